Source: an optimization exercise on an open RTL-to-GDS flow (aim: small area and a short achievable clock period). Production flows keep margins and buffers that such runs may drop. Where RTL was checked, it was by simulation tests only, not by an equivalence proof against the original. The runs stand in the order in which they began. Some may have run side by side, so a run need not build on the results above it, and the first need not be the original design. Some runs may be left out. An edit can pass the tests and still lose a function that they never use. The RTL of run 2 was laid out without a check of its function. Power figures rest on the tool's default switching activity, not on a simulated workload.

<file path="flow/config.mk">
export PLATFORM = sky130hd
export DESIGN_NAME = mipsPipeline
export DESIGN_NICKNAME = mipsPipeline
export VERILOG_FILES = /design/flow/design.v
export SDC_FILE = /design/flow/constraint.sdc
export NUM_CORES = 4
export LEC_CHECK = 0
export CAP_MARGIN = 20
export CORE_MARGIN = 2
export CORE_UTILIZATION = 40
export SLEW_MARGIN = 20
</file>
<file path="flow/constraint.sdc">
create_clock -name core_clock -period 6.0 [get_ports {CLOCK}]
set_input_delay 1.2000 -clock core_clock [delete_from_list [all_inputs] [get_ports {CLOCK}]]
set_output_delay 1.2000 -clock core_clock [all_outputs]
set_load 0.01 [all_outputs]
</file>
<file path="flow/design.v">
package cpuPkg;
    typedef logic [31:0] dataWord;      
    typedef logic [4:0]  regIndex;
    typedef logic [5:0]  opcodeField;
    typedef logic [5:0]  functField;
    typedef logic [4:0]  shiftAmount;
    typedef logic [3:0]  aluOperation;
    localparam opcodeField opRType = 6'b000000;
    localparam opcodeField opJ     = 6'b000010;
    localparam opcodeField opBeq   = 6'b000100;
    localparam opcodeField opBne   = 6'b000101;
    localparam opcodeField opAddi  = 6'b001000;
    localparam opcodeField opAddiu = 6'b001001;
    localparam opcodeField opAndi  = 6'b001100;
    localparam opcodeField opOri   = 6'b001101;
    localparam opcodeField opXori  = 6'b001110;
    localparam opcodeField opLw    = 6'b100011;
    localparam opcodeField opSw    = 6'b101011;
    localparam functField fnSll  = 6'b000000;
    localparam functField fnSrl  = 6'b000010;
    localparam functField fnSra  = 6'b000011;
    localparam functField fnAdd  = 6'b100000;
    localparam functField fnAddu = 6'b100001;
    localparam functField fnSub  = 6'b100010;
    localparam functField fnSubu = 6'b100011;
    localparam functField fnAnd  = 6'b100100;
    localparam functField fnOr   = 6'b100101;
    localparam functField fnXor  = 6'b100110;
    localparam functField fnNor  = 6'b100111;
    localparam functField fnSlt  = 6'b101010;
    localparam aluOperation aluAdd   = 4'd0;
    localparam aluOperation aluSub   = 4'd1;
    localparam aluOperation aluAnd   = 4'd2;
    localparam aluOperation aluOr    = 4'd3;
    localparam aluOperation aluXor   = 4'd4;
    localparam aluOperation aluNor   = 4'd5;
    localparam aluOperation aluSlt   = 4'd6;    
    localparam aluOperation aluSll   = 4'd7;
    localparam aluOperation aluSrl   = 4'd8;
    localparam aluOperation aluSra   = 4'd9;
    localparam aluOperation aluPass  = 4'd10;   
    localparam aluOperation aluEqual = 4'd11;   
    localparam dataWord nopWord = 32'h0000_0000;
endpackage
`timescale 1ns/1ps
module registerFile (
    input  logic            CLOCK,
    input  logic            RESET,
    input  cpuPkg::regIndex readIndexA,
    input  cpuPkg::regIndex readIndexB,
    input  logic            writeEnable,
    input  cpuPkg::regIndex writeIndex,
    input  cpuPkg::dataWord writeData,
    output cpuPkg::dataWord readDataA,
    output cpuPkg::dataWord readDataB
);
    cpuPkg::dataWord registers [32];
    always_ff @(posedge CLOCK)
    begin
        if (RESET)
        begin
            for (int i = 0; i < 32; i++)
            begin
                registers[i] <= '0;
            end
        end
        else if (writeEnable && writeIndex != '0)
        begin
            registers[writeIndex] <= writeData;
        end
    end
    assign readDataA = (readIndexA == '0) ? '0 :
                       (writeEnable && writeIndex == readIndexA) ? writeData
                                                                 : registers[readIndexA];
    assign readDataB = (readIndexB == '0) ? '0 :
                       (writeEnable && writeIndex == readIndexB) ? writeData
                                                                 : registers[readIndexB];
endmodule
`timescale 1ns/1ps
module fetchStage #(
    parameter cpuPkg::dataWord resetAddress = 32'h0000_0000
) (
    input  logic            CLOCK,
    input  logic            RESET,
    input  logic            redirect,
    input  cpuPkg::dataWord redirectTarget,
    input  cpuPkg::dataWord instrData,
    output cpuPkg::dataWord instrAddress,
    output cpuPkg::dataWord instrDecode,
    output cpuPkg::dataWord pcPlus4Decode
);
    cpuPkg::dataWord programCounter;
    cpuPkg::dataWord pcPlus4;
    assign pcPlus4 = programCounter + 32'd4;
    assign instrAddress = programCounter;
    always_ff @(posedge CLOCK)
    begin
        if (RESET)
            programCounter <= resetAddress;
        else if (redirect)
            programCounter <= redirectTarget;    
        else
            programCounter <= pcPlus4;
    end
    always_ff @(posedge CLOCK)
    begin
        if (RESET || redirect)
            instrDecode <= cpuPkg::nopWord;      
        else
            instrDecode <= instrData;
        pcPlus4Decode <= pcPlus4;
    end
endmodule
`timescale 1ns/1ps
module decodeStage (
    input  logic                CLOCK,
    input  logic                RESET,
    input  logic                flush,
    input  cpuPkg::dataWord     instrDecode,
    input  cpuPkg::dataWord     pcPlus4Decode,
    input  logic                writeEnable,
    input  cpuPkg::regIndex     writeIndex,
    input  cpuPkg::dataWord     writeData,
    output logic                regWriteExecute,
    output logic                memToRegExecute,
    output logic                memWriteExecute,
    output logic                branchExecute,
    output logic                branchOnEqualExecute,
    output logic                jumpExecute,
    output logic                aluSrcExecute,
    output logic                regDstExecute,
    output cpuPkg::aluOperation aluOpExecute,
    output cpuPkg::shiftAmount  shamtExecute,
    output cpuPkg::dataWord     srcAExecute,
    output cpuPkg::dataWord     storeDataExecute,
    output cpuPkg::dataWord     immediateExecute,
    output cpuPkg::dataWord     jumpTargetExecute,
    output cpuPkg::dataWord     pcPlus4Execute,
    output cpuPkg::regIndex     rtExecute,
    output cpuPkg::regIndex     rdExecute
);
    cpuPkg::opcodeField  opcode;
    cpuPkg::functField   funct;
    cpuPkg::regIndex     rs;
    cpuPkg::regIndex     rt;
    cpuPkg::regIndex     rd;
    cpuPkg::regIndex     destination;
    cpuPkg::dataWord     readDataA;
    cpuPkg::dataWord     readDataB;
    cpuPkg::dataWord     immediate;
    cpuPkg::aluOperation aluOp;
    logic regWrite, memToRegSel, memWrite, branch, branchOnEqual;
    logic jump, aluSrc, regDst, zeroExtend;
    assign opcode = instrDecode[31:26];
    assign rs = instrDecode[25:21];
    assign rt = instrDecode[20:16];
    assign rd = instrDecode[15:11];
    assign funct = instrDecode[5:0];
    assign destination = regDst ? rd : rt;
    assign immediate = zeroExtend ? {16'b0, instrDecode[15:0]}
                                  : {{16{instrDecode[15]}}, instrDecode[15:0]};
    always_comb
    begin
        regWrite = 1'b0;
        memToRegSel = 1'b0;
        memWrite = 1'b0;
        branch = 1'b0;
        branchOnEqual = 1'b0;
        jump = 1'b0;
        aluSrc = 1'b0;
        regDst = 1'b0;
        zeroExtend = 1'b0;
        aluOp = cpuPkg::aluPass;
        case (opcode)
            cpuPkg::opRType:
            begin
                regWrite = 1'b1;
                regDst = 1'b1;
                case (funct)
                    cpuPkg::fnAdd, cpuPkg::fnAddu: aluOp = cpuPkg::aluAdd;
                    cpuPkg::fnSub, cpuPkg::fnSubu: aluOp = cpuPkg::aluSub;
                    cpuPkg::fnAnd: aluOp = cpuPkg::aluAnd;
                    cpuPkg::fnOr:  aluOp = cpuPkg::aluOr;
                    cpuPkg::fnXor: aluOp = cpuPkg::aluXor;
                    cpuPkg::fnNor: aluOp = cpuPkg::aluNor;
                    cpuPkg::fnSlt: aluOp = cpuPkg::aluSlt;
                    cpuPkg::fnSll: aluOp = cpuPkg::aluSll;
                    cpuPkg::fnSrl: aluOp = cpuPkg::aluSrl;
                    cpuPkg::fnSra: aluOp = cpuPkg::aluSra;
                    default:       regWrite = 1'b0;   
                endcase
            end
            cpuPkg::opAddi, cpuPkg::opAddiu, cpuPkg::opLw:
            begin
                regWrite = 1'b1;
                aluSrc = 1'b1;
                memToRegSel = (opcode == cpuPkg::opLw);
                aluOp = cpuPkg::aluAdd;
            end
            cpuPkg::opAndi, cpuPkg::opOri, cpuPkg::opXori:
            begin
                regWrite = 1'b1;
                aluSrc = 1'b1;
                zeroExtend = 1'b1;
                aluOp = (opcode == cpuPkg::opAndi) ? cpuPkg::aluAnd :
                        (opcode == cpuPkg::opOri)  ? cpuPkg::aluOr : cpuPkg::aluXor;
            end
            cpuPkg::opSw:
            begin
                memWrite = 1'b1;
                aluSrc = 1'b1;
                aluOp = cpuPkg::aluAdd;
            end
            cpuPkg::opBeq, cpuPkg::opBne:
            begin
                branch = 1'b1;
                branchOnEqual = (opcode == cpuPkg::opBeq);
                aluOp = cpuPkg::aluEqual;
            end
            cpuPkg::opJ: jump = 1'b1;
            default: ;                        
        endcase
    end
    registerFile i_registerFile (
        .CLOCK(CLOCK),
        .RESET(RESET),
        .readIndexA(rs),
        .readIndexB(rt),
        .writeEnable(writeEnable),
        .writeIndex(writeIndex),
        .writeData(writeData),
        .readDataA(readDataA),
        .readDataB(readDataB)
    );
    always_ff @(posedge CLOCK)
    begin
        if (RESET || flush)
        begin
            regWriteExecute <= 1'b0;
            memToRegExecute <= 1'b0;
            memWriteExecute <= 1'b0;
            branchExecute <= 1'b0;
            branchOnEqualExecute <= 1'b0;
            jumpExecute <= 1'b0;
            aluSrcExecute <= 1'b0;
            regDstExecute <= 1'b0;
        end
        else
        begin
            regWriteExecute <= regWrite && (destination != '0);   
            memToRegExecute <= memToRegSel;
            memWriteExecute <= memWrite;
            branchExecute <= branch;
            branchOnEqualExecute <= branchOnEqual;
            jumpExecute <= jump;
            aluSrcExecute <= aluSrc;
            regDstExecute <= regDst;
        end
        aluOpExecute <= aluOp;
        shamtExecute <= instrDecode[10:6];
        srcAExecute <= readDataA;
        storeDataExecute <= readDataB;
        immediateExecute <= immediate;
        jumpTargetExecute <= {pcPlus4Decode[31:28], instrDecode[25:0], 2'b00};
        pcPlus4Execute <= pcPlus4Decode;
        rtExecute <= rt;
        rdExecute <= rd;
    end
endmodule
`timescale 1ns/1ps
module executeStage (
    input  logic                CLOCK,
    input  logic                RESET,
    input  logic                flush,
    input  logic                regWriteExecute,
    input  logic                memToRegExecute,
    input  logic                memWriteExecute,
    input  logic                branchExecute,
    input  logic                branchOnEqualExecute,
    input  logic                jumpExecute,
    input  logic                aluSrcExecute,
    input  logic                regDstExecute,
    input  cpuPkg::aluOperation aluOpExecute,
    input  cpuPkg::shiftAmount  shamtExecute,
    input  cpuPkg::dataWord     srcAExecute,
    input  cpuPkg::dataWord     storeDataExecute,
    input  cpuPkg::dataWord     immediateExecute,
    input  cpuPkg::dataWord     jumpTargetExecute,
    input  cpuPkg::dataWord     pcPlus4Execute,
    input  cpuPkg::regIndex     rtExecute,
    input  cpuPkg::regIndex     rdExecute,
    output logic                regWriteMemory,
    output logic                memToRegMemory,
    output logic                memWriteMemory,
    output logic                takeBranchMemory,
    output cpuPkg::dataWord     aluResultMemory,
    output cpuPkg::dataWord     storeDataMemory,
    output cpuPkg::regIndex     writeIndexMemory,
    output cpuPkg::dataWord     branchTargetMemory
);
    cpuPkg::dataWord srcB;
    cpuPkg::dataWord aluResult;
    cpuPkg::dataWord branchTarget;
    cpuPkg::regIndex writeIndex;
    logic            takeBranch;
    assign srcB = aluSrcExecute ? immediateExecute : storeDataExecute;
    assign writeIndex = regDstExecute ? rdExecute : rtExecute;
    always_comb
    begin
        case (aluOpExecute)
            cpuPkg::aluAdd:   aluResult = srcAExecute + srcB;
            cpuPkg::aluSub:   aluResult = srcAExecute - srcB;
            cpuPkg::aluAnd:   aluResult = srcAExecute & srcB;
            cpuPkg::aluOr:    aluResult = srcAExecute | srcB;
            cpuPkg::aluXor:   aluResult = srcAExecute ^ srcB;
            cpuPkg::aluNor:   aluResult = ~(srcAExecute | srcB);
            cpuPkg::aluSlt:   aluResult = {31'b0, $signed(srcAExecute) < $signed(srcB)};
            cpuPkg::aluSll:   aluResult = srcB << shamtExecute;
            cpuPkg::aluSrl:   aluResult = srcB >> shamtExecute;
            cpuPkg::aluSra:   aluResult = $signed(srcB) >>> shamtExecute;
            cpuPkg::aluEqual: aluResult = {31'b0, srcAExecute == srcB};
            default:          aluResult = srcB;    
        endcase
    end
    assign takeBranch = jumpExecute ||
                        (branchExecute && (aluResult[0] == branchOnEqualExecute));
    assign branchTarget = jumpExecute ? jumpTargetExecute
                                      : pcPlus4Execute + {immediateExecute[29:0], 2'b00};
    always_ff @(posedge CLOCK)
    begin
        if (RESET || flush)
        begin
            regWriteMemory <= 1'b0;
            memToRegMemory <= 1'b0;
            memWriteMemory <= 1'b0;
            takeBranchMemory <= 1'b0;
        end
        else
        begin
            regWriteMemory <= regWriteExecute;
            memToRegMemory <= memToRegExecute;
            memWriteMemory <= memWriteExecute;
            takeBranchMemory <= takeBranch;
        end
        aluResultMemory <= aluResult;
        storeDataMemory <= storeDataExecute;
        writeIndexMemory <= writeIndex;
        branchTargetMemory <= branchTarget;
    end
endmodule
`timescale 1ns/1ps
module memoryWriteback (
    input  logic            CLOCK,
    input  logic            RESET,
    input  logic            regWriteMemory,
    input  logic            memToRegMemory,
    input  logic            memWriteMemory,
    input  logic            takeBranchMemory,
    input  cpuPkg::dataWord aluResultMemory,
    input  cpuPkg::dataWord storeDataMemory,
    input  cpuPkg::regIndex writeIndexMemory,
    input  cpuPkg::dataWord branchTargetMemory,
    input  cpuPkg::dataWord dataReadData,
    output logic            redirect,
    output cpuPkg::dataWord redirectTarget,
    output cpuPkg::dataWord dataAddress,
    output cpuPkg::dataWord dataWriteData,
    output logic            dataWrite,
    output logic            regWriteEnable,
    output cpuPkg::regIndex regWriteIndex,
    output cpuPkg::dataWord regWriteData
);
    logic            memToRegWriteback;
    cpuPkg::dataWord aluResultWriteback;
    cpuPkg::dataWord readDataWriteback;
    assign redirect = takeBranchMemory;    
    assign redirectTarget = branchTargetMemory;
    assign dataAddress = aluResultMemory;
    assign dataWriteData = storeDataMemory;
    assign dataWrite = memWriteMemory;
    always_ff @(posedge CLOCK)
    begin
        if (RESET)
        begin
            regWriteEnable <= 1'b0;
            memToRegWriteback <= 1'b0;
        end
        else
        begin
            regWriteEnable <= regWriteMemory;
            memToRegWriteback <= memToRegMemory;
        end
        regWriteIndex <= writeIndexMemory;
        aluResultWriteback <= aluResultMemory;
        readDataWriteback <= dataReadData;
    end
    assign regWriteData = memToRegWriteback ? readDataWriteback : aluResultWriteback;
endmodule
`timescale 1ns/1ps
module mipsPipeline #(
    parameter cpuPkg::dataWord resetAddress = 32'h0000_0000
) (
    input  logic            CLOCK,
    input  logic            RESET,
    input  cpuPkg::dataWord instrData,
    input  cpuPkg::dataWord dataReadData,
    output cpuPkg::dataWord instrAddress,
    output cpuPkg::dataWord dataAddress,
    output cpuPkg::dataWord dataWriteData,
    output logic            dataWrite,
    output logic            regWriteEnable,
    output cpuPkg::regIndex regWriteIndex,
    output cpuPkg::dataWord regWriteData
);
    logic               redirect;
    cpuPkg::dataWord    redirectTarget;
    cpuPkg::dataWord    instrDecode;
    cpuPkg::dataWord    pcPlus4Decode;
    logic               regWriteExecute;
    logic               memToRegExecute;
    logic               memWriteExecute;
    logic               branchExecute;
    logic               branchOnEqualExecute;
    logic               jumpExecute;
    logic               aluSrcExecute;
    logic               regDstExecute;
    cpuPkg::aluOperation aluOpExecute;
    cpuPkg::shiftAmount shamtExecute;
    cpuPkg::dataWord    srcAExecute;
    cpuPkg::dataWord    storeDataExecute;
    cpuPkg::dataWord    immediateExecute;
    cpuPkg::dataWord    jumpTargetExecute;
    cpuPkg::dataWord    pcPlus4Execute;
    cpuPkg::regIndex    rtExecute;
    cpuPkg::regIndex    rdExecute;
    logic               regWriteMemory;
    logic               memToRegMemory;
    logic               memWriteMemory;
    logic               takeBranchMemory;
    cpuPkg::dataWord    aluResultMemory;
    cpuPkg::dataWord    storeDataMemory;
    cpuPkg::regIndex    writeIndexMemory;
    cpuPkg::dataWord    branchTargetMemory;
    fetchStage #(
        .resetAddress(resetAddress)
    ) i_fetchStage (
        .*
    );
    decodeStage i_decodeStage (
        .flush(redirect),
        .writeEnable(regWriteEnable),    
        .writeIndex(regWriteIndex),
        .writeData(regWriteData),
        .*
    );
    executeStage i_executeStage (
        .flush(redirect),
        .*
    );
    memoryWriteback i_memoryWriteback (
        .*
    );
endmodule
</file>
<file path="flow/run.sh">
#!/bin/bash
# synth_recipe.tcl (not shown) runs the flow's synth.tcl, then flattens the netlist and writes it again
# the make line also repeats each setting of config.mk as NAME=value (left out here)
make -C /OpenROAD-flow-scripts/flow DESIGN_CONFIG=/design/flow/config.mk WORK_HOME=/design/flow/orfs CLKGATE_MAP_FILE= SYNTH_SCRIPT=/design/flow/synth_recipe.tcl finish
</file>
==> impl_metrics.tcl, run 1 <==
set metrics [dict create \
    nFillCells 16676 \
    drc 0 \
    numCtsBuffers 158 \
    io_buffers 200 \
    power.ir.vdd_worst_v 0.0003595 \
    antenna_found_initial 20 \
    seq_area_frac_synth 0.5237 \
    grtUsageTotal 0.2963 \
    synth_top_area_frac 0.4140 \
    ctsHoldBuffers 0 \
    synthArstFlopShare 0 \
    post-cts-setup-buffers 0 \
    synth_ff_type "edfxtp_1" \
    fin_crit_sh 0.8381 \
    core_mm2 0.1850 \
    status "no timing/DRC/antenna violations" \
    power_leakage_nw 30.24 \
    cts_root_buf "clkbuf_16" \
    die-height_um 434.9 \
    fmax_ghz 0.1989 \
    required_ns 6.69 \
    clk_latency_ns 0.83 \
    clock_path_buffers 3 \
    synthTopCellsByArea "edfxtp_1, mux4_2, dfxtp_1, nor2_1, mux2i_1" \
    hold_viol 0 \
    instances_no_fill 8787 \
    h-tree-depth 4 \
    nNetsFinal 6371 \
    endpoint_kind "flop" \
    syn_avg_cell_area_um2 12.11 \
    yosysMostFrequentCell "nor2_1" \
    dieArea_mm2 0.1892 \
    period_needed_ns 5.028 \
    cts_resized 0 \
    wl_per_cell_um 32.52 \
    ys_top_cells_by_count "nor2_1, edfxtp_1, mux4_2, dfxtp_1, clkbuf_1" \
    gp_congestion 0.9800 \
    power_density_mw_per_mm2 323.8 \
    yosys_warnings 5 \
    ios 201 \
    worst_slew_pin_slew_ns 1.184 \
    finalClockSkew_ns 0.03732 \
    crit_arrival_ns 5.72 \
    seq_area_mm2 0.03895 \
    netlist_instances 6133 \
    maxCapViolCount 0 \
    vias 55156 \
    drive_gt1_frac 0.1926 \
    synth_edf_count 1024 \
    slew_violations 0 \
    area_growth_pct 14.25 \
    grt_pass1_wl_um 405400 \
    hold_path.class "flop to flop" \
    start_kind "flop" \
    multi_input_area_mm2 0.03324 \
    yosysTopAreaCell "edfxtp_1" \
    max_slew_margin 0.2059 \
    fp-row-count 158 \
    ys_ff_latch 1431 \
    clock-sinks 1431 \
    synth_cell_types 94 \
    ant_nets 0 \
    dp.cells 8495 \
    grt_max_degree 76 \
    path_max_fanout 30 \
    tritoncts "done" \
    firstDrtPassIters 6 \
    fin_tns_setup_ns 0 \
    dieWidth_um 434.9 \
    drt_iter0_drc 7106 \
    synthesis.area_mm2 0.07428 \
    setup_viol_count_final 0 \
    start_util 0.4014 \
    grt_pass1_vias 54636 \
    dpl.hpwl_um 192000 \
    path_class "flop to flop" \
    path_clk_slew_ns 0.06 \
    rsz0062_at_grt "false" \
    drt-vias-per-instance 6.277 \
    grt-ovfl-total 0 \
    drt-total-wl_um 285700 \
]
[power breakdown]
group / internal, W / switching (W)
Combinational: 0.00203 / 0.00386
Sequential: 0.0111 / 0.000696
Clock: 0.00554 / 0.00422
Total: 0.0187 / 0.00877
[routing by layer]
| layer | GRT usage | part of all wire | vias to the layer above |
|---|---|---|---|
| met1 | 0.3727 | 0.37 | 27950 |
| li1 | - | - | 23038 |
| met5 | 0 | 0.00023 | - |
| met2 | 0.4736 | 0.47 | 3421 |
| met4 | 0.1687 | 0.063 | 10 |
| met3 | 0.06398 | 0.098 | 737 |
[kinds of logic (layout without fill, tap and decap cells)]
| logic type | count (synthesis) | in the layout | synth area share |
|---|---|---|---|
| and+or+nand+nor | 1859 | 1859 | 0.1054 |
| DFF | 1431 | 1431 | 0.5237 |
| AOI/OAI and AO/OA | 1026 | 1026 | 0.09502 |
| muxes | 886 | 886 | 0.2052 |
| buffers and inverters | 721 | 860 | 0.03920 |
| adders and majority gates | 131 | 131 | 0.02234 |
| xor gates and xnor gates | 78 | 78 | 0.009197 |
| other | 1 | 36 | 0.00005049 |
[sequential cells by signal, summed over array words and instances (netlist names), 14 cells and up]
register / cells
i_decodeStage.i_registerFile.registers: 1024
i_decodeStage.storeDataExecute: 32
i_executeStage.branchTargetMemory: 32
i_memoryWriteback.readDataWriteback: 32
i_fetchStage.instrDecode: 32
i_memoryWriteback.aluResultWriteback: 32
i_fetchStage.programCounter: 32
i_decodeStage.pcPlus4Execute: 32
i_decodeStage.jumpTargetExecute: 14
i_executeStage.aluResultMemory: 32
i_fetchStage.pcPlus4Decode: 32
i_decodeStage.srcAExecute: 32
i_executeStage.storeDataMemory: 32
[area by class of cell]
class                      instances  share of cell area
antenna                            4           0.0001179
clock buffer                     210             0.05160
clock inverter                    78            0.008639
inverter                         163            0.007209
multi-input combinational       4012              0.3916
sequential                      1431              0.4590
tap                             2480             0.03656
timing repair buffer             409             0.04523
[final timing paths]
| check | slack, ns | start | cells past startpoint | end |
|---|---|---|---|---|
| setup reg to reg | 0.97 | i_decodeStage.aluSrcExecute | 12 | i_executeStage.aluResultMemory[29] |
| hold / removal | 0.33 | i_fetchStage.pcPlus4Decode[30] | 0 | i_decodeStage.pcPlus4Execute[30] |
| setup / recovery | 0.97 | i_decodeStage.aluSrcExecute | 12 | i_executeStage.aluResultMemory[29] |
| hold reg to reg | 0.33 | i_fetchStage.pcPlus4Decode[30] | 0 | i_decodeStage.pcPlus4Execute[30] |
[placed cells by master, fill, tap and decap left out, types with 31 or more instances in the layout]
| cell | count |
|---|---|
| a221oi_1 | 61 |
| mux2i_1 | 259 |
| edfxtp_1 | 1024 |
| dfxtp_1 | 388 |
| o22ai_1 | 70 |
| inv_1 | 152 |
| clkdlybuf4s50_1 | 199 |
| clkbuf_1 | 34 |
| a21o_1 | 32 |
| o221ai_1 | 34 |
| nand3_1 | 43 |
| and2_1 | 49 |
| a21oi_1 | 206 |
| mux4_2 | 499 |
| mux2_2 | 93 |
| nor3_1 | 59 |
| nand2_2 | 61 |
| mux2i_4 | 32 |
| nor2_1 | 1209 |
| ha_1 | 127 |
| a211oi_1 | 144 |
| nor2b_1 | 63 |
| xor2_1 | 32 |
| conb_1 | 32 |
| xnor2_1 | 46 |
| buf_4 | 189 |
| a22oi_1 | 34 |
| nand2b_1 | 48 |
| o211ai_1 | 63 |
| a221o_1 | 31 |
| o21ai_0 | 166 |
| nand2_1 | 224 |
| clkbuf_16 | 163 |
[per-stage QoR]
stage	hold WS (ns)	setup WS, ns	utilization	instance area, um^2	total power, W
finish	0.3254	0.9715	0.4586	84870	0.02748
global route	0.3289	0.8196	0.4586	84860	0.02818
CTS	0.3273	1.049	0.4586	84850	0.02739
detailed placement	0.3121	1.130	0.4309	79740	0.01774
global placement	0.3126	1.031	0.4308	79710	0.01774
floorplan	0.3096	2.220	-	74400	0.01495
[worst max-delay path: stages, from the launching register on]
cell       delay (ns)
dfxtp_2          0.66
buf_4            0.41
mux2_2           0.49
inv_1            0.13
ha_1             0.38
or4_4            0.63
a2111oi_1        0.86
o31ai_1          0.38
a21oi_2          0.28
a221oi_1         0.15
mux2i_1          0.18
nor3_1           0.25
a22oi_2          0.07
==> inputs of run 2 (changes only) <==
==> flow/design.v (replaced) <==
package cpuPkg;
    function automatic logic [31:0] prefixAdd(input logic [31:0] a, input logic [31:0] b,
                                              input logic carryIn);
        logic [32:0] g, t, gNext, tNext;
        logic [31:0] sum;
        g[0] = carryIn;
        t[0] = 1'b0;
        for (int i = 0; i < 32; i++)
        begin
            g[i+1] = a[i] & b[i];
            t[i+1] = a[i] | b[i];
        end
        for (int l = 0; l < 6; l++)
        begin
            for (int i = 0; i <= 32; i++)
                if (i >= (1 << l))
                begin
                    gNext[i] = g[i] | (t[i] & g[i - (1 << l)]);
                    tNext[i] = t[i] & t[i - (1 << l)];
                end
                else
                begin
                    gNext[i] = g[i];
                    tNext[i] = t[i];
                end
            g = gNext;
            t = tNext;
        end
        for (int i = 0; i < 32; i++)
            sum[i] = a[i] ^ b[i] ^ g[i];
        prefixAdd = sum;
    endfunction
endpackage
`timescale 1ns/1ps
module readGroup3 (
    input  logic [2:0] select,
    input  logic [2:0] data,
    output logic       anyLow
);
    assign anyLow = !(|(select & data));
endmodule
module registerFile (
    input  logic        CLOCK,
    input  logic        RESET,
    input  logic [31:1] selectA,        
    input  logic [31:1] selectB,
    input  logic        writeEnable,    
    input  logic [4:0]  writeIndex,
    input  logic [31:0] writeData,
    output logic [31:0] readDataA,
    output logic [31:0] readDataB
);
    logic [31:0] registers [1:31];
    logic [31:0] loadData;
    logic [31:1] load;
    assign loadData = RESET ? 32'b0 : writeData;
    always_comb
        for (int i = 1; i < 32; i++)
            load[i] = RESET || (writeEnable && writeIndex == 5'(i));
    always_ff @(posedge CLOCK)
        for (int i = 1; i < 32; i++)
            if (load[i])
                registers[i] <= loadData;
    for (genvar b = 0; b < 32; b++)
    begin : g_bit
        logic [9:0] lowA, lowB;
        for (genvar k = 0; k < 10; k++)
        begin : g_group
            readGroup3 i_a (.select(selectA[3*k+3:3*k+1]),
                            .data({registers[3*k+3][b], registers[3*k+2][b], registers[3*k+1][b]}),
                            .anyLow(lowA[k]));
            readGroup3 i_b (.select(selectB[3*k+3:3*k+1]),
                            .data({registers[3*k+3][b], registers[3*k+2][b], registers[3*k+1][b]}),
                            .anyLow(lowB[k]));
        end
        assign readDataA[b] = !(&lowA) || (selectA[31] && registers[31][b]);
        assign readDataB[b] = !(&lowB) || (selectB[31] && registers[31][b]);
    end
endmodule
`timescale 1ns/1ps
module mipsPipeline #(
    parameter logic [31:0] resetAddress = 32'h0000_0000
) (
    input  logic        CLOCK,
    input  logic        RESET,
    input  logic [31:0] instrData,
    input  logic [31:0] dataReadData,
    output logic [31:0] instrAddress,
    output logic [31:0] dataAddress,
    output logic [31:0] dataWriteData,
    output logic        dataWrite,
    output logic        regWriteEnable,
    output logic [4:0]  regWriteIndex,
    output logic [31:0] regWriteData
);
    logic [31:0] programCounter;
    logic        redirect;
    logic [31:2] targetExecute;      
    always_ff @(posedge CLOCK)
    begin
        if (RESET)
            programCounter <= resetAddress;
        else if (redirect)
            programCounter[31:2] <= targetExecute;
        else
            programCounter[31:2] <= programCounter[31:2] + 30'd1;
    end
    assign instrAddress = programCounter;
    logic [31:0] instrDecode;
    logic        validDecode;
    logic [31:1] selectADecode, selectBDecode;    
    always_ff @(posedge CLOCK)
    begin
        validDecode <= !(RESET || redirect);
        instrDecode <= instrData;
        for (int i = 1; i < 32; i++)
        begin
            selectADecode[i] <= (instrData[25:21] == 5'(i));
            selectBDecode[i] <= (instrData[20:16] == 5'(i));
        end
    end
    logic [5:0] opcode, funct;
    logic [4:0] rs, rt, rd;
    assign opcode = instrDecode[31:26];
    assign rs = instrDecode[25:21];
    assign rt = instrDecode[20:16];
    assign rd = instrDecode[15:11];
    assign funct = instrDecode[5:0];
    logic isRType, isAddImm, isLoad, isStore, isAndi, isOri, isXori;
    logic isBeq, isBne, isJump;
    logic fnAdd, fnSub, fnAnd, fnOr, fnXor, fnNor, fnSlt, fnSll, fnSrl, fnSra;
    assign isRType  = (opcode == 6'b000000);
    assign isJump   = (opcode == 6'b000010);
    assign isBeq    = (opcode == 6'b000100);
    assign isBne    = (opcode == 6'b000101);
    assign isAddImm = (opcode == 6'b001000) || (opcode == 6'b001001);
    assign isAndi   = (opcode == 6'b001100);
    assign isOri    = (opcode == 6'b001101);
    assign isXori   = (opcode == 6'b001110);
    assign isLoad   = (opcode == 6'b100011);
    assign isStore  = (opcode == 6'b101011);
    assign fnAdd = isRType && (funct == 6'b100000 || funct == 6'b100001);
    assign fnSub = isRType && (funct == 6'b100010 || funct == 6'b100011);
    assign fnAnd = isRType && (funct == 6'b100100);
    assign fnOr  = isRType && (funct == 6'b100101);
    assign fnXor = isRType && (funct == 6'b100110);
    assign fnNor = isRType && (funct == 6'b100111);
    assign fnSlt = isRType && (funct == 6'b101010);
    assign fnSll = isRType && (funct == 6'b000000);
    assign fnSrl = isRType && (funct == 6'b000010);
    assign fnSra = isRType && (funct == 6'b000011);
    logic rTypeKnown, immediateOp, regWrite;
    logic [4:0] destination;
    assign rTypeKnown = fnAdd || fnSub || fnAnd || fnOr || fnXor || fnNor ||
                        fnSlt || fnSll || fnSrl || fnSra;
    assign immediateOp = isAddImm || isAndi || isOri || isXori || isLoad;
    assign regWrite = rTypeKnown || immediateOp;
    assign destination = isRType ? rd : rt;
    logic [31:0] readDataA, readDataB;
    logic [31:0] writebackData, memoryResult;
    logic        regWriteMemory;
    logic [4:0]  writeIndexMemory;
    registerFile i_registerFile (
        .CLOCK(CLOCK),
        .RESET(RESET),
        .selectA(selectADecode),
        .selectB(selectBDecode),
        .writeEnable(regWriteMemory),
        .writeIndex(writeIndexMemory),
        .writeData(memoryResult),
        .readDataA(readDataA),
        .readDataB(readDataB)
    );
    logic [31:0] immediate, reversedB, operandB;
    logic        zeroExtend, useImmediate, invertB, reverseB;
    assign zeroExtend = isAndi || isOri || isXori;
    assign useImmediate = !isRType;
    assign invertB = fnSub || fnSlt;
    assign reverseB = fnSll;
    assign immediate = {{16{instrDecode[15] && !zeroExtend}}, instrDecode[15:0]};
    always_comb
    begin
        for (int i = 0; i < 32; i++)
            reversedB[i] = readDataB[31 - i];
        if (useImmediate)
            operandB = immediate;
        else if (invertB)
            operandB = ~readDataB;
        else if (reverseB)
            operandB = reversedB;
        else
            operandB = readDataB;
    end
    logic [31:2] target, branchTarget;
    logic [31:0] branchSum;
    assign branchSum = cpuPkg::prefixAdd({2'b00, programCounter[31:2]},
                                         {{16{instrDecode[15]}}, instrDecode[15:0]}, 1'b0);
    assign branchTarget = branchSum[29:0];
    assign target = isJump ? {programCounter[31:28], instrDecode[25:0]} : branchTarget;
    logic        regWriteExecute, loadExecute, storeExecute;
    logic        branchExecute, branchOnEqualExecute, jumpExecute;
    logic        addExecute, subExecute, andExecute, orExecute, xorExecute, norExecute;
    logic        sltExecute, shiftExecute, sllExecute, arithExecute;
    logic [4:0]  shamtExecute, writeIndexExecute;
    logic [31:0] srcAExecute, operandBExecute, storeDataExecute;
    logic        takeBranch;
    always_ff @(posedge CLOCK)
    begin
        if (RESET || redirect || !validDecode)
        begin
            regWriteExecute <= 1'b0;
            loadExecute <= 1'b0;
            storeExecute <= 1'b0;
            branchExecute <= 1'b0;
            jumpExecute <= 1'b0;
        end
        else
        begin
            regWriteExecute <= regWrite && (destination != 5'd0);
            loadExecute <= isLoad;
            storeExecute <= isStore;
            branchExecute <= isBeq || isBne;
            jumpExecute <= isJump;
        end
        branchOnEqualExecute <= isBeq;
        addExecute <= isAddImm || isLoad || isStore || fnAdd || fnSub;
        subExecute <= fnSub || fnSlt;
        andExecute <= fnAnd || isAndi;
        orExecute  <= fnOr || isOri;
        xorExecute <= fnXor || isXori;
        norExecute <= fnNor;
        sltExecute <= fnSlt;
        shiftExecute <= fnSll || fnSrl || fnSra;
        sllExecute <= fnSll;
        arithExecute <= fnSra;
        shamtExecute <= instrDecode[10:6];
        writeIndexExecute <= destination;
        srcAExecute <= readDataA;
        operandBExecute <= operandB;
        storeDataExecute <= readDataB;
        if (!takeBranch)
            targetExecute <= target;
    end
    logic [31:0] sum, logicResult, rightShift, shiftResult, aluResult;
    logic        lessThan;
    assign sum = cpuPkg::prefixAdd(srcAExecute, operandBExecute, subExecute);
    assign lessThan = (srcAExecute[31] == operandBExecute[31]) ? srcAExecute[31] : sum[31];
    always_comb
    begin
        logicResult = ({32{andExecute}} & (srcAExecute & operandBExecute)) |
                      ({32{orExecute}}  & (srcAExecute | operandBExecute)) |
                      ({32{xorExecute}} & (srcAExecute ^ operandBExecute)) |
                      ({32{norExecute}} & ~(srcAExecute | operandBExecute));
        rightShift = 32'($signed({arithExecute && operandBExecute[31], operandBExecute}) >>> shamtExecute);
        for (int i = 0; i < 32; i++)
            shiftResult[i] = sllExecute ? rightShift[31 - i] : rightShift[i];
        aluResult = ({32{addExecute}} & sum) | logicResult |
                    ({32{shiftExecute}} & shiftResult) |
                    {31'b0, sltExecute && lessThan};
    end
    assign takeBranch = jumpExecute ||
                        (branchExecute && ((srcAExecute == storeDataExecute) == branchOnEqualExecute));
    logic        loadMemory, storeMemory, takeBranchMemory;
    logic [31:0] aluResultMemory, storeDataMemory;
    always_ff @(posedge CLOCK)
    begin
        if (RESET || redirect)
        begin
            regWriteMemory <= 1'b0;
            loadMemory <= 1'b0;
            storeMemory <= 1'b0;
            takeBranchMemory <= 1'b0;
        end
        else
        begin
            regWriteMemory <= regWriteExecute;
            loadMemory <= loadExecute;
            storeMemory <= storeExecute;
            takeBranchMemory <= takeBranch;
        end
        writeIndexMemory <= writeIndexExecute;
        aluResultMemory <= aluResult;
        storeDataMemory <= storeDataExecute;
    end
    assign redirect = takeBranchMemory;
    assign dataAddress = aluResultMemory;
    assign dataWriteData = storeDataMemory;
    assign dataWrite = storeMemory;
    assign memoryResult = loadMemory ? dataReadData : aluResultMemory;
    always_ff @(posedge CLOCK)
    begin
        if (RESET)
            regWriteEnable <= 1'b0;
        else
            regWriteEnable <= regWriteMemory;
        regWriteIndex <= writeIndexMemory;
        writebackData <= memoryResult;
    end
    assign regWriteData = writebackData;
endmodule
==> flow/flow/run.sh (new file) <==
#!/bin/bash
# The standard ORFS layout with three changes:
#  - ports are buffered with buf_2 instead of the default (a slow delay buffer),
#  - the resizer may swap cells across footprints,
#  - clock tree: clkbuf_8 buffers, larger sink clusters, no dummy loads.
set -euo pipefail
bash standard.sh finish \
    MATCH_CELL_FOOTPRINT=0 \
    "BUFFER_PORTS_ARGS=-buffer_cell sky130_fd_sc_hd__buf_2" \
    "CTS_ARGS=-sink_clustering_enable -repair_clock_nets -buf_list sky130_fd_sc_hd__clkbuf_8 -dont_use_dummy_load -sink_clustering_size 24 -sink_clustering_max_diameter 60" \
    > flow_make.log 2>&1
==> flow/standard.sh (new file) <==
#!/bin/bash
# synth_recipe.tcl (not shown) runs the flow's synth.tcl, then flattens the netlist and writes it again
# the make line also repeats each setting of config.mk as NAME=value (left out here)
make -C /OpenROAD-flow-scripts/flow DESIGN_CONFIG=/design/flow/config.mk WORK_HOME=/design/flow/orfs CLKGATE_MAP_FILE= SYNTH_SCRIPT=/design/flow/synth_recipe.tcl "${@:-finish}"
--- a/flow/config.mk
+++ b/flow/config.mk
@@ -9,3 +9,7 @@
 export CORE_MARGIN = 2
 export CORE_UTILIZATION = 40
+export PLACE_DENSITY = 0.45
+export SETUP_SLACK_MARGIN = 3.5
 export SLEW_MARGIN = 20
+export SYNTH_HIERARCHICAL = 1
+export TNS_END_PERCENT = 100
removed: flow/run.sh
==> impl_metrics.tcl, run 2 <==
set metrics [dict create \
    fin_hold_ws_ns 0.3308 \
    hold_viol 0 \
    area_growth_pct 19.21 \
    worstHoldEndpoint "writeIndexMemory[1]" \
    pwr-share-seq 0.599 \
    met3_usage 0.07715 \
    hold_path.class "flop to flop" \
    fin_crit_sh 0.5237 \
    crit_start "srcAExecute[0]" \
    use_met1 0.4115 \
    clockPowerShare 0.267 \
    busiest_layer "met2" \
    endpoint_kind "flop" \
    antenna_found_initial 11 \
    fmax_ghz 0.3182 \
    min-delay-start "writeIndexExecute[1]" \
    drt-total-wl_um 235300 \
    die-height_um 383.6 \
    path_clk_slew_ns 0.11 \
    gr-usage-met2 0.4841 \
    power_leakage_nw 25.05 \
    syn_avg_cell_area_um2 14.30 \
    mostFrequentLayoutCells "edfxtp_1, a222oi_1, buf_4" \
    switching_power_w 0.005167 \
    synthTopCellsByArea "edfxtp_1, dfxtp_1, a222oi_1, ha_1, mux2_2" \
    finalPower_w 0.01893 \
    period_needed_ns 3.142 \
    r2r_slack_ns 2.86 \
    seq_area_frac_synth 0.6567 \
    rsz0062_at_grt "true" \
    synth_ff_type "edfxtp_1" \
    numCtsBuffers 131 \
    clock_path_buffers 3 \
    grt_max_degree 61 \
    slew_violations 0 \
    yosysTopAreaCell "edfxtp_1" \
    dpl.hpwl_um 148200 \
    yosysMostFrequentCell "edfxtp_1" \
    ant_nets 0 \
    internal_power_w 0.01376 \
    dpl_worst_slack_ns 2.390 \
    drc 0 \
    largest_reg_flops 992 \
    cts_root_buf "clkbuf_8" \
    dieArea_mm2 0.1472 \
    finalClockSkew_ns 0.09107 \
    drt-vias-per-instance 6.620 \
    power.ir.vdd_worst_v 0.0001854 \
    h-tree-depth 4 \
    synthesis.area_mm2 0.05765 \
    drive_gt1_frac 0.2828 \
    pwr-share-comb 0.133 \
    path_class "flop to flop" \
    crit_arrival_ns 3.88 \
    tritoncts "done" \
    worst_slew_pin_slew_ns 0.9634 \
    clk_latency_ns 0.92 \
    ys_top_cells_by_count "edfxtp_1, a222oi_1, dfxtp_1, nor2_1, nand2_1" \
    hold_path_depth 0 \
    netlist_instances 4030 \
    yosys_warnings 9 \
    start_util 0.4023 \
    start_kind "flop" \
    io_buffers 198 \
    reg2reg_depth 10 \
    worstReg2RegStart "srcAExecute[0]" \
    worstReg2RegEnd "aluResultMemory[29]" \
    required_ns 6.74 \
    synth_cell_types 86 \
    wl_per_cell_um 36.15 \
    setup_slack_ns 2.858 \
    ys_ff_latch 1380 \
    synth_edf_count 1022 \
    top_register "i_registerFile.registers" \
    clock-sinks 1380 \
    grt_pass1_wl_um 322100 \
    nNetsFinal 4795 \
    dieWidth_um 383.6 \
    setup_viol_count_final 0 \
    path_max_fanout 6 \
    core_mm2 0.1433 \
    grtUsageTotal 0.3104 \
    gp_congestion 0.9350 \
    firstDrtPassIters 12 \
    maxCapViolCount 0 \
    status "no timing/DRC/antenna violations" \
    vias 43099 \
    drt_iter0_drc 7254 \
    max_slew_margin 0.3577 \
    final_common_cell "edfxtp_1" \
    fp-row-count 139 \
    switching_share 0.2729 \
    synthArstFlopShare 0 \
    synth_top_area_frac 0.5324 \
    ios 201 \
    power_density_mw_per_mm2 275.5 \
    grt-ovfl-total 0 \
    fin_tns_setup_ns 0 \
    grt_pass1_vias 41015 \
]
-- run 2: power by group through the flow --
stage	sequential [W]	clock, W	combinational, W
after floorplan	0.0114	0	0.00109
after global placement	0.0115	0	0.00205
after detailed placement	0.0116	0	0.00205
after CTS	0.0113	0.00518	0.00234
after global routing	0.0114	0.00552	0.00264
final	0.0113	0.00506	0.00252
-- run 2: what timing repair did --
item                       CTS  global route
pin swaps                  120           140
gates cloned                12             3
setup buffers              157            48
resized for setup          543           246
hold buffers                 0             0
setup endpoints to repair  875           279
-- run 2: per-module statistics from Yosys, one instance, submodules excluded --
| module | area [um^2] | times used | cells inside |
|---|---|---|---|
| readGroup3 | 10.01 | 640 | 1 |
| mipsPipeline | 19030 | 1 | 2042 |
| registerFile | 32210 | 1 | 1348 |
-- run 2: through the flow --
stage / std cells / cell area [um^2] / utilization
after floorplan: 4031 / 57900 / -
after global placement: 6150 / 62080 / 0.4332
after detailed placement: 6153 / 62170 / 0.4338
after CTS: 6453 / 67430 / 0.4705
after global routing: 6506 / 68710 / 0.4795
final: 6510 / 68720 / 0.4795
-- run 2: cells by family after synthesis --
family	synth area share
mux	0.03562
other cells	0.00006505
xor+xnor	0.01626
flops	0.6567
fa+ha+maj	0.02761
compound gates	0.1768
simple gates	0.06778
buf+inv	0.01914
-- run 2: area by class of cell --
type	instances	area (um^2)
Tap cell	1903	2381
Antenna cell	6	15.01
Clock buffer	131	1803
Timing Repair inverter	1	7.507
Fill cell	12635	74590
Multi-Input combinational cell	2374	20460
Inverter	167	663.1
Timing Repair Buffer	548	5102
Sequential cell	1380	38290
-- run 2: worst max-delay path by stage --
stage,depth (start not counted),end
3_3_place_gp,11,operandBExecute[24]
3_5_place_dp,11,operandBExecute[23]
5_1_grt,10,aluResultMemory[29]
4_1_cts,10,aluResultMemory[29]
6_report,10,aluResultMemory[29]
2_1_floorplan,4,i_registerFile.registers[23][0]
-- run 2: critical path, stage by stage (launching register included) --
cell       delay [ns]
dfxtp_4          0.38
fa_2             0.37
nand2b_4         0.10
a2111oi_4        0.09
o31ai_4          0.46
a2111oi_4        0.16
a221o_2          0.43
a31oi_4          0.32
o311ai_4         0.13
xor2_1           0.19
a221o_1          0.32
-- run 2: per-layer routing --
metal	wire length, um	up-vias
li1	-	18282
met3	23390	416
met5	34	-
met2	107700	2357
met4	10900	4
met1	93280	22040
==> inputs of run 3 (changes only) <==
--- a/flow/design.v
+++ b/flow/design.v
@@ -1,35 +1,2 @@
-package cpuPkg;
-    function automatic logic [31:0] prefixAdd(input logic [31:0] a, input logic [31:0] b,
-                                              input logic carryIn);
-        logic [32:0] g, t, gNext, tNext;
-        logic [31:0] sum;
-        g[0] = carryIn;
-        t[0] = 1'b0;
-        for (int i = 0; i < 32; i++)
-        begin
-            g[i+1] = a[i] & b[i];
-            t[i+1] = a[i] | b[i];
-        end
-        for (int l = 0; l < 6; l++)
-        begin
-            for (int i = 0; i <= 32; i++)
-                if (i >= (1 << l))
-                begin
-                    gNext[i] = g[i] | (t[i] & g[i - (1 << l)]);
-                    tNext[i] = t[i] & t[i - (1 << l)];
-                end
-                else
-                begin
-                    gNext[i] = g[i];
-                    tNext[i] = t[i];
-                end
-            g = gNext;
-            t = tNext;
-        end
-        for (int i = 0; i < 32; i++)
-            sum[i] = a[i] ^ b[i] ^ g[i];
-        prefixAdd = sum;
-    endfunction
-endpackage
 `timescale 1ns/1ps
 module readGroup3 (
@@ -193,8 +160,5 @@
     end
     logic [31:2] target, branchTarget;
-    logic [31:0] branchSum;
-    assign branchSum = cpuPkg::prefixAdd({2'b00, programCounter[31:2]},
-                                         {{16{instrDecode[15]}}, instrDecode[15:0]}, 1'b0);
-    assign branchTarget = branchSum[29:0];
+    assign branchTarget = programCounter[31:2] + {{14{instrDecode[15]}}, instrDecode[15:0]};
     assign target = isJump ? {programCounter[31:28], instrDecode[25:0]} : branchTarget;
     logic        regWriteExecute, loadExecute, storeExecute;
@@ -242,8 +206,8 @@
             targetExecute <= target;
     end
-    logic [31:0] sum, logicResult, rightShift, shiftResult, aluResult;
-    logic        lessThan;
-    assign sum = cpuPkg::prefixAdd(srcAExecute, operandBExecute, subExecute);
-    assign lessThan = (srcAExecute[31] == operandBExecute[31]) ? srcAExecute[31] : sum[31];
+    logic [32:0] sumCarry;
+    logic [31:0] sum, logicResult, rightShift, shiftResult, otherResult;
+    assign sumCarry = {srcAExecute, 1'b1} + {operandBExecute, subExecute};
+    assign sum = sumCarry[32:1];
     always_comb
     begin
@@ -255,12 +219,12 @@
         for (int i = 0; i < 32; i++)
             shiftResult[i] = sllExecute ? rightShift[31 - i] : rightShift[i];
-        aluResult = ({32{addExecute}} & sum) | logicResult |
-                    ({32{shiftExecute}} & shiftResult) |
-                    {31'b0, sltExecute && lessThan};
+        otherResult = logicResult | ({32{shiftExecute}} & shiftResult);
     end
     assign takeBranch = jumpExecute ||
                         (branchExecute && ((srcAExecute == storeDataExecute) == branchOnEqualExecute));
     logic        loadMemory, storeMemory, takeBranchMemory;
-    logic [31:0] aluResultMemory, storeDataMemory;
+    logic        addMemory, sltMemory, signsDifferMemory, signAMemory;
+    logic [31:0] sumMemory, otherMemory, storeDataMemory;
+    logic        lessThan;
     always_ff @(posedge CLOCK)
     begin
@@ -280,12 +244,20 @@
         end
         writeIndexMemory <= writeIndexExecute;
-        aluResultMemory <= aluResult;
+        sumMemory <= sum;
+        otherMemory <= otherResult;
+        addMemory <= addExecute;
+        sltMemory <= sltExecute;
+        signsDifferMemory <= (srcAExecute[31] == operandBExecute[31]);
+        signAMemory <= srcAExecute[31];
         storeDataMemory <= storeDataExecute;
     end
     assign redirect = takeBranchMemory;
-    assign dataAddress = aluResultMemory;
+    assign dataAddress = sumMemory;
     assign dataWriteData = storeDataMemory;
     assign dataWrite = storeMemory;
-    assign memoryResult = loadMemory ? dataReadData : aluResultMemory;
+    assign lessThan = signsDifferMemory ? signAMemory : sumMemory[31];
+    assign memoryResult = loadMemory ? dataReadData :
+                          (({32{addMemory}} & sumMemory) | otherMemory |
+                           {31'b0, sltMemory && lessThan});
     always_ff @(posedge CLOCK)
     begin
==> flow/flow/run.sh (replaced) <==
#!/bin/bash
# The standard ORFS layout with three changes:
#  - ports are buffered with buf_2 instead of the default (a slow delay buffer),
#  - the resizer may swap cells across footprints,
#  - clock tree: clkbuf_16 root, clkbuf_8 elsewhere, smaller sink clusters,
#    no dummy loads.
set -euo pipefail
bash standard.sh finish \
    MATCH_CELL_FOOTPRINT=0 \
    "BUFFER_PORTS_ARGS=-buffer_cell sky130_fd_sc_hd__buf_2" \
    "CTS_ARGS=-sink_clustering_enable -repair_clock_nets -root_buf sky130_fd_sc_hd__clkbuf_16 -buf_list sky130_fd_sc_hd__clkbuf_8 -dont_use_dummy_load -sink_clustering_size 18 -sink_clustering_max_diameter 50" \
    > flow_make.log 2>&1
--- a/flow/config.mk
+++ b/flow/config.mk
@@ -10,5 +10,5 @@
 export CORE_UTILIZATION = 40
 export PLACE_DENSITY = 0.45
-export SETUP_SLACK_MARGIN = 3.5
+export SETUP_SLACK_MARGIN = 3.3
 export SLEW_MARGIN = 20
 export SYNTH_HIERARCHICAL = 1
==> impl_metrics.tcl, run 3 <==
set metrics [dict create \
    hold_path.class "flop to flop" \
    met3_usage 0.07084 \
    fmax_ghz 0.3423 \
    numCtsBuffers 151 \
    dieWidth_um 385.6 \
    synth_cell_types 95 \
    status "no timing/DRC/antenna violations" \
    synthArstFlopShare 0 \
    dpl_worst_slack_ns 2.429 \
    synthTopCellsByArea "edfxtp_1, dfxtp_1, a222oi_1, ha_1, nand4_1" \
    nNetsFinal 4702 \
    maxCapViolCount 0 \
    start_util 0.4016 \
    placed_area_mm2 0.06239 \
    path_clk_slew_ns 0.09 \
    use_met1 0.4351 \
    path_buf_inv 5 \
    antenna_found_initial 16 \
    die-height_um 385.6 \
    endpoint_kind "flop" \
    synth_edf_count 1022 \
    final_common_cell "edfxtp_1" \
    crit_chain "buf_8 > clkbuf_16 > buf_4 > buf_12 > a222oi_1 > nand4_1 > a2111o_1 > buf_6 > a221oi_2 > o21ai_1" \
    fin_hold_ws_ns 0.3286 \
    dp.cells 6161 \
    dpl.hpwl_um 147900 \
    ctsHoldBuffers 0 \
    ant_nets 0 \
    drt_iter0_drc 7756 \
    setup_viol_count_final 0 \
    yosysTopAreaCell "edfxtp_1" \
    cts_root_buf "clkbuf_16" \
    busiest_layer "met2" \
    h-tree-depth 4 \
    area_growth_pct 15.31 \
    rsz0062_at_grt "true" \
    path_class "flop to flop" \
    clock_path_buffers 3 \
    crit_arrival_ns 3.53 \
    vias 44524 \
    core_mm2 0.1450 \
    ys_ff_latch 1416 \
    start_kind "flop" \
    drive_gt1_frac 0.2265 \
    fp-row-count 140 \
    ys_top_cells_by_count "edfxtp_1, a222oi_1, dfxtp_1, nand2_1, nor2_1" \
    grt-ovfl-total 0 \
    firstDrtPassIters 10 \
    power.ir.vdd_worst_v 0.0001988 \
    multi_input_area_mm2 0.01999 \
    fin_tns_setup_ns 0 \
    gr-usage-met2 0.5380 \
    required_ns 6.61 \
    netlist_instances 4059 \
    power_density_mw_per_mm2 292.7 \
    critical-path-top-delay-family "compound AO/OA/AOI/OAI gates" \
    grt_max_degree 56 \
    finalInstanceArea_mm2 0.06716 \
    wl_per_cell_um 39.70 \
    power_leakage_nw 24.52 \
    grt_pass1_vias 42588 \
    period_needed_ns 2.921 \
    grt_pass1_wl_um 343600 \
    mostFrequentLayoutCells "edfxtp_1, a222oi_1, dfxtp_1" \
    finalClockSkew_ns 0.08096 \
    drc 0 \
    synth_top_area_frac 0.5269 \
    slew_violations 0 \
    io_buffers 198 \
    worst_slew_pin_slew_ns 1.077 \
    gp_congestion 0.8688 \
    timing.critical_path.slowest_cell_delay_ns 0.55 \
    path_max_fanout 3 \
    setup_slack_ns 3.079 \
    grtUsageTotal 0.3343 \
    tritoncts "done" \
    drt-vias-per-instance 6.891 \
    nFillCells 12964 \
    instances_no_fill 6461 \
    crit_slowest_cell "a2111o_1" \
    syn_avg_cell_area_um2 14.35 \
    largest_reg_flops 992 \
    hold_viol 0 \
    clk_latency_ns 0.78 \
    synthesis.area_mm2 0.05824 \
    seq_area_mm2 0.03876 \
    fin_crit_sh 0.4869 \
    dieArea_mm2 0.1487 \
    yosys_warnings 9 \
    seq_area_frac_synth 0.6624 \
    drt-total-wl_um 256500 \
    yosysMostFrequentCell "edfxtp_1" \
    synth_ff_type "edfxtp_1" \
    top_register "i_registerFile.registers" \
    max_slew_margin 0.2815 \
    ios 201 \
    clock-sinks 1416 \
]
-- run 3: worst paths after layout --
kind / depth (start not counted) / startpoint / slack [ns] / end
hold reg to reg: 0 / writeIndexExecute[1] / 0.33 / writeIndexMemory[1]
setup / recovery: 10 / selectBDecode[9] / 3.08 / operandBExecute[9]
hold / removal: 0 / writeIndexExecute[1] / 0.33 / writeIndexMemory[1]
setup reg to reg: 10 / selectBDecode[9] / 3.08 / operandBExecute[9]
-- run 3: routing by layer --
| layer | vias to the layer above | part of all wire | wire (um) |
|---|---|---|---|
| met5 | - | 0.00023 | 58 |
| met4 | 8 | 0.050 | 12770 |
| met3 | 595 | 0.095 | 24300 |
| met2 | 2630 | 0.46 | 118500 |
| met1 | 22965 | 0.39 | 100900 |
| li1 | 18326 | - | - |
-- run 3: final cells by class --
type	instances	share of cell area
sequential	1416	0.5772
inverter	96	0.005422
timing repair buffer	455	0.05274
tap	1917	0.03571
antenna	6	0.0002236
clock buffer	151	0.03111
multi-input combinational	2420	0.2976
-- run 3: cells by family after synthesis --
kind of cell               share of synthesized area
muxes                                        0.03066
DFF                                           0.6624
and+or+nand+nor                              0.07033
xor gates and xnor gates                     0.01519
buffers and inverters                        0.01699
other                                     0.00006439
adders and majority gates                    0.02088
AOI/OAI and AO/OA                             0.1835
-- run 3: stage by stage --
step	utilization	total power, W
floorplan	-	0.01281
finish	0.4630	0.01966
CTS	0.4558	0.01960
global route	0.4630	0.02025
global placement	0.4295	0.01407
detailed placement	0.4301	0.01406
-- run 3: per-module statistics from Yosys (local to each module, per instance) --
module,cells,flip-flops and latches,times used
mipsPipeline,2071,424,1
readGroup3,1,0,640
registerFile,1348,992,1
-- run 3: timing repair --
action / CTS / global route
setup buffers: 60 / 53
pin swaps: 77 / 81
endpoints found under the setup margin: 1002 / 524
gates resized for setup: 251 / 142
gates cloned: 23 / 7
-- run 3: where the power goes --
part | switching, W | total, W | internal (W)
sequential | 0.000509 | 0.0117 | 0.0111
combinational | 0.00164 | 0.00246 | 0.000821
clock | 0.00329 | 0.00554 | 0.00225
==> inputs of run 4 (changes only) <==
--- a/flow/config.mk
+++ b/flow/config.mk
@@ -10,5 +10,5 @@
 export CORE_UTILIZATION = 40
 export PLACE_DENSITY = 0.45
-export SETUP_SLACK_MARGIN = 3.3
+export SETUP_SLACK_MARGIN = 3.6
 export SLEW_MARGIN = 20
 export SYNTH_HIERARCHICAL = 1
==> impl_metrics.tcl, run 4 <==
set metrics [dict create \
    h-tree-depth 4 \
    syn_avg_cell_area_um2 14.35 \
    worstHoldEndpoint "writeIndexMemory[2]" \
    path_max_fanout 6 \
    worst_slew_pin_slew_ns 1.172 \
    synth_mux_area_frac 0.03066 \
    finalClockSkew_ns 0.07801 \
    power.ir.vdd_worst_v 0.0002380 \
    hold_viol 0 \
    switching_power_w 0.005453 \
    ant_nets 0 \
    clock-sinks 1416 \
    die-height_um 385.6 \
    fin_tns_setup_ns 0 \
    gp_congestion 0.9043 \
    synth_ff_type "edfxtp_1" \
    yosysTopAreaCell "edfxtp_1" \
    top_register "i_registerFile.registers" \
    max_slew_margin 0.2185 \
    firstDrtPassIters 14 \
    final_common_cell "edfxtp_1" \
    clock_path_buffers 3 \
    largest_reg_flops 992 \
    yosys.area_share.xor_xnor 0.01519 \
    mostFrequentLayoutCells "edfxtp_1, a222oi_1, nand2_1" \
    yosysMostFrequentCell "edfxtp_1" \
    setup_viol_count_final 0 \
    synth_top_area_frac 0.5269 \
    internal_power_w 0.01460 \
    fin_crit_sh 0.5107 \
    drt_iter0_drc 7678 \
    worstReg2RegStart "selectBDecode[16]" \
    ys_ff_latch 1416 \
    synth_cell_types 95 \
    ys_top_cells_by_count "edfxtp_1, a222oi_1, dfxtp_1, nand2_1, nor2_1" \
    grt-ovfl-total 0 \
    switching_share 0.2719 \
    grt_max_degree 57 \
    ios 201 \
    wl_per_cell_um 36.92 \
    fp-row-count 140 \
    clockPowerShare 0.280 \
    endpoint_kind "flop" \
    drt-total-wl_um 241500 \
    instances_no_fill 6541 \
    fmax_ghz 0.3263 \
    ctsHoldBuffers 0 \
    dieArea_mm2 0.1487 \
    clk_latency_ns 0.78 \
    power_leakage_nw 25.35 \
    antenna_found_initial 5 \
    cts_root_buf "clkbuf_16" \
    crit_arrival_ns 3.67 \
    maxCapViolCount 0 \
    nNetsFinal 4783 \
    status "no timing/DRC/antenna violations" \
    slew_violations 0 \
    min-delay-start "writeIndexExecute[2]" \
    synthArstFlopShare 0 \
    tritoncts "done" \
    fin_util 0.4813 \
    drive_gt1_frac 0.2895 \
    core_mm2 0.1450 \
    drc 0 \
    synthTopCellsByArea "edfxtp_1, dfxtp_1, a222oi_1, ha_1, nand4_1" \
    synth_edf_count 1022 \
    area_growth_pct 19.87 \
    nFillCells 12786 \
    synth-simple-area-share 0.07033 \
    start_util 0.4016 \
    dieWidth_um 385.6 \
    power_density_mw_per_mm2 287.3 \
    synth_comb_area_leader "compound AO/OA/AOI/OAI gates" \
    synthesis.area_mm2 0.05824 \
    netlist_instances 4059 \
    grt_pass1_vias 41339 \
    dp.cells 6140 \
    hold_path.class "flop to flop" \
    vias 43792 \
    io_buffers 198 \
    r2r_slack_ns 2.94 \
    start_kind "flop" \
    pwr-share-seq 0.584 \
    required_ns 6.60 \
    rsz0062_at_grt "true" \
    grt_pass1_wl_um 325600 \
    synth_compound_area_frac 0.1835 \
    dpl.hpwl_um 151300 \
    numCtsBuffers 158 \
    path_class "flop to flop" \
    yosys_warnings 9 \
    reg2reg_depth 8 \
    seq_area_frac_synth 0.6624 \
    pwr-share-comb 0.136 \
    hold_path_depth 0 \
    synth_fa_ha_area_frac 0.02088 \
    path_clk_slew_ns 0.10 \
    worstReg2RegEnd "operandBExecute[15]" \
    drt-vias-per-instance 6.695 \
    grtUsageTotal 0.3120 \
    period_needed_ns 3.064 \
    fin_hold_ws_ns 0.3289 \
]
## run 4: cell counts after synthesis
No cell type changed its count.
## run 4: timing repair
| item | in CTS | in global routing |
|---|---|---|
| pin swaps | 131 | 161 |
| setup buffers | 129 | 78 |
| gates cloned | 19 | 12 |
| gates resized for setup | 592 | 238 |
| setup endpoints to repair | 1625 | 922 |
## run 4: Yosys stat by module, one instance, submodules excluded
module	flip-flops and latches	area (um^2)
readGroup3	0	10.01
mipsPipeline	424	19630
registerFile	992	32210
## run 4: how the worst max path moves through the flow
stage	start	end	slack, ns
finish	selectBDecode[16]	operandBExecute[15]	2.94
global route	selectBDecode[16]	operandBExecute[5]	3.01
CTS	selectBDecode[16]	operandBExecute[15]	3.02
detailed placement	instrDecode[26]	operandBExecute[7]	2.39
global placement	instrDecode[26]	operandBExecute[30]	2.43
floorplan	RESET	i_registerFile.registers[26][0]	3.10
## run 4: critical path: stages (launching register included)
cell and delay (ns):
dfxtp_4 0.37, buf_12 0.16, buf_8 0.14, a222oi_1 0.44, nand4_1 0.57, a2111o_1 0.67, mux2_4 0.34, a21oi_2 0.11
o21ai_1 0.07
## run 4: cell type report
class,count,area (um^2),share of cell area
well taps,1917,2399,0.03436
clock buffers,158,2186,0.03131
diodes,5,12.51,0.0001792
flip-flops and latches,1416,39040,0.5592
repair buffers,529,5031,0.07207
inverters,96,365.4,0.005233
multi-input cells,2420,20780,0.2977
## run 4: logic make-up (layout without fill, tap and decap cells)
family                     Yosys count  after routing
DFF                               1416           1416
other                                1              7
AOI/OAI and AO/OA                 1260           1260
and+or+nand+nor                    818            834
adders and majority gates           96             96
muxes                              127            127
xor gates and xnor gates           101            101
buffers and inverters              240            783
## run 4: per-stage QoR
stage               setup WS, ns  cell area [um^2]  power, W
global route               3.007             69800   0.02073
CTS                        3.023             68060   0.02000
detailed placement         2.393             62520   0.01402
finish                     2.936             69810   0.02005
global placement           2.428             62480   0.01402
floorplan                  3.097             58710   0.01282
## run 4: layer usage
metal	vias up	routed length (um)	track usage
met3	388	21850	0.06961
met1	22547	98420	0.4210
met5	-	19	0
met2	2365	112300	0.4958
li1	18490	-	-
met4	2	8874	0.1080
## run 4: power groups by stage
stage	sequential, W	combinational, W	clock, W
finish	0.0117	0.00274	0.00561
global route	0.0118	0.00286	0.00610
CTS	0.0117	0.00255	0.00575
detailed placement	0.0119	0.00214	0
global placement	0.0119	0.00215	0
floorplan	0.0117	0.00109	0
==> inputs of run 5 (changes only) <==
--- a/flow/design.v
+++ b/flow/design.v
@@ -139,24 +139,11 @@
         .readDataB(readDataB)
     );
-    logic [31:0] immediate, reversedB, operandB;
-    logic        zeroExtend, useImmediate, invertB, reverseB;
+    logic [31:0] immediate, operandB;
+    logic        zeroExtend, useImmediate, invertB;
     assign zeroExtend = isAndi || isOri || isXori;
     assign useImmediate = !isRType;
     assign invertB = fnSub || fnSlt;
-    assign reverseB = fnSll;
     assign immediate = {{16{instrDecode[15] && !zeroExtend}}, instrDecode[15:0]};
-    always_comb
-    begin
-        for (int i = 0; i < 32; i++)
-            reversedB[i] = readDataB[31 - i];
-        if (useImmediate)
-            operandB = immediate;
-        else if (invertB)
-            operandB = ~readDataB;
-        else if (reverseB)
-            operandB = reversedB;
-        else
-            operandB = readDataB;
-    end
+    assign operandB = useImmediate ? immediate : (readDataB ^ {32{invertB}});
     logic [31:2] target, branchTarget;
     assign branchTarget = programCounter[31:2] + {{14{instrDecode[15]}}, instrDecode[15:0]};
@@ -207,5 +194,5 @@
     end
     logic [32:0] sumCarry;
-    logic [31:0] sum, logicResult, rightShift, shiftResult, otherResult;
+    logic [31:0] sum, logicResult, shiftInput, rightShift, shiftResult, otherResult;
     assign sumCarry = {srcAExecute, 1'b1} + {operandBExecute, subExecute};
     assign sum = sumCarry[32:1];
@@ -216,5 +203,7 @@
                       ({32{xorExecute}} & (srcAExecute ^ operandBExecute)) |
                       ({32{norExecute}} & ~(srcAExecute | operandBExecute));
-        rightShift = 32'($signed({arithExecute && operandBExecute[31], operandBExecute}) >>> shamtExecute);
+        for (int i = 0; i < 32; i++)
+            shiftInput[i] = sllExecute ? operandBExecute[31 - i] : operandBExecute[i];
+        rightShift = 32'($signed({arithExecute && shiftInput[31], shiftInput}) >>> shamtExecute);
         for (int i = 0; i < 32; i++)
             shiftResult[i] = sllExecute ? rightShift[31 - i] : rightShift[i];
--- a/flow/config.mk
+++ b/flow/config.mk
@@ -10,5 +10,5 @@
 export CORE_UTILIZATION = 40
 export PLACE_DENSITY = 0.45
-export SETUP_SLACK_MARGIN = 3.6
+export SETUP_SLACK_MARGIN = 3.3
 export SLEW_MARGIN = 20
 export SYNTH_HIERARCHICAL = 1
==> impl_metrics.tcl, run 5 <==
set metrics [dict create \
    dp.cells 6199 \
    min-delay-start "writeIndexExecute[2]" \
    synthesis.area_mm2 0.05832 \
    vias 43168 \
    maxCapViolCount 0 \
    hold_viol 0 \
    clock_path_buffers 3 \
    core_mm2 0.1452 \
    synth_cell_types 76 \
    worstHoldEndpoint "writeIndexMemory[2]" \
    slew_violations 0 \
    fin_tns_setup_ns 0 \
    start_util 0.4016 \
    syn_avg_cell_area_um2 14.29 \
    grt_pass1_vias 41580 \
    path_clk_slew_ns 0.09 \
    top_register "i_registerFile.registers" \
    crit_arrival_ns 3.40 \
    drc 0 \
    grt-ovfl-total 0 \
    drt-vias-per-instance 6.686 \
    numCtsBuffers 151 \
    max_slew_margin 0.1573 \
    finalPower_w 0.01953 \
    yosysTopAreaCell "edfxtp_1" \
    cts_root_buf "clkbuf_16" \
    period_needed_ns 2.917 \
    fp-row-count 140 \
    fmax_ghz 0.3429 \
    ant_nets 0 \
    fin_crit_sh 0.4861 \
    netlist_instances 4081 \
    ys_top_cells_by_count "edfxtp_1, a222oi_1, dfxtp_1, nand2_1, nor2_1" \
    reg2reg_depth 13 \
    setup_viol_count_final 0 \
    dieWidth_um 385.8 \
    yosysMostFrequentCell "edfxtp_1" \
    endpoint_kind "flop" \
    die-height_um 385.8 \
    synthTopCellsByArea "edfxtp_1, dfxtp_1, a222oi_1, ha_1, mux4_2" \
    synthArstFlopShare 0 \
    grt_pass1_wl_um 322900 \
    required_ns 6.49 \
    finalClockSkew_ns 0.08026 \
    ios 201 \
    drt-total-wl_um 236800 \
    dpl.hpwl_um 146600 \
    nFillCells 13089 \
    fin_util 0.4595 \
    clock-sinks 1416 \
    gp_congestion 0.8757 \
    ys_ff_latch 1416 \
    tritoncts "done" \
    power.ir.vdd_worst_v 0.0001747 \
    io_buffers 198 \
    grt_max_degree 56 \
    final_common_cell "edfxtp_1" \
    power_density_mw_per_mm2 292.6 \
    instances_no_fill 6456 \
    wl_per_cell_um 36.68 \
    worst_slew_pin_slew_ns 1.264 \
    area_growth_pct 14.42 \
    nNetsFinal 4689 \
    grtUsageTotal 0.3095 \
    power_leakage_nw 24.27 \
    ctsHoldBuffers 0 \
    h-tree-depth 4 \
    yosys_warnings 9 \
    drive_gt1_frac 0.2172 \
    hold_path_depth 0 \
    path_max_fanout 4 \
    start_kind "flop" \
    largest_reg_flops 992 \
    dpl_worst_slack_ns 2.280 \
    antenna_found_initial 5 \
    r2r_slack_ns 3.08 \
    synth_ff_type "edfxtp_1" \
    hold_path.class "flop to flop" \
    clk_latency_ns 0.79 \
    worstReg2RegEnd "targetExecute[30]" \
    status "no timing/DRC/antenna violations" \
    rsz0062_at_grt "true" \
    seq_area_frac_synth 0.6615 \
    synth_top_area_frac 0.5262 \
    worstReg2RegStart "programCounter[2]" \
    synth_edf_count 1022 \
    dieArea_mm2 0.1489 \
    firstDrtPassIters 13 \
    setup_slack_ns 3.083 \
    drt_iter0_drc 7288 \
    mostFrequentLayoutCells "edfxtp_1, a222oi_1, dfxtp_1" \
    path_class "flop to flop" \
]
## run 5: cell families (layout without fill, tap and decap cells)
family	Yosys count	after routing	synth area share
adder cells (fa/ha/maj)	96	96	0.02085
AO/OA/AOI/OAI	1247	1248	0.1787
AND/OR/NAND/NOR	807	808	0.06756
flip-flops	1416	1416	0.6615
multiplexers	136	136	0.03267
other	1	16	0.00006430
buffers and inverters	232	673	0.01678
XOR/XNOR	146	146	0.02193
## run 5: per-stage QoR
stage / cell area (um^2) / hold slack, ns
2_1_floorplan: 58390 / 0.3096
6_report: 66730 / 0.3296
3_3_place_gp: 62500 / 0.3110
4_1_cts: 65940 / 0.3273
5_1_grt: 66700 / 0.3270
3_5_place_dp: 62520 / 0.3121
## run 5: how the worst max path moves through the flow
stage | from | endpoint | slack, ns
2_1_floorplan | writeIndexMemory[1] | i_registerFile.registers[20][0] | 2.49
3_3_place_gp | srcAExecute[16] | targetExecute[19] | 2.25
3_5_place_dp | srcAExecute[16] | targetExecute[19] | 2.28
4_1_cts | programCounter[2] | targetExecute[30] | 3.07
5_1_grt | programCounter[2] | targetExecute[30] | 2.96
6_report | programCounter[2] | targetExecute[30] | 3.08
## run 5: worst max-delay path: stages, from the launching register on
cell      delay [ns]
dfxtp_4         0.36
ha_4            0.16
inv_2           0.05
fa_2            0.22
nor2b_2         0.05
o21a_1          0.18
o21ai_2         0.14
a311o_1         0.20
nand3_2         0.10
a221o_1         0.39
a211oi_4        0.33
o21a_1          0.20
mux2i_1         0.19
nand3_1         0.09
## run 5: power by group
part	leakage, nW	switching [W]	internal (W)	total [W]
sequential	13.9	0.000480	0.0112	0.0116
clock	1.09	0.00323	0.00225	0.00548
combinational	9.32	0.00159	0.000827	0.00241
## run 5: layer usage
metal / vias up / global-route usage / part of all wire
met4: 0 / 0.1043 / 0.034
met3: 439 / 0.06830 / 0.094
met5: - / 0 / 0
met1: 22114 / 0.4185 / 0.41
met2: 2382 / 0.4924 / 0.46
li1: 18233 / - / -
## run 5: Yosys stat by module (local to each module, per instance)
| module | cell area [um^2] | cells | copies in the design | flip-flops and latches |
|---|---|---|---|---|
| registerFile | 32210 | 1348 | 1 | 992 |
| mipsPipeline | 19710 | 2093 | 1 | 424 |
| readGroup3 | 10.01 | 1 | 640 | 0 |
## run 5: what timing repair did
item / in CTS / in global routing
setup buffers: 50 / 33
setup endpoints to repair: 858 / 211
gates cloned: 6 / 3
gates resized for setup: 223 / 126
pin swaps: 44 / 59
## run 5: layout make-up
cell class	instances	area, um^2	share of cell area
flip-flops and latches	1416	38800	0.5814
multi-input cells	2436	20000	0.2997
repair buffers	426	3044	0.04562
well taps	1917	2399	0.03594
clock buffers	151	2090	0.03131
inverters	96	371.6	0.005569
diodes	14	35.03	0.0005250
==> inputs of run 6 (changes only) <==
--- a/flow/design.v
+++ b/flow/design.v
@@ -62,6 +62,8 @@
 );
     logic [31:0] programCounter;
+    logic [31:2] nextSequential;
     logic        redirect;
     logic [31:2] targetExecute;      
+    assign nextSequential = programCounter[31:2] + 30'd1;
     always_ff @(posedge CLOCK)
     begin
@@ -71,5 +73,5 @@
             programCounter[31:2] <= targetExecute;
         else
-            programCounter[31:2] <= programCounter[31:2] + 30'd1;
+            programCounter[31:2] <= nextSequential;
     end
     assign instrAddress = programCounter;
@@ -77,8 +79,10 @@
     logic        validDecode;
     logic [31:1] selectADecode, selectBDecode;    
+    logic [16:0] targetLowDecode;
     always_ff @(posedge CLOCK)
     begin
         validDecode <= !(RESET || redirect);
         instrDecode <= instrData;
+        targetLowDecode <= {1'b0, nextSequential[17:2]} + {1'b0, instrData[15:0]};
         for (int i = 1; i < 32; i++)
         begin
@@ -147,5 +151,21 @@
     assign operandB = useImmediate ? immediate : (readDataB ^ {32{invertB}});
     logic [31:2] target, branchTarget;
-    assign branchTarget = programCounter[31:2] + {{14{instrDecode[15]}}, instrDecode[15:0]};
+    logic [31:18] highPlusOne, highMinusOne;
+    always_comb
+    begin
+        for (int j = 0; j < 14; j++)
+        begin
+            highPlusOne[18 + j] = programCounter[18 + j] ^
+                                  (&(programCounter[31:18] | (14'h3fff << j)));
+            highMinusOne[18 + j] = programCounter[18 + j] ^
+                                   !(|(programCounter[31:18] & ~(14'h3fff << j)));
+        end
+        branchTarget[17:2] = targetLowDecode[15:0];
+        case ({targetLowDecode[16], instrDecode[15]})
+            2'b10:   branchTarget[31:18] = highPlusOne;
+            2'b01:   branchTarget[31:18] = highMinusOne;
+            default: branchTarget[31:18] = programCounter[31:18];
+        endcase
+    end
     assign target = isJump ? {programCounter[31:28], instrDecode[25:0]} : branchTarget;
     logic        regWriteExecute, loadExecute, storeExecute;
==> impl_metrics.tcl, run 6 <==
set metrics [dict create \
    status "no timing/DRC/antenna violations" \
    clk_latency_ns 0.78 \
    grt-ovfl-total 0 \
    drt-total-wl_um 237500 \
    worstReg2RegStart "selectBDecode[2]" \
    netlist_instances 4020 \
    required_ns 6.60 \
    top_register "i_registerFile.registers" \
    worstReg2RegEnd "operandBExecute[5]" \
    fmax_ghz 0.3592 \
    fin_crit_sh 0.4640 \
    nNetsFinal 4591 \
    internal_power_w 0.01446 \
    largest_reg_flops 992 \
    yosysTopAreaCell "edfxtp_1" \
    die-height_um 387.3 \
    synth-simple-area-share 0.06688 \
    pwr-share-comb 0.121 \
    yosysMostFrequentCell "edfxtp_1" \
    fin_tns_setup_ns 0 \
    hold_viol 0 \
    area_growth_pct 13.65 \
    synthTopCellsByArea "edfxtp_1, dfxtp_1, a222oi_1, mux4_2, ha_1" \
    hold_path_depth 0 \
    start_util 0.4032 \
    pwr-share-seq 0.597 \
    synth_fa_ha_area_frac 0.01814 \
    dpl.hpwl_um 153700 \
    period_needed_ns 2.784 \
    drt_iter0_drc 7443 \
    power.ir.vdd_worst_v 0.0002129 \
    switching_power_w 0.005393 \
    setup_slack_ns 3.216 \
    dieWidth_um 387.3 \
    grt_pass1_vias 40841 \
    rsz0062_at_grt "true" \
    final_common_cell "edfxtp_1" \
    drive_gt1_frac 0.2163 \
    synthesis.area_mm2 0.05876 \
    synth_mux_area_frac 0.04531 \
    ios 201 \
    synth_edf_count 1022 \
    grt_pass1_wl_um 321400 \
    h-tree-depth 4 \
    wl_per_cell_um 37.36 \
    synthArstFlopShare 0 \
    yosys_warnings 9 \
    synth_cell_types 74 \
    switching_share 0.2717 \
    clock-sinks 1433 \
    ys_top_cells_by_count "edfxtp_1, a222oi_1, dfxtp_1, nand2_1, nor2_1" \
    synth_compound_area_frac 0.1687 \
    power_density_mw_per_mm2 297.2 \
    clockPowerShare 0.282 \
    synth_comb_area_leader "compound AO/OA/AOI/OAI gates" \
    seq_area_frac_synth 0.6623 \
    dieArea_mm2 0.1500 \
    start_kind "flop" \
    synth_ff_type "edfxtp_1" \
    clock_path_buffers 3 \
    reg2reg_depth 6 \
    yosys.area_share.xor_xnor 0.02236 \
    finalClockSkew_ns 0.09006 \
    path_clk_slew_ns 0.09 \
    mostFrequentLayoutCells "edfxtp_1, a222oi_1, dfxtp_1" \
    r2r_slack_ns 3.22 \
    drt-vias-per-instance 6.746 \
    slew_violations 0 \
    ant_nets 0 \
    drc 0 \
    max_slew_margin 0.1780 \
    worst_slew_pin_slew_ns 1.233 \
    path_max_fanout 32 \
    power_leakage_nw 24.25 \
    syn_avg_cell_area_um2 14.62 \
    synth_top_area_frac 0.5223 \
    grt_max_degree 54 \
    crit_arrival_ns 3.39 \
    ctsHoldBuffers 0 \
    endpoint_kind "flop" \
    ys_ff_latch 1433 \
    grtUsageTotal 0.3017 \
    hold_path.class "flop to flop" \
    numCtsBuffers 156 \
    vias 42891 \
    firstDrtPassIters 12 \
    dpl_worst_slack_ns 2.557 \
    gp_congestion 0.9073 \
    worstHoldEndpoint "writeIndexMemory[4]" \
    antenna_found_initial 9 \
    setup_viol_count_final 0 \
    core_mm2 0.1457 \
    io_buffers 198 \
    tritoncts "done" \
    nFillCells 13050 \
    maxCapViolCount 0 \
    cts_root_buf "clkbuf_16" \
    path_class "flop to flop" \
    min-delay-start "writeIndexExecute[4]" \
    fp-row-count 140 \
]
## run 6: cell types whose count changed after synthesis, sizes merged, moves of 12 or more
cell / change
a21oi: -52
o21ai: -38
nor2: -22
a221o: +15
ha: -12
nand3: -15
a22oi: +17
dfxtp: +17
mux4: +27
clkbuf: +20
a221oi: -17
## run 6: critical path, stage by stage, from the launching register on
cell and delay (ns):
dfxtp_2 0.32, buf_4 0.28, a222oi_1 0.33, nand4_1 0.61, a2111o_1 0.69, xnor2_1 0.16, o21ai_1 0.24
## run 6: worst max path at each step
stage | slack (ns) | cells past startpoint | endpoint | start
2_1_floorplan | 2.49 | 3 | i_registerFile.registers[20][0] | writeIndexMemory[1]
3_3_place_gp | 2.59 | 7 | operandBExecute[0] | instrDecode[27]
3_5_place_dp | 2.56 | 7 | operandBExecute[8] | instrDecode[27]
4_1_cts | 3.23 | 5 | otherMemory[27] | shamtExecute[0]
5_1_grt | 3.23 | 5 | otherMemory[27] | shamtExecute[0]
6_report | 3.22 | 6 | operandBExecute[5] | selectBDecode[2]
## run 6: metal layers
metal  share of wire  routed length, um  vias to the layer above  GRT usage
met3           0.094              22380                      383    0.06393
met1            0.40              95910                    22173     0.4067
met4           0.037               8670                        4     0.1089
li1                -                  -                    17975          -
met2            0.47             110500                     2356     0.4808
met5         0.00011                 27                        -          0
## run 6: layout make-up
type | count | area (um^2) | share of cell area
multi-input combinational | 2356 | 19810 | 0.2966
sequential | 1433 | 39120 | 0.5858
inverter | 87 | 335.3 | 0.005021
timing repair inverter | 1 | 5.005 | 0.00007494
clock buffer | 156 | 2158 | 0.03232
tap | 1917 | 2399 | 0.03591
antenna | 2 | 5.005 | 0.00007494
timing repair buffer | 406 | 2952 | 0.04420
## run 6: power by group through the flow
| stage | Clock (W) | Combinational (W) | Sequential [W] |
|---|---|---|---|
| 2_1_floorplan | 0 | 0.00113 | 0.0119 |
| 3_3_place_gp | 0 | 0.00223 | 0.0121 |
| 3_5_place_dp | 0 | 0.00222 | 0.0121 |
| 4_1_cts | 0.00574 | 0.00232 | 0.0118 |
| 5_1_grt | 0.00607 | 0.00252 | 0.0119 |
| 6_report | 0.00560 | 0.00241 | 0.0118 |
## run 6: what timing repair did
action / in CTS / in global routing
resized for setup: 133 / 108
cloned: 4 / 7
setup buffers: 28 / 44
setup endpoints to repair: 467 / 114
pin swaps: 16 / 43
## run 6: kinds of logic (layout without fill, tap and decap cells)
kind of cell | count (synthesis) | in the layout
buffers and inverters | 235 | 650
xor gates and xnor gates | 150 | 150
other | 1 | 4
adders and majority gates | 84 | 84
and+or+nand+nor | 796 | 799
AOI/OAI and AO/OA | 1144 | 1144
DFF | 1433 | 1433
muxes | 177 | 177
## run 6: per-stage QoR
stage          utilization  area (um^2)  instances  total power [W]  hold WS [ns]
2_1_floorplan            -        58850       4021          0.01301        0.3096
3_3_place_gp        0.4319        62940       6116          0.01428        0.3148
3_5_place_dp        0.4323        63000       6117          0.01428        0.3185
4_1_cts             0.4524        65930       6305          0.01989        0.2972
5_1_grt             0.4582        66780       6356          0.02049        0.2994
6_report            0.4582        66780       6358          0.01985        0.2972
## run 6: Yosys stat by module, one instance, submodules excluded
module	cells	flops+latches	area, um^2
mipsPipeline	2032	441	20150
readGroup3	1	0	10.01
registerFile	1348	992	32210
==> inputs of run 7 (changes only) <==
--- a/flow/config.mk
+++ b/flow/config.mk
@@ -13,3 +13,3 @@
 export SLEW_MARGIN = 20
 export SYNTH_HIERARCHICAL = 1
-export TNS_END_PERCENT = 100
+export TNS_END_PERCENT = 30
==> impl_metrics.tcl, run 7 <==
set metrics [dict create \
    status "no timing/DRC/antenna violations" \
    die-height_um 387.3 \
    tritoncts "done" \
    path_class "flop to flop" \
    drt_iter0_drc 7772 \
    synth_cell_types 74 \
    nNetsFinal 4568 \
    clock-sinks 1433 \
    numCtsBuffers 157 \
    drive_gt1_frac 0.2099 \
    crit_top_cell "mux4_2" \
    yosys_warnings 9 \
    path_max_fanout 6 \
    setup_viol_count_final 0 \
    synthArstFlopShare 0 \
    top_register "i_registerFile.registers" \
    dieArea_mm2 0.1500 \
    worst_slew_pin_slew_ns 1.272 \
    largest_reg_flops 992 \
    yosysTopAreaCell "edfxtp_1" \
    mostFrequentLayoutCells "edfxtp_1, a222oi_1, dfxtp_1" \
    path_buf_inv 2 \
    fmax_ghz 0.3574 \
    dpl_worst_slack_ns 2.319 \
    power_density_mw_per_mm2 299.6 \
    ant_nets 0 \
    syn_avg_cell_area_um2 14.62 \
    synth_top_area_frac 0.5223 \
    crit_slowest_cell "mux4_2" \
    io_buffers 198 \
    start_util 0.4032 \
    h-tree-depth 4 \
    drt-vias-per-instance 6.838 \
    grt_max_degree 54 \
    finalClockSkew_ns 0.09509 \
    synthTopCellsByArea "edfxtp_1, dfxtp_1, a222oi_1, mux4_2, ha_1" \
    hold_viol 0 \
    antenna_found_initial 19 \
    wl_per_cell_um 38.12 \
    start_kind "flop" \
    rsz0062_at_grt "true" \
    gp_congestion 0.9272 \
    grtUsageTotal 0.3124 \
    drc 0 \
    path_clk_slew_ns 0.10 \
    hold_path.class "flop to flop" \
    crit_arrival_ns 3.37 \
    synthesis.area_mm2 0.05876 \
    area_growth_pct 13.03 \
    fp-row-count 140 \
    drt-total-wl_um 241800 \
    synth_ff_type "edfxtp_1" \
    dieWidth_um 387.3 \
    max_slew_margin 0.1518 \
    clock_path_buffers 3 \
    ys_top_cells_by_count "edfxtp_1, a222oi_1, dfxtp_1, nand2_1, nor2_1" \
    clk_latency_ns 0.77 \
    endpoint_kind "flop" \
    critical-path-top-delay-family "multiplexers" \
    required_ns 6.58 \
    dpl.hpwl_um 151700 \
    power_leakage_nw 24.11 \
    core_mm2 0.1457 \
    grt_pass1_vias 41187 \
    period_needed_ns 2.798 \
    synth_edf_count 1022 \
    fin_tns_setup_ns 0 \
    final_common_cell "edfxtp_1" \
    timing.critical_path.slowest_cell_delay_ns 0.56 \
    slew_violations 0 \
    seq_area_frac_synth 0.6623 \
    vias 43371 \
    maxCapViolCount 0 \
    setup_slack_ns 3.202 \
    ys_ff_latch 1433 \
    fin_crit_sh 0.4664 \
    firstDrtPassIters 10 \
    ios 201 \
    crit_chain "buf_4 > clkbuf_16 > mux4_2 > mux4_2 > o21ai_0 > a21oi_1 > a221o_1" \
    cts_root_buf "clkbuf_16" \
    grt-ovfl-total 0 \
    netlist_instances 4020 \
    yosysMostFrequentCell "edfxtp_1" \
    power.ir.vdd_worst_v 0.0002204 \
    grt_pass1_wl_um 330100 \
]
==> run 7: final timing paths <==
path / slack [ns] / cells after the start / endpoint / from
setup / recovery: 3.20 / 7 / otherMemory[6] / shamtExecute[0]
hold / removal: 0.30 / 0 / writeIndexMemory[1] / writeIndexExecute[1]
setup reg to reg: 3.20 / 7 / otherMemory[6] / shamtExecute[0]
hold reg to reg: 0.30 / 0 / writeIndexMemory[1] / writeIndexExecute[1]
==> run 7: timing repair <==
item | in CTS | in global routing
pin swaps | 16 | 37
hold buffers | 0 | 0
cloned | 4 | 2
setup buffers | 29 | 25
gates resized for setup | 130 | 92
setup endpoints to repair | 559 | 388
==> run 7: layer usage <==
layer,part of all wire,routed length [um],global-route usage,vias up
li1,-,-,-,17941
met1,0.40,95890,0.4184,22204
met2,0.45,110000,0.4908,2714
met3,0.10,24520,0.06850,512
met4,0.047,11420,0.1308,0
met5,0,0,0,-
==> run 7: power breakdown <==
part | switching, W | internal, W
Clock | 0.00329 | 0.00234
Sequential | 0.000579 | 0.0113
Combinational | 0.00155 | 0.000847
Total | 0.00542 | 0.0145
==> run 7: kinds of logic (layout without fill, tap and decap cells) <==
family,after synthesis,in the layout,synth area share
other,1,12,0.00006382
AOI/OAI and AO/OA,1144,1144,0.1687
adders and majority gates,84,84,0.01814
and+or+nand+nor,796,797,0.06688
DFF,1433,1433,0.6623
xor gates and xnor gates,150,150,0.02236
buffers and inverters,235,629,0.01629
muxes,177,177,0.04531
==> run 7: cell type report <==
| class | instances | area (um^2) |
|---|---|---|
| fill | 13048 | 79320 |
| sequential | 1433 | 39120 |
| multi-input combinational | 2354 | 19690 |
| timing repair buffer | 385 | 2669 |
| tap | 1917 | 2399 |
| clock buffer | 157 | 2172 |
| inverter | 87 | 337.8 |
| antenna | 10 | 25.02 |
==> run 7: Yosys stat by module (local to each module, per instance) <==
module	area [um^2]	flops+latches	cells inside	copies in the design
mipsPipeline	20150	441	2032	1
registerFile	32210	992	1348	1
readGroup3	10.01	0	1	640
==> run 7: stage by stage <==
stage	instance area, um^2	hold WS, ns	cells	utilization	total power [W]
6_report	66420	0.3012	6343	0.4557	0.01990
5_1_grt	66390	0.3054	6334	0.4556	0.02057
4_1_cts	65800	0.3147	6305	0.4515	0.01992
3_5_place_dp	62860	0.3121	6115	0.4313	0.01427
3_3_place_gp	62850	0.3121	6115	0.4312	0.01427
2_1_floorplan	58770	0.3096	4021	-	0.01301
==> inputs of run 8 (changes only) <==
--- a/flow/config.mk
+++ b/flow/config.mk
@@ -8,8 +8,8 @@
 export CAP_MARGIN = 20
 export CORE_MARGIN = 2
-export CORE_UTILIZATION = 40
-export PLACE_DENSITY = 0.45
+export CORE_UTILIZATION = 50
+export PLACE_DENSITY = 0.55
 export SETUP_SLACK_MARGIN = 3.3
 export SLEW_MARGIN = 20
 export SYNTH_HIERARCHICAL = 1
-export TNS_END_PERCENT = 30
+export TNS_END_PERCENT = 100
==> impl_metrics.tcl, run 8 <==
set metrics [dict create \
    drt-total-wl_um 221300 \
    clockPowerShare 0.270 \
    grt_max_degree 59 \
    seq_area_frac_synth 0.6623 \
    period_needed_ns 2.789 \
    hold_path.class "flop to flop" \
    setup_viol_count_final 0 \
    dieArea_mm2 0.1203 \
    power.ir.vdd_worst_v 0.0002956 \
    die-height_um 346.8 \
    rsz0062_at_grt "true" \
    synthArstFlopShare 0 \
    fin_tns_setup_ns 0 \
    synth_edf_count 1022 \
    fmax_ghz 0.3585 \
    largest_reg_flops 992 \
    grt-ovfl-total 0 \
    start_kind "flop" \
    fin_util 0.5676 \
    status "no timing/DRC/antenna violations" \
    wl_per_cell_um 37.20 \
    yosys_warnings 9 \
    numCtsBuffers 140 \
    fin_crit_sh 0.4649 \
    maxCapViolCount 0 \
    tritoncts "done" \
    crit_arrival_ns 3.25 \
    clock-sinks 1433 \
    switching_share 0.2683 \
    synth_ff_type "edfxtp_1" \
    yosysMostFrequentCell "edfxtp_1" \
    mostFrequentLayoutCells "edfxtp_1, a222oi_1, dfxtp_1" \
    required_ns 6.46 \
    h-tree-depth 4 \
    grt_pass1_wl_um 303300 \
    clk_latency_ns 0.77 \
    clock_path_buffers 3 \
    drc 0 \
    area_growth_pct 12.40 \
    ys_ff_latch 1433 \
    ys_top_cells_by_count "edfxtp_1, a222oi_1, dfxtp_1, nand2_1, nor2_1" \
    io_buffers 198 \
    start_util 0.5050 \
    dpl.hpwl_um 144100 \
    slew_violations 0 \
    fp-row-count 125 \
    dieWidth_um 346.8 \
    path_class "flop to flop" \
    finalPower_w 0.01945 \
    final_common_cell "edfxtp_1" \
    switching_power_w 0.005218 \
    path_clk_slew_ns 0.08 \
    internal_power_w 0.01423 \
    hold_viol 0 \
    grtUsageTotal 0.3531 \
    max_slew_margin 0.2435 \
    pwr-share-seq 0.609 \
    synth_top_area_frac 0.5223 \
    synthesis.area_mm2 0.05876 \
    nNetsFinal 4577 \
    ctsHoldBuffers 0 \
    synth_cell_types 74 \
    drt_iter0_drc 7974 \
    top_register "i_registerFile.registers" \
    power_density_mw_per_mm2 294.4 \
    drive_gt1_frac 0.2023 \
    yosysTopAreaCell "edfxtp_1" \
    vias 43129 \
    worst_slew_pin_slew_ns 1.135 \
    netlist_instances 4020 \
    core_mm2 0.1164 \
    pwr-share-comb 0.121 \
    ios 201 \
    firstDrtPassIters 13 \
    endpoint_kind "flop" \
    power_leakage_nw 24.19 \
    drt-vias-per-instance 7.249 \
    grt_pass1_vias 40548 \
    gp_congestion 0.9977 \
    path_max_fanout 58 \
    synthTopCellsByArea "edfxtp_1, dfxtp_1, a222oi_1, mux4_2, ha_1" \
    cts_root_buf "clkbuf_16" \
    finalClockSkew_ns 0.08717 \
    antenna_found_initial 11 \
    syn_avg_cell_area_um2 14.62 \
    ant_nets 0 \
]
==> run 8: Yosys stat by module, one instance, submodules excluded <==
module | cells inside | area (um^2)
mipsPipeline | 2032 | 20150
registerFile | 1348 | 32210
readGroup3 | 1 | 10.01
==> run 8: routing by layer <==
metal | up-vias | global-route usage | wire (um)
met5 | - | 0 | 45
met4 | 8 | 0.1349 | 10130
met3 | 448 | 0.08074 | 25790
met2 | 2981 | 0.5669 | 102500
met1 | 21726 | 0.4683 | 82820
li1 | 17966 | - | -
==> run 8: cell families after synthesis <==
| group | synth area share |
|---|---|
| AND/OR/NAND/NOR | 0.06688 |
| XOR/XNOR | 0.02236 |
| AO/OA/AOI/OAI | 0.1687 |
| adder cells (fa/ha/maj) | 0.01814 |
| buffers and inverters | 0.01629 |
| flip-flops | 0.6623 |
| other | 0.00006382 |
| multiplexers | 0.04531 |
==> run 8: layout make-up <==
type / count / area, um^2
sequential: 1433 / 39080
tap: 1524 / 1907
inverter: 87 / 335.3
clock buffer: 140 / 1938
timing repair buffer: 404 / 2965
multi-input combinational: 2361 / 19820
fill: 9512 / 50310
antenna: 1 / 2.502
==> run 8: what timing repair did <==
| action | in CTS | in global routing |
|---|---|---|
| resized for setup | 126 | 116 |
| setup buffers | 21 | 46 |
| endpoints found under the setup margin | 893 | 328 |
| pin swaps | 19 | 34 |
| hold endpoints to repair | 0 | 0 |
| gates cloned | 4 | 10 |
==> run 8: power by group through the flow <==
stage / Sequential (W) / Combinational (W) / Clock, W
after CTS: 0.0118 / 0.00223 / 0.00533
after global routing: 0.0119 / 0.00247 / 0.00569
after global placement: 0.0120 / 0.00213 / 0
final: 0.0118 / 0.00236 / 0.00524
after floorplan: 0.0119 / 0.00113 / 0
after detailed placement: 0.0120 / 0.00214 / 0
==> run 8: path summary, 6_finish.rpt <==
kind              cells past startpoint                                to  slack, ns                 start
setup reg to reg                      4  i_registerFile.registers[21][11]       3.21            loadMemory
hold / removal                        0               writeIndexMemory[4]       0.30  writeIndexExecute[4]
hold reg to reg                       0               writeIndexMemory[4]       0.30  writeIndexExecute[4]
setup / recovery                      4  i_registerFile.registers[21][11]       3.21            loadMemory
==> run 8: critical path, cell delays in order (launching register included) <==
cell     delay, ns
dfxtp_2       0.53
buf_4         0.52
nand2_1       0.24
o21ai_1       0.54
nor2b_4       0.64
==> run 8: metrics by stage <==
step / cells / hold WS, ns / cell area (um^2) / setup slack, ns
finish: 5950 / 0.3030 / 66050 / 3.211
CTS: 5890 / 0.3023 / 65050 / 3.188
global route: 5949 / 0.2994 / 66050 / 3.193
global placement: 5721 / 0.3125 / 62370 / 2.520
detailed placement: 5725 / 0.3147 / 62500 / 2.435
floorplan: 4021 / 0.3096 / 58850 / 2.487
==> inputs of run 9 (changes only) <==
--- a/flow/design.v
+++ b/flow/design.v
@@ -144,10 +144,10 @@
     );
     logic [31:0] immediate, operandB;
-    logic        zeroExtend, useImmediate, invertB;
+    logic        zeroExtend, useImmediate, invertA;
     assign zeroExtend = isAndi || isOri || isXori;
     assign useImmediate = !isRType;
-    assign invertB = fnSub || fnSlt;
+    assign invertA = fnSub || fnSlt;
     assign immediate = {{16{instrDecode[15] && !zeroExtend}}, instrDecode[15:0]};
-    assign operandB = useImmediate ? immediate : (readDataB ^ {32{invertB}});
+    assign operandB = useImmediate ? immediate : readDataB;
     logic [31:2] target, branchTarget;
     logic [31:18] highPlusOne, highMinusOne;
@@ -207,5 +207,5 @@
         shamtExecute <= instrDecode[10:6];
         writeIndexExecute <= destination;
-        srcAExecute <= readDataA;
+        srcAExecute <= readDataA ^ {32{invertA}};
         operandBExecute <= operandB;
         storeDataExecute <= readDataB;
@@ -213,8 +213,6 @@
             targetExecute <= target;
     end
-    logic [32:0] sumCarry;
     logic [31:0] sum, logicResult, shiftInput, rightShift, shiftResult, otherResult;
-    assign sumCarry = {srcAExecute, 1'b1} + {operandBExecute, subExecute};
-    assign sum = sumCarry[32:1];
+    assign sum = srcAExecute + operandBExecute;
     always_comb
     begin
@@ -233,5 +231,5 @@
                         (branchExecute && ((srcAExecute == storeDataExecute) == branchOnEqualExecute));
     logic        loadMemory, storeMemory, takeBranchMemory;
-    logic        addMemory, sltMemory, signsDifferMemory, signAMemory;
+    logic        addMemory, subMemory, sltMemory, signsDifferMemory, signAMemory;
     logic [31:0] sumMemory, otherMemory, storeDataMemory;
     logic        lessThan;
@@ -256,7 +254,8 @@
         otherMemory <= otherResult;
         addMemory <= addExecute;
+        subMemory <= subExecute;
         sltMemory <= sltExecute;
         signsDifferMemory <= (srcAExecute[31] == operandBExecute[31]);
-        signAMemory <= srcAExecute[31];
+        signAMemory <= !srcAExecute[31];
         storeDataMemory <= storeDataExecute;
     end
@@ -265,7 +264,7 @@
     assign dataWriteData = storeDataMemory;
     assign dataWrite = storeMemory;
-    assign lessThan = signsDifferMemory ? signAMemory : sumMemory[31];
+    assign lessThan = signsDifferMemory ? signAMemory : !sumMemory[31];
     assign memoryResult = loadMemory ? dataReadData :
-                          (({32{addMemory}} & sumMemory) | otherMemory |
+                          (({32{addMemory}} & (sumMemory ^ {32{subMemory}})) | otherMemory |
                            {31'b0, sltMemory && lessThan});
     always_ff @(posedge CLOCK)
--- a/flow/config.mk
+++ b/flow/config.mk
@@ -8,6 +8,6 @@
 export CAP_MARGIN = 20
 export CORE_MARGIN = 2
-export CORE_UTILIZATION = 50
-export PLACE_DENSITY = 0.55
+export CORE_UTILIZATION = 40
+export PLACE_DENSITY = 0.45
 export SETUP_SLACK_MARGIN = 3.3
 export SLEW_MARGIN = 20
==> impl_metrics.tcl, run 9 <==
set metrics [dict create \
    status "no timing/DRC/antenna violations" \
    dpl.hpwl_um 150200 \
    required_ns 6.51 \
    power_leakage_nw 24.38 \
    start_kind "flop" \
    largest_reg_flops 992 \
    io_buffers 198 \
    numCtsBuffers 151 \
    seq_area_frac_synth 0.6626 \
    r2r_slack_ns 3.24 \
    ios 201 \
    maxCapViolCount 0 \
    ys_top_cells_by_count "edfxtp_1, a222oi_1, dfxtp_1, nand2_1, nor2_1" \
    gp_congestion 0.9225 \
    tritoncts "done" \
    start_util 0.4032 \
    use_met1 0.4343 \
    synth_ff_type "edfxtp_1" \
    fin_tns_setup_ns 0 \
    path_clk_slew_ns 0.09 \
    firstDrtPassIters 9 \
    path_max_fanout 31 \
    yosysMostFrequentCell "edfxtp_1" \
    worst_slew_pin_slew_ns 1.224 \
    wl_per_cell_um 37.22 \
    max_slew_margin 0.1839 \
    hold_path.class "flop to flop" \
    area_growth_pct 12.56 \
    drt-vias-per-instance 6.707 \
    dp.cells 6200 \
    syn_avg_cell_area_um2 14.38 \
    drc 0 \
    slew_violations 0 \
    rsz0062_at_grt "true" \
    synthTopCellsByArea "edfxtp_1, dfxtp_1, a222oi_1, nand2_1, mux4_2" \
    worstReg2RegEnd "i_registerFile.registers[17][12]" \
    ant_nets 0 \
    fin_util 0.4539 \
    fp-row-count 140 \
    antenna_found_initial 17 \
    nNetsFinal 4629 \
    clk_latency_ns 0.76 \
    die-height_um 387.3 \
    drive_gt1_frac 0.1928 \
    seq_area_mm2 0.03910 \
    met3_usage 0.06226 \
    grt_pass1_vias 40424 \
    synth_top_area_frac 0.5222 \
    hold_viol 0 \
    grt_pass1_wl_um 323700 \
    fmax_ghz 0.3618 \
    endpoint_kind "flop" \
    synthesis.area_mm2 0.05877 \
    ys_ff_latch 1434 \
    drt_iter0_drc 7918 \
    multi_input_area_mm2 0.01967 \
    yosys_warnings 9 \
    netlist_instances 4087 \
    fin_crit_sh 0.4607 \
    gr-usage-met2 0.4544 \
    min-delay-start "addExecute" \
    cts_root_buf "clkbuf_16" \
    top_register "i_registerFile.registers" \
    mostFrequentLayoutCells "edfxtp_1, a222oi_1, dfxtp_1" \
    setup_slack_ns 3.236 \
    worstReg2RegStart "subMemory" \
    grt_max_degree 54 \
    hold_path_depth 0 \
    synth_edf_count 1022 \
    synthArstFlopShare 0 \
    path_class "flop to flop" \
    h-tree-depth 4 \
    nFillCells 13199 \
    yosysTopAreaCell "edfxtp_1" \
    grt-ovfl-total 0 \
    dieWidth_um 387.3 \
    synth_cell_types 77 \
    core_mm2 0.1457 \
    grtUsageTotal 0.3067 \
    busiest_layer "met2" \
    crit_arrival_ns 3.27 \
    dieArea_mm2 0.1500 \
    power.ir.vdd_worst_v 0.0002069 \
    period_needed_ns 2.764 \
    ctsHoldBuffers 0 \
    vias 42978 \
    setup_viol_count_final 0 \
    final_common_cell "edfxtp_1" \
    instances_no_fill 6408 \
    clock_path_buffers 3 \
    power_density_mw_per_mm2 299.2 \
    worstHoldEndpoint "addMemory" \
    reg2reg_depth 5 \
    dpl_worst_slack_ns 2.382 \
    drt-total-wl_um 238500 \
    clock-sinks 1434 \
    finalClockSkew_ns 0.07825 \
]
-- run 9: metal layers --
metal | routed length (um) | up-vias
met5 | 17 | -
met4 | 10850 | 4
met3 | 22700 | 387
met2 | 104200 | 2442
met1 | 100700 | 22068
li1 | - | 18077
-- run 9: final cells by class --
class,instances,area share
well taps,1917,0.03626
multi-input cells,2423,0.2973
repair buffers,385,0.03838
flip-flops and latches,1434,0.5911
inverters,84,0.004805
clock buffers,151,0.03159
diodes,14,0.0005296
-- run 9: critical path, cell delays in order (launching register included) --
cell and delay [ns]:
dfxtp_4 0.65, xor2_1 0.19, a21oi_1 0.11, o21ai_1 0.75
nor2b_2 0.39, buf_4 0.37
-- run 9: modules after synthesis (local to each module, per instance) --
module,cell area (um^2),flip-flops and latches,cells inside,copies in the design
readGroup3,10.01,0,1,640
registerFile,32210,992,1348,1
mipsPipeline,20150,442,2099,1
-- run 9: worst max path at each step --
stage                                  endpoint                start
6_report       i_registerFile.registers[17][12]            subMemory
5_1_grt                           sumMemory[22]   operandBExecute[0]
4_1_cts                           sumMemory[22]   operandBExecute[0]
3_5_place_dp                      sumMemory[29]   operandBExecute[6]
3_3_place_gp                      sumMemory[31]   operandBExecute[6]
2_1_floorplan   i_registerFile.registers[20][0]  writeIndexMemory[1]
-- run 9: power by group --
part / internal, W / switching (W) / leakage, nW
Sequential: 0.0113 / 0.000562 / 14.0
Clock: 0.00225 / 0.00323 / 1.09
Combinational: 0.000828 / 0.00162 / 9.28
Total: 0.0144 / 0.00541 / 24.4
-- run 9: logic make-up (layout without fill, tap and decap cells) --
| kind of cell | after synthesis | count (layout) | share of synthesized area |
|---|---|---|---|
| DFF | 1434 | 1434 | 0.6626 |
| AOI/OAI and AO/OA | 1121 | 1121 | 0.1673 |
| xor gates and xnor gates | 179 | 179 | 0.02668 |
| and+or+nand+nor | 891 | 891 | 0.07282 |
| muxes | 146 | 146 | 0.03568 |
| buffers and inverters | 231 | 620 | 0.01673 |
| adders and majority gates | 84 | 84 | 0.01814 |
| other | 1 | 16 | 0.00006381 |
-- run 9: metrics by stage --
| stage | cell area, um^2 | hold slack (ns) | power [W] |
|---|---|---|---|
| CTS | 65630 | 0.3084 | 0.01985 |
| finish | 66150 | 0.3121 | 0.01979 |
| floorplan | 58820 | 0.3096 | 0.01306 |
| global route | 66130 | 0.3233 | 0.02045 |
| global placement | 62930 | 0.3106 | 0.01435 |
| detailed placement | 62930 | 0.3143 | 0.01436 |
-- run 9: repair_timing --
action	4_1_cts	5_1_grt
setup buffers	26	17
endpoints found under the setup margin	1249	508
pin swaps	15	26
resized for setup	109	90
==> inputs of run 10 (changes only) <==
--- a/flow/config.mk
+++ b/flow/config.mk
@@ -8,8 +8,8 @@
 export CAP_MARGIN = 20
 export CORE_MARGIN = 2
-export CORE_UTILIZATION = 40
-export PLACE_DENSITY = 0.45
+export CORE_UTILIZATION = 50
+export PLACE_DENSITY = 0.55
 export SETUP_SLACK_MARGIN = 3.3
 export SLEW_MARGIN = 20
 export SYNTH_HIERARCHICAL = 1
-export TNS_END_PERCENT = 100
+export TNS_END_PERCENT = 30
==> impl_metrics.tcl, run 10 <==
set metrics [dict create \
    timing.critical_path.slowest_cell_delay_ns 0.69 \
    rsz0062_at_grt "true" \
    slew_violations 0 \
    ant_nets 0 \
    yosys.area_share.xor_xnor 0.02668 \
    synth-simple-area-share 0.07282 \
    die-height_um 346.8 \
    pwr-share-seq 0.611 \
    finalInstanceArea_mm2 0.06526 \
    hold_viol 0 \
    crit_chain "nand4b_1 > o21ai_4 > buf_4" \
    dp.cells 5809 \
    yosysMostFrequentCell "edfxtp_1" \
    synthTopCellsByArea "edfxtp_1, dfxtp_1, a222oi_1, nand2_1, mux4_2" \
    instances_no_fill 5988 \
    synth_fa_ha_area_frac 0.01814 \
    ys_ff_latch 1434 \
    clock-sinks 1434 \
    yosysTopAreaCell "edfxtp_1" \
    fmax_ghz 0.3661 \
    power.ir.vdd_worst_v 0.0002229 \
    top_register "i_registerFile.registers" \
    ys_top_cells_by_count "edfxtp_1, a222oi_1, dfxtp_1, nand2_1, nor2_1" \
    drt-total-wl_um 223000 \
    seq_area_mm2 0.03907 \
    clockPowerShare 0.266 \
    clock_path_buffers 3 \
    path_class "flop to flop" \
    power_leakage_nw 24.27 \
    grt_pass1_wl_um 308200 \
    internal_power_w 0.01415 \
    nFillCells 9621 \
    path_buf_inv 1 \
    vias 43370 \
    start_util 0.5050 \
    crit_arrival_ns 3.06 \
    synth_mux_area_frac 0.03568 \
    grt-ovfl-total 0 \
    fp-row-count 125 \
    synth_cell_types 77 \
    h-tree-depth 4 \
    switching_power_w 0.005141 \
    numCtsBuffers 137 \
    start_kind "flop" \
    netlist_instances 4087 \
    hold_path.class "flop to flop" \
    max_slew_margin 0.2153 \
    maxCapViolCount 0 \
    finalClockSkew_ns 0.1064 \
    ios 201 \
    syn_avg_cell_area_um2 14.38 \
    setup_viol_count_final 0 \
    multi_input_area_mm2 0.01955 \
    grt_pass1_vias 41348 \
    drive_gt1_frac 0.1828 \
    dpl.hpwl_um 144300 \
    reg2reg_depth 3 \
    path_max_fanout 27 \
    grtUsageTotal 0.3606 \
    synth_edf_count 1022 \
    largest_reg_flops 992 \
    endpoint_kind "flop" \
    critical-path-top-delay-family "flip-flops" \
    synth_ff_type "edfxtp_1" \
    drt_iter0_drc 7794 \
    switching_share 0.2664 \
    drc 0 \
    fin_tns_setup_ns 0 \
    final_common_cell "edfxtp_1" \
    firstDrtPassIters 14 \
    seq_area_frac_synth 0.6626 \
    fin_crit_sh 0.4552 \
    drt-vias-per-instance 7.243 \
    dieWidth_um 346.8 \
    status "no timing/DRC/antenna violations" \
    tritoncts "done" \
    synth_comb_area_leader "compound AO/OA/AOI/OAI gates" \
    power_density_mw_per_mm2 295.7 \
    gp_congestion 0.9604 \
    wl_per_cell_um 37.24 \
    required_ns 6.33 \
    mostFrequentLayoutCells "edfxtp_1, a222oi_1, dfxtp_1" \
    fin_hold_ws_ns 0.3128 \
    pwr-share-comb 0.122 \
    area_growth_pct 11.05 \
    yosys_warnings 9 \
    synth_compound_area_frac 0.1673 \
    worst_slew_pin_slew_ns 1.177 \
    period_needed_ns 2.731 \
    crit_slowest_cell "dfxtp_1" \
    path_depth 3 \
    synth_top_area_frac 0.5222 \
    placed_area_mm2 0.06245 \
    core_mm2 0.1164 \
    synthesis.area_mm2 0.05877 \
    grt_max_degree 64 \
    hold_path_depth 0 \
    synthArstFlopShare 0 \
    dieArea_mm2 0.1203 \
    nNetsFinal 4611 \
    antenna_found_initial 12 \
    path_clk_slew_ns 0.10 \
    io_buffers 198 \
    cts_root_buf "clkbuf_16" \
    clk_latency_ns 0.74 \
]
==> run 10: logic make-up (layout without fill, tap and decap cells) <==
| group | after synthesis | in the layout |
|---|---|---|
| xor gates and xnor gates | 179 | 179 |
| muxes | 146 | 146 |
| AOI/OAI and AO/OA | 1121 | 1121 |
| adders and majority gates | 84 | 84 |
| buffers and inverters | 231 | 602 |
| other | 1 | 7 |
| DFF | 1434 | 1434 |
| and+or+nand+nor | 891 | 891 |
==> run 10: timing repair <==
item | 4_1_cts | 5_1_grt
gates resized for setup | 71 | 103
setup buffers | 25 | 12
setup endpoints to repair | 480 | 726
pin swaps | 14 | 31
hold buffers | 0 | 0
gates cloned | 0 | 0
==> run 10: metrics by stage <==
step / power (W) / utilization / worst slack [ns]
6_report: 0.01929 / 0.5608 / 3.269
5_1_grt: 0.01992 / 0.5607 / 3.063
4_1_cts: 0.01927 / 0.5568 / 3.146
3_5_place_dp: 0.01423 / 0.5367 / 2.439
3_3_place_gp: 0.01420 / 0.5363 / 2.371
2_1_floorplan: 0.01306 / - / 2.487
==> run 10: worst reg2reg max path, delay by kind of cell (launching register included) <==
family | cells | cell delay, ns
buffers and inverters | 1 | 0.62
flip-flops | 1 | 0.69
AO/OA/AOI/OAI | 1 | 0.48
AND/OR/NAND/NOR | 1 | 0.55
==> run 10: layer usage <==
| layer | vias to the layer above | track usage | wire (um) |
|---|---|---|---|
| met3 | 504 | 0.08824 | 26480 |
| li1 | 18015 | - | - |
| met1 | 21942 | 0.4850 | 85560 |
| met4 | 10 | 0.1755 | 12070 |
| met5 | - | 0 | 62 |
| met2 | 2899 | 0.5494 | 98840 |
==> run 10: path summary, 6_finish.rpt <==
check                        from                         endpoint  slack (ns)
max           writeIndexMemory[4]  i_registerFile.registers[21][9]        3.27
min          storeDataExecute[24]              storeDataMemory[24]        0.31
max reg2reg   writeIndexMemory[4]  i_registerFile.registers[21][9]        3.27
min reg2reg  storeDataExecute[24]              storeDataMemory[24]        0.31
==> run 10: per-module statistics from Yosys (local to each module, per instance) <==
module	area [um^2]	times used	cells	flops+latches
mipsPipeline	20150	1	2099	442
readGroup3	10.01	640	1	0
registerFile	32210	1	1348	992
==> run 10: layout make-up <==
cell class / count / area share
Sequential cell: 1434 / 0.5987
Multi-Input combinational cell: 2423 / 0.2996
Timing Repair Buffer: 381 / 0.03846
Tap cell: 1524 / 0.02922
Clock buffer: 137 / 0.02907
Inverter: 84 / 0.004832
Antenna cell: 5 / 0.0001917
==> run 10: power by group through the flow <==
| stage | Clock [W] | Sequential, W | Combinational (W) |
|---|---|---|---|
| global route | 0.00558 | 0.0119 | 0.00248 |
| CTS | 0.00522 | 0.0118 | 0.00228 |
| detailed placement | 0 | 0.0120 | 0.00222 |
| finish | 0.00513 | 0.0118 | 0.00236 |
| floorplan | 0 | 0.0119 | 0.00115 |
| global placement | 0 | 0.0120 | 0.00221 |
==> inputs of run 11 (changes only) <==
--- a/flow/config.mk
+++ b/flow/config.mk
@@ -8,8 +8,8 @@
 export CAP_MARGIN = 20
 export CORE_MARGIN = 2
-export CORE_UTILIZATION = 50
-export PLACE_DENSITY = 0.55
-export SETUP_SLACK_MARGIN = 3.3
+export CORE_UTILIZATION = 40
+export PLACE_DENSITY = 0.45
+export SETUP_SLACK_MARGIN = 3.4
 export SLEW_MARGIN = 20
 export SYNTH_HIERARCHICAL = 1
-export TNS_END_PERCENT = 30
+export TNS_END_PERCENT = 100
==> impl_metrics.tcl, run 11 <==
set metrics [dict create \
    status "no timing/DRC/antenna violations" \
    die-height_um 387.3 \
    seq_area_mm2 0.03923 \
    synthTopCellsByArea "edfxtp_1, dfxtp_1, a222oi_1, nand2_1, mux4_2" \
    clockPowerShare 0.277 \
    netlist_instances 4087 \
    drc 0 \
    grtUsageTotal 0.3039 \
    tritoncts "done" \
    pwr-share-seq 0.597 \
    rsz0062_at_grt "true" \
    grt-ovfl-total 0 \
    power_leakage_nw 24.53 \
    core_mm2 0.1457 \
    yosys_warnings 9 \
    fin_crit_sh 0.4537 \
    largest_reg_flops 992 \
    dieWidth_um 387.3 \
    period_needed_ns 2.722 \
    switching_power_w 0.005451 \
    fin_tns_setup_ns 0 \
    maxCapViolCount 0 \
    yosysTopAreaCell "edfxtp_1" \
    multi_input_area_mm2 0.02001 \
    hold_path.class "flop to flop" \
    fp-row-count 140 \
    finalClockSkew_ns 0.09491 \
    grt_pass1_vias 40155 \
    ant_nets 0 \
    dpl_worst_slack_ns 2.679 \
    clock-sinks 1434 \
    synth_top_area_frac 0.5222 \
    ys_top_cells_by_count "edfxtp_1, a222oi_1, dfxtp_1, nand2_1, nor2_1" \
    io_buffers 198 \
    crit_slowest_cell "dfxtp_4" \
    drt_iter0_drc 7816 \
    firstDrtPassIters 10 \
    endpoint_kind "flop" \
    grt_max_degree 54 \
    yosysMostFrequentCell "edfxtp_1" \
    timing.critical_path.slowest_cell_delay_ns 0.37 \
    synthesis.area_mm2 0.05877 \
    ios 201 \
    power.ir.vdd_worst_v 0.0001738 \
    setup_slack_ns 3.278 \
    top_register "i_registerFile.registers" \
    synth_edf_count 1022 \
    path_max_fanout 3 \
    fmax_ghz 0.3674 \
    dpl.hpwl_um 150100 \
    mostFrequentLayoutCells "edfxtp_1, a222oi_1, nand2_1" \
    synth_cell_types 77 \
    setup_viol_count_final 0 \
    grt_pass1_wl_um 321800 \
    slew_violations 0 \
    path_buf_inv 2 \
    hold_viol 0 \
    nFillCells 13204 \
    dieArea_mm2 0.1500 \
    max_slew_margin 0.2061 \
    fin_util 0.4578 \
    area_growth_pct 13.52 \
    crit_chain "ha_4 > inv_2 > fa_2 > nor2b_2 > o31a_1 > o211a_1 > o21ai_4 > a31o_4 > a21boi_4 > buf_4 > o41ai_2 > nor3_1" \
    crit_arrival_ns 3.34 \
    wl_per_cell_um 36.73 \
    vias 42931 \
    worst_slew_pin_slew_ns 1.191 \
    internal_power_w 0.01442 \
    synth_ff_type "edfxtp_1" \
    gp_congestion 0.9318 \
    seq_area_frac_synth 0.6626 \
    fin_hold_ws_ns 0.3305 \
    clock_path_buffers 3 \
    instances_no_fill 6417 \
    power_density_mw_per_mm2 297.9 \
    start_util 0.4032 \
    critical-path-top-delay-family "compound AO/OA/AOI/OAI gates" \
    syn_avg_cell_area_um2 14.38 \
    cts_root_buf "clkbuf_16" \
    final_common_cell "edfxtp_1" \
    switching_share 0.2743 \
    drt-total-wl_um 235700 \
    pwr-share-comb 0.126 \
    synthArstFlopShare 0 \
    drive_gt1_frac 0.2147 \
    path_class "flop to flop" \
    drt-vias-per-instance 6.690 \
    nNetsFinal 4643 \
    required_ns 6.61 \
    clk_latency_ns 0.78 \
    start_kind "flop" \
    ys_ff_latch 1434 \
    dp.cells 6190 \
    path_clk_slew_ns 0.10 \
    h-tree-depth 4 \
    antenna_found_initial 15 \
    numCtsBuffers 151 \
]
## run 11: power by group through the flow
stage	clock, W	combinational, W	sequential [W]
floorplan	0	0.00115	0.0119
global placement	0	0.00228	0.0121
detailed placement	0	0.00229	0.0121
CTS	0.00566	0.00236	0.0119
global route	0.00599	0.00264	0.0119
finish	0.00550	0.00251	0.0119
## run 11: path summary, 6_finish.rpt
path	slack [ns]	to	cells past startpoint	startpoint
worst max-delay path	3.28	sumMemory[28]	12	operandBExecute[0]
worst min-delay path	0.33	addMemory	0	addExecute
worst max register to register	3.28	sumMemory[28]	12	operandBExecute[0]
worst min register to register	0.33	addMemory	0	addExecute
## run 11: logic make-up (layout without fill, tap and decap cells)
family | count (synthesis) | after routing | share of synthesized area
AOI/OAI and AO/OA | 1121 | 1121 | 0.1673
other | 1 | 11 | 0.00006381
buffers and inverters | 231 | 634 | 0.01673
and+or+nand+nor | 891 | 891 | 0.07282
muxes | 146 | 146 | 0.03568
adders and majority gates | 84 | 84 | 0.01814
xor gates and xnor gates | 179 | 179 | 0.02668
DFF | 1434 | 1434 | 0.6626
## run 11: per-module statistics from Yosys (local to each module, per instance)
module,copies in the design,area [um^2],flops+latches,cells
readGroup3,640,10.01,0,1
mipsPipeline,1,20150,442,2099
registerFile,1,32210,992,1348
## run 11: metrics by stage
step                      area, um^2  total power, W
after floorplan                58860         0.01306
after global placement         62890         0.01435
after detailed placement       62920         0.01436
after CTS                      65730         0.01988
after global routing           66690         0.02055
final                          66710         0.01987
## run 11: worst reg2reg max path, delay by kind of cell, from the launching register on
kind                     cells  cell delay, ns
flip-flops                   1            0.37
adder cells (fa/ha/maj)      2            0.38
buffers and inverters        2            0.21
AND/OR/NAND/NOR              2            0.14
AO/OA/AOI/OAI                6            1.47
## run 11: layout make-up
type                       instances  share of cell area
antenna                            9           0.0003376
clock buffer                     151             0.03132
inverter                          84            0.004764
multi-input combinational       2423              0.3000
sequential                      1434              0.5880
tap                             1917             0.03595
timing repair buffer             399             0.03965
## run 11: metal layers
metal,wire [um],track usage,part of all wire
met5,38,0,0.00016
met4,10330,0.1209,0.044
met3,23770,0.06448,0.10
met2,103500,0.4569,0.44
met1,98020,0.4284,0.42
## run 11: what timing repair did
action,in CTS,in global routing
hold buffers,0,0
gates resized for setup,177,156
pin swaps,16,53
setup buffers,23,43
setup endpoints to repair,1027,514

static timing again, ports no longer ideal:
In the flow no input, the clock included, has a driving cell. The finished layouts below were timed again as built, in two steps.
Step 1 (the two cells are an assumption about what drives the block):
set clk [get_ports {CLOCK}]
set_driving_cell -lib_cell sky130_fd_sc_hd__clkbuf_16 $clk
set_driving_cell -lib_cell sky130_fd_sc_hd__buf_2 [delete_from_list [all_inputs] $clk]
Step 2 adds t to the input delays and takes it off the output delays; t is the mean of the earliest and latest rising clock arrival at the registers after step 1. Input paths then give back, and output paths get back, about the clock's delay inside the block.
Three values: no drivers, after step 1, after step 2; two values: the first two.
run | t (ns) | slack for setup (ns) | pins driven straight from the clock port
run 1 | 0.899 | 0.972 / 0.972 / 0.972 | 1
run 2 | 0.951 | 2.858 / 2.858 / 2.751 | 1
run 3 | 0.819 | 3.079 / 3.079 / 2.561 | 1
run 4 | 0.823 | 2.936 / 2.936 / 2.659 | 1
run 5 | 0.827 | 3.083 / 3.083 / 2.520 | 1
run 6 | 0.826 | 3.216 / 3.216 / 2.429 | 1
run 7 | 0.799 | 3.202 / 3.183 / 2.384 | 1
run 8 | 0.793 | 3.211 / 3.211 / 2.469 | 1
run 9 | 0.815 | 3.236 / 3.236 / 2.680 | 1
run 10 | 0.769 | 3.269 / 3.227 / 2.594 | 1
run 11 | 0.825 | 3.278 / 3.278 / 2.786 | 1
After both steps setup and hold are still met in every run listed. The setup slack of run 7, which loses most, moves by -0.019 ns with the drivers and by -0.818 ns with both steps.
